This is an optimization exercise on Yosys and OpenROAD, whose aim is a short achievable clock period and few clock cycles per item, not a production implementation.
Only simulation tests tie the RTL to the original design; equivalence was not proved.
The runs stand in the order in which they began. Some may have run side by side, so a run need not build on the results above it, and the first need not be the original design.
Not every run is shown, and edits may drop behaviour that the tests do not exercise.
Power figures rest on the tool's default switching activity, not on a simulated workload.

==> design/flow/design.v <==
package dmpi_pkg;
  localparam int MOTORS_DEF = 2;
  localparam int MUL_W  = 25;
  localparam int PROD_W = 2 * MUL_W;
  localparam int SPEED_W = 20;
  localparam int ERR_W   = 21;
  localparam int DIFF_W  = 22;
  localparam int INTEG_W = 37;
  localparam int LO_W    = 18;
  localparam int TLO_W   = 42;
  localparam int IFULL_W = 61;
  localparam int SUM_W   = 48;
  localparam int DRVF_W  = SUM_W - 20;
  localparam int DUTY_W  = 15;
  localparam int CMP_W   = 16;
  localparam int CFG_W   = 36;
  localparam logic [SPEED_W-1:0] SPEED_MAX  = 20'hFFFFF;
  localparam logic [DUTY_W-1:0]  FULL_DRIVE = 15'd25600;
  localparam logic [23:0]        RECIP_100  = 24'd10737419;
  typedef enum logic [1:0] {
    FUNC_TICK,
    FUNC_TARGET,
    FUNC_DIR,
    FUNC_ESTOP
  } func_t;
  typedef enum logic [2:0] {
    REG_RPM_PER_PULSE,
    REG_PERIOD_SECONDS,
    REG_PROP_GAIN,
    REG_INTEG_GAIN,
    REG_DERIV_GAIN,
    REG_INTEGRAL_LIMIT,
    REG_DRIVE_LIMIT,
    REG_PWM_PERIOD
  } reg_idx_t;
  typedef struct packed {
    logic [15:0] rpm_per_pulse;
    logic [15:0] period_seconds;
    logic [23:0] prop_gain;
    logic [23:0] integ_gain;
    logic [23:0] deriv_gain_per_period;
    logic [35:0] integral_limit;
    logic [14:0] drive_limit;
    logic [15:0] pwm_period_ticks;
  } cfg_t;
  localparam cfg_t CFG_RESET = {
    16'd6000,             
    16'd655,              
    24'd33554,            
    24'd83886,            
    24'd0,                
    36'd20971520000,      
    15'd7680,             
    16'd50                
  };
  typedef enum logic [3:0] {
    S_IDLE,
    S_DECODE,
    S_SPEED,
    S_ERR,
    S_INTEG,
    S_PROP,
    S_ILO,
    S_IHI,
    S_DER,
    S_SUM,
    S_DRIVE,
    S_DUTY,
    S_PWM,
    S_SCALE,
    S_CMP,
    S_DONE
  } state_t;
endpackage
import dmpi_pkg::*;
module dmpi_cfg (
  input  logic                      clk,
  input  logic                      rst,
  input  logic                      we,
  input  logic [2:0]                index,
  input  logic [dmpi_pkg::CFG_W-1:0] data,
  output dmpi_pkg::cfg_t            cfg
);
  always_ff @(posedge clk) begin
    if (rst) begin
      cfg <= CFG_RESET;
    end else if (we) begin
      case (index)
        REG_RPM_PER_PULSE:  cfg.rpm_per_pulse         <= data[15:0];
        REG_PERIOD_SECONDS: cfg.period_seconds        <= data[15:0];
        REG_PROP_GAIN:      cfg.prop_gain             <= data[23:0];
        REG_INTEG_GAIN:     cfg.integ_gain            <= data[23:0];
        REG_DERIV_GAIN:     cfg.deriv_gain_per_period <= data[23:0];
        REG_INTEGRAL_LIMIT: cfg.integral_limit        <= data[35:0];
        REG_DRIVE_LIMIT:    cfg.drive_limit           <= data[14:0];
        REG_PWM_PERIOD:     cfg.pwm_period_ticks      <= data[15:0];
        default: ;
      endcase
    end
  end
endmodule
import dmpi_pkg::*;
module dmpi_mul (
  input  logic                              clk,
  input  logic                              en,
  input  logic signed [dmpi_pkg::MUL_W-1:0] a,
  input  logic signed [dmpi_pkg::MUL_W-1:0] b,
  output logic signed [dmpi_pkg::PROD_W-1:0] prod
);
  always_ff @(posedge clk) begin
    if (en) begin
      prod <= PROD_W'(a) * PROD_W'(b);
    end
  end
endmodule
import dmpi_pkg::*;
module dual_motor_speed_pi_controller #(
  parameter int MOTORS = dmpi_pkg::MOTORS_DEF
) (
  input  logic                       clk,
  input  logic                       rst,
  input  logic                       cmd_valid,
  output logic                       cmd_ready,
  input  logic [1:0]                 cmd_func,
  input  logic                       cmd_motor,
  input  logic [13:0]                cmd_pulses,
  input  logic [19:0]                cmd_target_speed,
  input  logic                       cmd_new_direction,
  output logic                       rsp_valid,
  input  logic                       rsp_ready,
  output logic                       rsp_motor_out,
  output logic [15:0]                rsp_compare_value,
  output logic                       rsp_brake_level,
  output logic                       rsp_direction_level,
  output logic                       rsp_running,
  output logic [19:0]                rsp_measured_speed,
  output logic                       rsp_ignored,
  input  logic                       cfg_we,
  input  logic [2:0]                 cfg_index,
  input  logic [dmpi_pkg::CFG_W-1:0] cfg_data
);
  localparam int MIDX_W = (MOTORS > 1) ? $clog2(MOTORS) : 1;
  dmpi_pkg::cfg_t cfg;
  dmpi_pkg::state_t state, state_next;
  logic [1:0]         func_q;
  logic               motor_q;
  logic [13:0]        pulses_q;
  logic [19:0]        tgt_q;
  logic               dir_q;
  logic [SPEED_W-1:0]        target_store     [MOTORS];
  logic [SPEED_W-1:0]        speed_store      [MOTORS];
  logic                      running_flags    [MOTORS];
  logic signed [INTEG_W-1:0] integral_store   [MOTORS];
  logic signed [ERR_W-1:0]   last_error_store [MOTORS];
  logic [CMP_W-1:0]          compare_store    [MOTORS];
  logic                      brake_store      [MOTORS];
  logic                      direction_store  [MOTORS];
  logic signed [ERR_W-1:0]   err;
  logic signed [DIFF_W-1:0]  diff;
  logic signed [INTEG_W-1:0] integ;
  logic [TLO_W-1:0]          t_lo;
  logic signed [IFULL_W-1:0] ifull;
  logic signed [SUM_W-1:0]   sum;
  logic [DUTY_W-1:0]         drive;
  logic [DUTY_W-1:0]         duty;
  logic                      ign;
  logic                      mul_en;
  logic signed [MUL_W-1:0]   mul_a;
  logic signed [MUL_W-1:0]   mul_b;
  logic signed [PROD_W-1:0]  prod;
  logic [MIDX_W-1:0] mi;
  logic              in_range;
  logic              busy;
  logic              tick_go;
  logic              out_free;
  logic              accept;
  logic [SPEED_W-1:0]        spd_sat;
  logic signed [INTEG_W:0]   isum;
  logic signed [INTEG_W:0]   lim_pos;
  logic signed [INTEG_W:0]   lim_neg;
  logic signed [DRVF_W-1:0]  drive_full;
  logic [16:0]               quot;
  dmpi_cfg u_cfg (
    .clk   (clk),
    .rst   (rst),
    .we    (cfg_we),
    .index (cfg_index),
    .data  (cfg_data),
    .cfg   (cfg)
  );
  dmpi_mul u_mul (
    .clk  (clk),
    .en   (mul_en),
    .a    (mul_a),
    .b    (mul_b),
    .prod (prod)
  );
  assign mi       = MIDX_W'(motor_q);
  assign in_range = (MOTORS > 1) || (motor_q == 1'b0);
  assign busy     = (target_store[mi] != '0) || running_flags[mi];
  assign tick_go  = in_range && (func_q == FUNC_TICK) && running_flags[mi]
                    && (target_store[mi] > 20'd1);
  assign out_free = !rsp_valid || rsp_ready;
  assign accept   = cmd_valid && cmd_ready;
  assign cmd_ready = (state == S_IDLE);
  assign spd_sat    = (prod[29:20] != '0) ? SPEED_MAX : prod[19:0];
  assign isum       = (INTEG_W+1)'(integral_store[mi]) + $signed(prod[INTEG_W:0]);
  assign lim_pos    = $signed({2'b00, cfg.integral_limit});
  assign lim_neg    = -lim_pos;
  assign drive_full = DRVF_W'(sum >>> 20);
  assign quot       = prod[46:30];
  always_comb begin
    state_next = state;
    case (state)
      S_IDLE:   if (accept) state_next = S_DECODE;
      S_DECODE: state_next = tick_go ? S_SPEED : S_DONE;
      S_SPEED:  state_next = S_ERR;
      S_ERR:    state_next = S_INTEG;
      S_INTEG:  state_next = S_PROP;
      S_PROP:   state_next = S_ILO;
      S_ILO:    state_next = S_IHI;
      S_IHI:    state_next = S_DER;
      S_DER:    state_next = S_SUM;
      S_SUM:    state_next = S_DRIVE;
      S_DRIVE:  state_next = S_DUTY;
      S_DUTY:   state_next = S_PWM;
      S_PWM:    state_next = S_SCALE;
      S_SCALE:  state_next = S_CMP;
      S_CMP:    state_next = S_DONE;
      S_DONE:   if (out_free) state_next = S_IDLE;
      default:  state_next = S_IDLE;
    endcase
  end
  always_comb begin
    mul_en = 1'b0;
    mul_a  = '0;
    mul_b  = '0;
    case (state)
      S_DECODE: begin
        mul_en = tick_go;
        mul_a  = $signed({11'b0, pulses_q});
        mul_b  = $signed({9'b0, cfg.rpm_per_pulse});
      end
      S_ERR: begin
        mul_en = 1'b1;
        mul_a  = MUL_W'(err);
        mul_b  = $signed({9'b0, cfg.period_seconds});
      end
      S_INTEG: begin
        mul_en = 1'b1;
        mul_a  = MUL_W'(err);
        mul_b  = $signed({1'b0, cfg.prop_gain});
      end
      S_PROP: begin
        mul_en = 1'b1;
        mul_a  = $signed({7'b0, integ[LO_W-1:0]});
        mul_b  = $signed({1'b0, cfg.integ_gain});
      end
      S_ILO: begin
        mul_en = 1'b1;
        mul_a  = MUL_W'($signed(integ[INTEG_W-1:LO_W]));
        mul_b  = $signed({1'b0, cfg.integ_gain});
      end
      S_IHI: begin
        mul_en = 1'b1;
        mul_a  = MUL_W'(diff);
        mul_b  = $signed({1'b0, cfg.deriv_gain_per_period});
      end
      S_PWM: begin
        mul_en = 1'b1;
        mul_a  = $signed({10'b0, duty});
        mul_b  = $signed({9'b0, cfg.pwm_period_ticks});
      end
      S_SCALE: begin
        mul_en = 1'b1;
        mul_a  = $signed({2'b0, prod[30:8]});
        mul_b  = $signed({1'b0, RECIP_100});
      end
      default: ;
    endcase
  end
  always_ff @(posedge clk) begin
    if (rst) begin
      state <= S_IDLE;
    end else begin
      state <= state_next;
    end
  end
  always_ff @(posedge clk) begin
    if (accept) begin
      func_q   <= cmd_func;
      motor_q  <= cmd_motor;
      pulses_q <= cmd_pulses;
      tgt_q    <= cmd_target_speed;
      dir_q    <= cmd_new_direction;
    end
    case (state)
      S_DECODE: ign <= in_range && (func_q == FUNC_DIR) && busy;
      S_SPEED:  err <= $signed({1'b0, target_store[mi]}) - $signed({1'b0, spd_sat});
      S_ERR:    diff <= DIFF_W'(err) - DIFF_W'(last_error_store[mi]);
      S_INTEG: begin
        if (isum > lim_pos) begin
          integ <= INTEG_W'(lim_pos);
        end else if (isum < lim_neg) begin
          integ <= INTEG_W'(lim_neg);
        end else begin
          integ <= INTEG_W'(isum);
        end
      end
      S_PROP:   sum <= SUM_W'(prod);
      S_ILO:    t_lo <= prod[TLO_W-1:0];
      S_IHI:    ifull <= (IFULL_W'($signed(prod[42:0])) <<< LO_W)
                         + $signed({19'b0, t_lo});
      S_DER:    sum <= sum + SUM_W'(ifull >>> 16);
      S_SUM:    sum <= sum + SUM_W'($signed(prod[45:0]));
      S_DRIVE: begin
        if (drive_full > $signed({13'b0, cfg.drive_limit})) begin
          drive <= cfg.drive_limit;
        end else if (drive_full < 0) begin
          drive <= '0;
        end else begin
          drive <= drive_full[DUTY_W-1:0];
        end
      end
      S_DUTY:   duty <= (drive > FULL_DRIVE) ? '0 : FULL_DRIVE - drive;
      default: ;
    endcase
  end
  always_ff @(posedge clk) begin
    if (rst) begin
      for (int i = 0; i < MOTORS; i++) begin
        target_store[i]     <= '0;
        speed_store[i]      <= '0;
        running_flags[i]    <= 1'b0;
        integral_store[i]   <= '0;
        last_error_store[i] <= '0;
        compare_store[i]    <= '0;
        brake_store[i]      <= 1'b0;
        direction_store[i]  <= 1'b0;
      end
    end else begin
      case (state)
        S_DECODE: begin
          if (in_range) begin
            case (func_q)
              FUNC_TICK: begin
                if (!tick_go) begin
                  compare_store[mi]    <= '0;
                  integral_store[mi]   <= '0;
                  last_error_store[mi] <= '0;
                  speed_store[mi]      <= '0;
                end
              end
              FUNC_TARGET: begin
                target_store[mi] <= tgt_q;
                if (tgt_q != '0 && !running_flags[mi]) begin
                  brake_store[mi]   <= 1'b1;
                  running_flags[mi] <= 1'b1;
                end else if (tgt_q == '0 && running_flags[mi]) begin
                  running_flags[mi] <= 1'b0;
                  brake_store[mi]   <= 1'b0;
                  compare_store[mi] <= '0;
                end
              end
              FUNC_DIR: begin
                if (!busy) direction_store[mi] <= dir_q;
              end
              FUNC_ESTOP: begin
                running_flags[mi] <= 1'b0;
                target_store[mi]  <= '0;
                brake_store[mi]   <= 1'b0;
                compare_store[mi] <= '0;
              end
              default: ;
            endcase
          end
        end
        S_SPEED:  speed_store[mi] <= spd_sat;
        S_ERR:    last_error_store[mi] <= err;
        S_PROP:   integral_store[mi] <= integ;
        S_CMP: begin
          if (quot > {1'b0, cfg.pwm_period_ticks}) begin
            compare_store[mi] <= cfg.pwm_period_ticks;
          end else begin
            compare_store[mi] <= quot[CMP_W-1:0];
          end
        end
        default: ;
      endcase
    end
  end
  always_ff @(posedge clk) begin
    if (rst) begin
      rsp_valid <= 1'b0;
    end else if (state == S_DONE && out_free) begin
      rsp_valid <= 1'b1;
    end else if (rsp_ready) begin
      rsp_valid <= 1'b0;
    end
  end
  always_ff @(posedge clk) begin
    if (state == S_DONE && out_free) begin
      rsp_motor_out <= motor_q;
      if (in_range) begin
        rsp_compare_value   <= compare_store[mi];
        rsp_brake_level     <= brake_store[mi];
        rsp_direction_level <= direction_store[mi];
        rsp_running         <= running_flags[mi];
        rsp_measured_speed  <= speed_store[mi];
        rsp_ignored         <= ign;
      end else begin
        rsp_compare_value   <= '0;
        rsp_brake_level     <= 1'b0;
        rsp_direction_level <= 1'b0;
        rsp_running         <= 1'b0;
        rsp_measured_speed  <= '0;
        rsp_ignored         <= 1'b0;
      end
    end
  end
endmodule
==> design/flow/run.sh <==
#!/bin/bash
# synth_recipe.tcl (not shown) runs the flow's synth.tcl, then flattens the netlist and writes it again
# the make line also repeats each setting of config.mk as NAME=value (left out here)
make -C /OpenROAD-flow-scripts/flow DESIGN_CONFIG=/design/flow/config.mk WORK_HOME=/design/flow/orfs CLKGATE_MAP_FILE= SYNTH_SCRIPT=/design/flow/synth_recipe.tcl finish
==> design/flow/config.mk <==
export PLATFORM = sky130hd
export DESIGN_NAME = dual_motor_speed_pi_controller
export DESIGN_NICKNAME = dual_motor_speed_pi_controller
export VERILOG_FILES = /design/flow/design.v
export SDC_FILE = /design/flow/constraint.sdc
export NUM_CORES = 4
export LEC_CHECK = 0
export CAP_MARGIN = 20
export CORE_MARGIN = 2
export CORE_UTILIZATION = 40
export SLEW_MARGIN = 20
==> design/flow/constraint.sdc <==
create_clock -name core_clock -period 12.0 [get_ports {clk}]
set_input_delay 2.4000 -clock core_clock [delete_from_list [all_inputs] [get_ports {clk}]]
set_output_delay 2.4000 -clock core_clock [all_outputs]
set_load 0.01 [all_outputs]
==> qor.yml, run 1 <==
period_share_pct: 88.0
synthAdderAreaFrac_pct: 27.1
place_hpwl_mm: 169
synth.top_cell.area_share_pct: 27.9
synth_mux_area_share_pct: 3.54
design.core.area_um2: 157000
synth_edf_count: 589
grt-ovfl-total: 0
async_flop_share_pct: 0
max_cap_violations: 0
synth_compound_area_share_pct: 10.3
vias: 49200
cts.sinks: 766
synthSimpleGateAreaFrac_pct: 15.2
worstSetupPathType: "reg -> reg"
io_pins: 125
insertion_delay_ns: 0.73
grt_pass1_wl_mm: 325
layout_setup_ws_ns: 1.44
cts_resized: 0
grt_max_degree: 112
yosys-top-cells-area: "edfxtp_1 (28%), fa_1 (19%), ha_1 (7.8%)"
cts_buffer_depth: 3
slowest_delay_ns: 0.98
max_slew.worst_pin.slew_ns: 1.25
syn_inst: 6515
postCtsSetupRepairBufs: 0
portBuffers: 124
worst_ir_drop_vdd_uv: 302
die_h_um: 402
worst_path_max_delay_cell: "a21boi_2"
antenna_found_initial: 13
cts_tree: "built"
rows: 145
postSynthNetCount: 7603
ant_nets: 0
worst_clock_skew_ns: 0.0787
fillers: 15000
hold_violations: 0
yosys.area_share.xor_xnor_pct: 3.31
syn_area_per_cell_um2: 9.71
path_clk_slew_ns: 0.07
syn_area_um2: 63300
yosys_warnings: 3
relSlewSlack_pct: 17.0
setup_viol: 0
preCtsSetupSlack_ns: 1.72
hp-class: "reg -> reg"
rsz0062_at_grt: "false"
period_needed_ns: 10.56
status: "no timing/DRC/antenna violations"
wl_per_cell_um: 25.4
grt_pass1_vias: 48600
final_max_slew_viol_count: 0
yosysUniqueCellTypes: 89
drive_above_1_share_pct: 7.74
multiInputGateArea_um2: 37900
cp_max_fo: 36
max_freq_ghz: 0.0947
synth_flop_cell: "edfxtp_1"
drtPass1Iterations: 8
gp_congestion: 0.995
yosysSeqAreaShare_pct: 33.5
synth_comb_area_leader: "adder cells"
leakage_nw: 30.6
initial_core_util_pct: 40.4
arrival_ns: 10.99
cp-end-kind: "flop"
drc: 0
vias_per_cell: 5.66
start_kind: "flop"
cts_root_buf: "clkbuf_16"
fin_nets: 7646
wl_mm: 221
power_density_nw_per_um2: 231
fin_setup_tns_ns: 0
die_width_um: 402
area_growth_pct: 11.0
drtIter0Drc: 5625
regArea_um2: 21200
dieArea_um2: 161000
yosysTopAreaCell: "edfxtp_1"
required_ns: 12.44
synth-seq-cells: 766
grt_usage_pct: 27.1
hold_buffers: 0
cts_buffers: 85
ctsHtreeMaxLevel: 3
## per-layer routing
| layer | up-vias | GRT usage [%] | part of all wire [%] |
|---|---|---|---|
| met5 | - | 0 | 0.019 |
| met4 | 8 | 13.0 | 5.5 |
| met1 | 24400 | 37.2 | 41 |
| li1 | 21800 | - | - |
| met3 | 484 | 5.47 | 10 |
| met2 | 2490 | 41.1 | 43 |
## critical path: cells and delay by family (launching register included)
family	cells	cell delay (ns)
DFF	1	0.40
and+or+nand+nor	8	2.07
adders and majority gates	9	4.32
buffers and inverters	8	0.78
xor gates and xnor gates	1	0.15
AOI/OAI and AO/OA	5	2.53
## where the power goes
group          total (W)  internal, W  switching [W]
registers        0.00399      0.00359       0.000402
clock network    0.00287      0.00165        0.00122
logic            0.00935      0.00321        0.00614
## registers in the layout (all words and copies together), names as in the netlist, 40 cells and up, named ones only
signal            cells
integral_store       74
target_store         40
last_error_store     42
ifull                45
u_mul.prod           48
u_cfg.cfg           171
speed_store          40
sum                  48
## worst paths after layout
| check | startpoint | end | slack, ns | cells after the start |
|---|---|---|---|---|
| max | state[0] | u_mul.prod[46] | 1.44 | 31 |
| min reg2reg | t_lo[16] | ifull[16] | 0.43 | 0 |
| min | t_lo[16] | ifull[16] | 0.43 | 0 |
| max reg2reg | state[0] | u_mul.prod[46] | 1.44 | 31 |
## through the flow
| stage | util (%) | area (um^2) | hold slack [ns] | cells | total power (W) |
|---|---|---|---|---|---|
| floorplan | - | 63300 | 0.400 | 6515 | 0.00980 |
| global placement | 42.8 | 67100 | 0.402 | 8526 | 0.0131 |
| detailed placement | 42.8 | 67100 | 0.409 | 8527 | 0.0131 |
| CTS | 44.8 | 70200 | 0.420 | 8686 | 0.0160 |
| global route | 44.8 | 70200 | 0.428 | 8688 | 0.0172 |
| finish | 44.8 | 70300 | 0.426 | 8698 | 0.0162 |
## cell type report
class / instances / area share, %
Multi-Input combinational cell: 4583 / 53.9
Timing Repair Buffer: 246 / 3.10
Clock buffer: 95 / 3.13
Clock inverter: 64 / 1.23
Tap cell: 2058 / 3.66
Antenna cell: 10 / 0.0356
Inverter: 876 / 4.68
Sequential cell: 766 / 30.2
## placed cells by master, fill, tap and decap left out, drive strengths merged, types with 38 or more instances in the layout
master | netlist | layout
xor2 | 72 | 72
inv | 876 | 880
nand2 | 928 | 928
and3 | 108 | 108
nor2b | 38 | 38
and2 | 120 | 120
ha | 397 | 397
a21o | 105 | 105
clkinv | 0 | 38
nand3 | 81 | 81
dfxtp | 177 | 177
nand4 | 51 | 51
clkdlybuf4s50 | 0 | 123
a21oi | 345 | 345
nor2 | 535 | 535
mux2 | 144 | 144
nor3 | 58 | 58
xnor2 | 166 | 166
mux2i | 62 | 62
fa | 609 | 609
clkbuf | 258 | 95
buf | 32 | 123
nand3b | 42 | 42
nand2b | 52 | 52
edfxtp | 589 | 589
o21ai | 172 | 172
a22oi | 69 | 69
## synthesized netlist by cell type, types with 14 or more instances
cell type	instances
a21oi_1	344
o21a_1	34
and2_1	120
nand2b_1	52
and3_1	108
or2_2	19
a22oi_1	69
mux2i_1	62
o31ai_1	19
a31oi_1	34
inv_1	874
mux2_2	144
a22o_1	19
o21bai_1	25
clkbuf_1	243
nand4_1	50
fa_1	609
xnor2_1	165
nor3_1	57
nand2_1	928
xor2_1	72
clkbuf_2	15
dfxtp_1	177
buf_1	22
edfxtp_1	589
nor2b_1	38
a211oi_1	33
a211o_1	18
ha_1	397
nand3b_1	42
o21ai_0	172
nor4_1	30
a21boi_0	15
nand3_1	80
a21o_1	105
nor2_1	533
o211ai_1	14
## logic make-up (layout without fill, tap and decap cells)
kind of cell	Yosys count	in the layout
other cells	0	10
simple gates	2122	2122
compound gates	1011	1011
buf+inv	1166	1281
mux	206	206
fa+ha+maj	1006	1006
xor+xnor	238	238
flops	766	766
Testbench counts, summed over its fixed seeds: cycles 18,839, items 1,285.
==> inputs of run 2 (changes only) <==
==> design/flow/design.v (replaced) <==
package dmpi_pkg;
  localparam int MOTORS_DEF = 2;
  localparam int CFG_W      = 36;
  localparam logic [14:0] FULL_DRIVE = 15'd25600;
  localparam logic [31:0] RECIP_25600 = 32'd2748779070;
  typedef enum logic [1:0] {
    FUNC_TICK,
    FUNC_TARGET,
    FUNC_DIR,
    FUNC_ESTOP
  } func_t;
  typedef enum logic [2:0] {
    REG_RPM_PER_PULSE,
    REG_PERIOD_SECONDS,
    REG_PROP_GAIN,
    REG_INTEG_GAIN,
    REG_DERIV_GAIN,
    REG_INTEGRAL_LIMIT,
    REG_DRIVE_LIMIT,
    REG_PWM_PERIOD
  } reg_idx_t;
  typedef struct packed {
    logic [15:0] rpm_per_pulse;
    logic [15:0] period_seconds;
    logic [23:0] prop_gain;
    logic [23:0] integ_gain;
    logic [23:0] deriv_gain_per_period;
    logic [35:0] integral_limit;
    logic [14:0] drive_limit;
    logic [15:0] pwm_period_ticks;
  } cfg_t;
  localparam cfg_t CFG_RESET = {
    16'd6000,             
    16'd655,              
    24'd33554,            
    24'd83886,            
    24'd0,                
    36'd20971520000,      
    15'd7680,             
    16'd50                
  };
endpackage
import dmpi_pkg::*;
module dmpi_cfg (
  input  logic                      clk,
  input  logic                      rst,
  input  logic                      rst_q,
  input  logic                      we,
  input  logic [2:0]                index,
  input  logic [dmpi_pkg::CFG_W-1:0] data,
  output dmpi_pkg::cfg_t            cfg
);
  logic                       we_q;
  logic [2:0]                 index_q;
  logic [dmpi_pkg::CFG_W-1:0] data_q;
  always_ff @(posedge clk) begin
    we_q    <= we & ~rst;
    index_q <= index;
    data_q  <= data;
  end
  always_ff @(posedge clk) begin
    if (rst_q) begin
      cfg <= CFG_RESET;
    end else if (we_q) begin
      case (index_q)
        REG_RPM_PER_PULSE:  cfg.rpm_per_pulse         <= data_q[15:0];
        REG_PERIOD_SECONDS: cfg.period_seconds        <= data_q[15:0];
        REG_PROP_GAIN:      cfg.prop_gain             <= data_q[23:0];
        REG_INTEG_GAIN:     cfg.integ_gain            <= data_q[23:0];
        REG_DERIV_GAIN:     cfg.deriv_gain_per_period <= data_q[23:0];
        REG_INTEGRAL_LIMIT: cfg.integral_limit        <= data_q[35:0];
        REG_DRIVE_LIMIT:    cfg.drive_limit           <= data_q[14:0];
        REG_PWM_PERIOD:     cfg.pwm_period_ticks      <= data_q[15:0];
        default: ;
      endcase
    end
  end
endmodule
module dmpi_csa #(
  parameter int N = 3,
  parameter int M = 2,
  parameter int W = 8
) (
  input  logic [N*W-1:0] in,
  output logic [M*W-1:0] out
);
  function automatic integer rows_at(input integer lv);
    integer n;
    integer l;
    begin
      n = N;
      for (l = 0; l < lv; l = l + 1) n = n - n / 3;
      rows_at = n;
    end
  endfunction
  function automatic integer n_levels(input integer dummy);
    integer n;
    integer l;
    integer k;
    begin
      n = N;
      l = 0;
      for (k = 0; k < 32; k = k + 1) begin
        if (n > M) begin
          n = n - n / 3;
          l = l + 1;
        end
      end
      n_levels = l;
    end
  endfunction
  localparam int LV = n_levels(0);
  localparam int NF = rows_at(LV);
  logic [(LV+1)*N*W-1:0] r;
  assign r[N*W-1:0] = in;
  for (genvar l = 0; l < LV; l++) begin : g_lv
    localparam int NL = rows_at(l);
    localparam int G  = NL / 3;
    for (genvar g = 0; g < G; g++) begin : g_grp
      logic [W-1:0] a, b, c, mj;
      assign a  = r[(l*N + 3*g    )*W +: W];
      assign b  = r[(l*N + 3*g + 1)*W +: W];
      assign c  = r[(l*N + 3*g + 2)*W +: W];
      assign mj = (a & b) | (a & c) | (b & c);
      assign r[((l+1)*N + 2*g    )*W +: W] = a ^ b ^ c;
      assign r[((l+1)*N + 2*g + 1)*W +: W] = {mj[W-2:0], 1'b0};
    end
    for (genvar k = 3*G; k < NL; k++) begin : g_pass
      assign r[((l+1)*N + 2*G + k - 3*G)*W +: W] = r[(l*N + k)*W +: W];
    end
    for (genvar k = NL - G; k < N; k++) begin : g_zero
      assign r[((l+1)*N + k)*W +: W] = '0;
    end
  end
  for (genvar k = 0; k < M; k++) begin : g_out
    if (k < NF) begin : g_row
      assign out[k*W +: W] = r[(LV*N + k)*W +: W];
    end else begin : g_nil
      assign out[k*W +: W] = '0;
    end
  end
endmodule
import dmpi_pkg::*;
module dual_motor_speed_pi_controller #(
  parameter int MOTORS = dmpi_pkg::MOTORS_DEF
) (
  input  logic                       clk,
  input  logic                       rst,
  input  logic                       cmd_valid,
  output logic                       cmd_ready,
  input  logic [1:0]                 cmd_func,
  input  logic                       cmd_motor,
  input  logic [13:0]                cmd_pulses,
  input  logic [19:0]                cmd_target_speed,
  input  logic                       cmd_new_direction,
  output logic                       rsp_valid,
  input  logic                       rsp_ready,
  output logic                       rsp_motor_out,
  output logic [15:0]                rsp_compare_value,
  output logic                       rsp_brake_level,
  output logic                       rsp_direction_level,
  output logic                       rsp_running,
  output logic [19:0]                rsp_measured_speed,
  output logic                       rsp_ignored,
  input  logic                       cfg_we,
  input  logic [2:0]                 cfg_index,
  input  logic [dmpi_pkg::CFG_W-1:0] cfg_data
);
  localparam int CAP   = 16;    
  localparam int FD    = 16;    
  localparam int RSP_W = 41;
  localparam logic [38:0] KX  = ~(((39'd1 << 16) - 39'd1) << 20) + 39'd1;
  localparam logic [63:0] KPD = ~(((64'd1 << 24) - 64'd1) << 38) + 64'd1;
  logic rst_q;
  always_ff @(posedge clk) rst_q <= rst;
  dmpi_pkg::cfg_t cfg;
  dmpi_cfg u_cfg (
    .clk   (clk),
    .rst   (rst),
    .rst_q (rst_q),
    .we    (cfg_we),
    .index (cfg_index),
    .data  (cfg_data),
    .cfg   (cfg)
  );
  logic [36:0] neg_lim;
  logic [14:0] duty_lim;
  logic [47:0] pm;
  logic [7*48-1:0] pm_r1;
  logic [2*48-1:0] pm_r2;
  logic [32*48-1:0] pm_rows;
  logic [7*48-1:0]  pm_c1;
  logic [2*48-1:0]  pm_c2;
  for (genvar k = 0; k < 32; k++) begin : g_pm_rows
    assign pm_rows[k*48 +: 48] = RECIP_25600[k] ? (48'(cfg.pwm_period_ticks) << k) : 48'd0;
  end
  dmpi_csa #(.N(32), .M(7), .W(48)) u_pm1 (.in(pm_rows), .out(pm_c1));
  dmpi_csa #(.N(7),  .M(2), .W(48)) u_pm2 (.in(pm_r1),   .out(pm_c2));
  always_ff @(posedge clk) begin
    neg_lim  <= -{1'b0, cfg.integral_limit};
    duty_lim <= (cfg.drive_limit > FULL_DRIVE) ? 15'd0 : FULL_DRIVE - cfg.drive_limit;
    pm_r1    <= pm_c1;
    pm_r2    <= pm_c2;
    pm       <= pm_r2[47:0] + pm_r2[95:48];
  end
  logic [4:0] cnt;
  logic [4:0] cnt_nx;
  logic       acc;
  logic       pop;
  assign acc    = cmd_valid & cmd_ready;
  assign pop    = rsp_valid & rsp_ready;
  assign cnt_nx = cnt + {4'd0, acc} - {4'd0, pop};
  always_ff @(posedge clk) begin
    if (rst) begin
      cnt       <= '0;
      cmd_ready <= 1'b1;
    end else begin
      cnt       <= cnt_nx;
      cmd_ready <= (cnt_nx < 5'(CAP));
    end
  end
  logic        s0_v;
  logic [1:0]  s0_func;
  logic        s0_m;
  logic [13:0] s0_pulses;
  logic [19:0] s0_tgt;
  logic        s0_dir;
  always_ff @(posedge clk) begin
    s0_v      <= acc & ~rst;
    s0_func   <= cmd_func;
    s0_m      <= cmd_motor;
    s0_pulses <= cmd_pulses;
    s0_tgt    <= cmd_target_speed;
    s0_dir    <= cmd_new_direction;
  end
  logic [1:0][19:0] tgt_st;
  logic [1:0]       run_st;
  logic [1:0]       brk_st;
  logic [1:0]       dir_st;
  logic [19:0] t_cur;
  logic        r_cur;
  logic        busy;
  logic        go1;
  logic        stop1;
  logic [19:0] t_nx;
  logic        r_nx;
  logic        b_nx;
  logic        d_nx;
  logic        clr1;
  logic        ign1;
  assign t_cur = tgt_st[s0_m];
  assign r_cur = run_st[s0_m];
  assign busy  = (t_cur != '0) | r_cur;
  assign go1   = (s0_func == FUNC_TICK) & r_cur & (|t_cur[19:1]);
  assign stop1 = (s0_func == FUNC_TICK) & ~go1;
  always_comb begin
    t_nx = t_cur;
    r_nx = r_cur;
    b_nx = brk_st[s0_m];
    d_nx = dir_st[s0_m];
    clr1 = 1'b0;
    ign1 = 1'b0;
    case (s0_func)
      FUNC_TARGET: begin
        t_nx = s0_tgt;
        if (s0_tgt != '0 && !r_cur) begin
          r_nx = 1'b1;
          b_nx = 1'b1;
        end else if (s0_tgt == '0 && r_cur) begin
          r_nx = 1'b0;
          b_nx = 1'b0;
          clr1 = 1'b1;
        end
      end
      FUNC_DIR: begin
        if (busy) ign1 = 1'b1;
        else      d_nx = s0_dir;
      end
      FUNC_ESTOP: begin
        t_nx = '0;
        r_nx = 1'b0;
        b_nx = 1'b0;
        clr1 = 1'b1;
      end
      default: ;
    endcase
  end
  always_ff @(posedge clk) begin
    if (rst_q) begin
      tgt_st <= '0;
      run_st <= '0;
      brk_st <= '0;
      dir_st <= '0;
    end else if (s0_v) begin
      tgt_st[s0_m] <= t_nx;
      run_st[s0_m] <= r_nx;
      brk_st[s0_m] <= b_nx;
      dir_st[s0_m] <= d_nx;
    end
  end
  logic [14*30-1:0] sp_rows;
  logic [3*30-1:0]  sp_c;
  for (genvar j = 0; j < 14; j++) begin : g_sp_rows
    assign sp_rows[j*30 +: 30] = {30{s0_pulses[j]}} & (30'(cfg.rpm_per_pulse) << j);
  end
  dmpi_csa #(.N(14), .M(3), .W(30)) u_sp (.in(sp_rows), .out(sp_c));
  typedef struct packed {
    logic m;
    logic go;
    logic stop;
    logic clr;
    logic ign;
    logic b;
    logic d;
    logic r;
  } ctl_t;
  logic        s1_v;
  ctl_t        s1_c;
  logic [19:0] s1_t;
  logic [3*30-1:0] s1_sp;
  always_ff @(posedge clk) begin
    s1_v  <= s0_v & ~rst;
    s1_c  <= {s0_m, go1, stop1, clr1, ign1, b_nx, d_nx, r_nx};
    s1_t  <= t_cur;
    s1_sp <= sp_c;
  end
  logic        s2_v;
  ctl_t        s2_c;
  logic [19:0] s2_t;
  logic [29:0] s2_sp;
  always_ff @(posedge clk) begin
    s2_v  <= s1_v & ~rst;
    s2_c  <= s1_c;
    s2_t  <= s1_t;
    s2_sp <= s1_sp[29:0] + s1_sp[59:30] + s1_sp[89:60];
  end
  logic [1:0][19:0] spd_st;
  logic [1:0][20:0] lerr_st;
  logic        sat;
  logic [19:0] s_sat;
  logic [19:0] s_nx;
  logic [20:0] l_cur;
  logic [20:0] e_a;
  logic [20:0] e_b;
  logic [21:0] d_a;
  logic [21:0] d_b;
  logic [20:0] e3;
  logic [21:0] d3;
  assign sat   = |s2_sp[29:20];
  assign s_sat = sat ? 20'hFFFFF : s2_sp[19:0];
  assign s_nx  = s2_c.go ? s_sat : (s2_c.stop ? 20'd0 : spd_st[s2_c.m]);
  assign l_cur = lerr_st[s2_c.m];
  assign e_a   = {1'b0, s2_t} - {1'b0, s2_sp[19:0]};
  assign e_b   = {1'b0, s2_t} - 21'h0FFFFF;
  assign d_a   = {e_a[20], e_a} - {l_cur[20], l_cur};
  assign d_b   = {e_b[20], e_b} - {l_cur[20], l_cur};
  assign e3    = sat ? e_b : e_a;
  assign d3    = sat ? d_b : d_a;
  always_ff @(posedge clk) begin
    if (rst_q) begin
      spd_st  <= '0;
      lerr_st <= '0;
    end else if (s2_v) begin
      spd_st[s2_c.m] <= s_nx;
      if (s2_c.go)        lerr_st[s2_c.m] <= e3;
      else if (s2_c.stop) lerr_st[s2_c.m] <= '0;
    end
  end
  logic        s3_v;
  ctl_t        s3_c;
  logic [19:0] s3_s;
  logic [20:0] s3_e;
  logic [21:0] s3_d;
  always_ff @(posedge clk) begin
    s3_v <= s2_v & ~rst;
    s3_c <= s2_c;
    s3_s <= s_nx;
    s3_e <= e3;
    s3_d <= d3;
  end
  logic [17*39-1:0] x_rows;
  logic [3*39-1:0]  x_c;
  for (genvar j = 0; j < 16; j++) begin : g_x_rows
    assign x_rows[j*39 +: 39] =
      39'({~(cfg.period_seconds[j] & s3_e[20]), {20{cfg.period_seconds[j]}} & s3_e[19:0]}) << j;
  end
  assign x_rows[16*39 +: 39] = KX;
  dmpi_csa #(.N(17), .M(3), .W(39)) u_x (.in(x_rows), .out(x_c));
  logic [49*64-1:0] pd_rows;
  logic [7*64-1:0]  pd_c;
  for (genvar j = 0; j < 24; j++) begin : g_pd_rows
    assign pd_rows[j*64 +: 64] =
      64'({~(cfg.prop_gain[j] & s3_e[20]), {20{cfg.prop_gain[j]}} & s3_e[19:0]}) << (j + 16);
    assign pd_rows[(24+j)*64 +: 64] =
      64'({~(cfg.deriv_gain_per_period[j] & s3_d[21]),
           {21{cfg.deriv_gain_per_period[j]}} & s3_d[20:0]}) << (j + 16);
  end
  assign pd_rows[48*64 +: 64] = KPD;
  dmpi_csa #(.N(49), .M(7), .W(64)) u_pd1 (.in(pd_rows), .out(pd_c));
  logic            s4_v;
  ctl_t            s4_c;
  logic [19:0]     s4_s;
  logic [3*39-1:0] s4_x;
  logic [7*64-1:0] s4_pd;
  always_ff @(posedge clk) begin
    s4_v  <= s3_v & ~rst;
    s4_c  <= s3_c;
    s4_s  <= s3_s;
    s4_x  <= x_c;
    s4_pd <= pd_c;
  end
  logic [38:0]     lim39;
  logic [2*64-1:0] pd2_c;
  assign lim39 = {3'b000, cfg.integral_limit};
  dmpi_csa #(.N(7), .M(2), .W(64)) u_pd2 (.in(s4_pd), .out(pd2_c));
  logic            s5_v;
  ctl_t            s5_c;
  logic [19:0]     s5_s;
  logic [38:0]     s5_x;
  logic [38:0]     s5_xm;
  logic [38:0]     s5_xp;
  logic [2*64-1:0] s5_pd;
  always_ff @(posedge clk) begin
    s5_v  <= s4_v & ~rst;
    s5_c  <= s4_c;
    s5_s  <= s4_s;
    s5_x  <= s4_x[0 +: 39] + s4_x[39 +: 39] + s4_x[78 +: 39];
    s5_xm <= s4_x[0 +: 39] + s4_x[39 +: 39] + s4_x[78 +: 39] + ~lim39;
    s5_xp <= s4_x[0 +: 39] + s4_x[39 +: 39] + s4_x[78 +: 39] + lim39;
    s5_pd <= pd2_c;
  end
  logic [1:0][36:0] integ_st;
  logic [36:0] i_cur;
  logic [38:0] i_ext;
  logic [38:0] i_s;
  logic [38:0] i_sm;
  logic [38:0] i_sp;
  logic [36:0] i_nx;
  assign i_cur = integ_st[s5_c.m];
  assign i_ext = {{2{i_cur[36]}}, i_cur};
  assign i_s   = i_ext + s5_x;
  assign i_sm  = i_ext + s5_xm;
  assign i_sp  = i_ext + s5_xp;
  assign i_nx  = !i_sm[38] ? {1'b0, cfg.integral_limit} :
                 i_sp[38]  ? neg_lim : i_s[36:0];
  always_ff @(posedge clk) begin
    if (rst_q) begin
      integ_st <= '0;
    end else if (s5_v) begin
      if (s5_c.go)        integ_st[s5_c.m] <= i_nx;
      else if (s5_c.stop) integ_st[s5_c.m] <= '0;
    end
  end
  logic            s6_v;
  ctl_t            s6_c;
  logic [19:0]     s6_s;
  logic [36:0]     s6_i;
  logic [2*64-1:0] s6_pd;
  always_ff @(posedge clk) begin
    s6_v  <= s5_v & ~rst;
    s6_c  <= s5_c;
    s6_s  <= s5_s;
    s6_i  <= i_nx;
    s6_pd <= s5_pd;
  end
  logic [26*64-1:0] t_rows;
  logic [4*64-1:0]  t_c;
  for (genvar j = 0; j < 24; j++) begin : g_t_rows
    assign t_rows[j*64 +: 64] =
      64'({~(cfg.integ_gain[j] & s6_i[36]), {36{cfg.integ_gain[j]}} & s6_i[35:0]}) << j;
  end
  assign t_rows[24*64 +: 128] = s6_pd;
  dmpi_csa #(.N(26), .M(4), .W(64)) u_t1 (.in(t_rows), .out(t_c));
  logic            s7_v;
  ctl_t            s7_c;
  logic [19:0]     s7_s;
  logic [4*64-1:0] s7_t;
  always_ff @(posedge clk) begin
    s7_v <= s6_v & ~rst;
    s7_c <= s6_c;
    s7_s <= s6_s;
    s7_t <= t_c;
  end
  logic [2*64-1:0] t2_c;
  logic [36:0]     t_lo;
  dmpi_csa #(.N(4), .M(2), .W(64)) u_t2 (.in(s7_t), .out(t2_c));
  assign t_lo = {1'b0, t2_c[35:0]} + {1'b0, t2_c[64 +: 36]};
  logic        s8_v;
  ctl_t        s8_c;
  logic [19:0] s8_s;
  logic [27:0] s8_h0;
  logic [27:0] s8_h1;
  logic        s8_cy;
  always_ff @(posedge clk) begin
    s8_v  <= s7_v & ~rst;
    s8_c  <= s7_c;
    s8_s  <= s7_s;
    s8_h0 <= t2_c[63:36];
    s8_h1 <= t2_c[127:100];
    s8_cy <= t_lo[36];
  end
  logic        s9_v;
  ctl_t        s9_c;
  logic [19:0] s9_s;
  logic [27:0] s9_df;
  always_ff @(posedge clk) begin
    s9_v  <= s8_v & ~rst;
    s9_c  <= s8_c;
    s9_s  <= s8_s;
    s9_df <= s8_h0 + s8_h1 + {27'd0, s8_cy};
  end
  logic        df_neg;
  logic        df_over;
  logic [14:0] duty;
  assign df_neg  = s9_df[27];
  assign df_over = !df_neg && ((|s9_df[26:15]) || (s9_df[14:0] > cfg.drive_limit));
  assign duty    = df_neg  ? FULL_DRIVE :
                   df_over ? duty_lim :
                   (s9_df[14:0] > FULL_DRIVE) ? 15'd0 : FULL_DRIVE - s9_df[14:0];
  logic        s10_v;
  ctl_t        s10_c;
  logic [19:0] s10_s;
  logic [14:0] s10_duty;
  always_ff @(posedge clk) begin
    s10_v    <= s9_v & ~rst;
    s10_c    <= s9_c;
    s10_s    <= s9_s;
    s10_duty <= duty;
  end
  logic [15*62-1:0] y_rows;
  logic [3*62-1:0]  y_c;
  for (genvar j = 0; j < 15; j++) begin : g_y_rows
    assign y_rows[j*62 +: 62] = {62{s10_duty[j]}} & (62'(pm) << j);
  end
  dmpi_csa #(.N(15), .M(3), .W(62)) u_y (.in(y_rows), .out(y_c));
  logic            s11_v;
  ctl_t            s11_c;
  logic [19:0]     s11_s;
  logic [3*62-1:0] s11_y;
  always_ff @(posedge clk) begin
    s11_v <= s10_v & ~rst;
    s11_c <= s10_c;
    s11_s <= s10_s;
    s11_y <= y_c;
  end
  logic [61:0] y_sum;
  assign y_sum = s11_y[0 +: 62] + s11_y[62 +: 62] + s11_y[124 +: 62];
  logic        s12_v;
  ctl_t        s12_c;
  logic [19:0] s12_s;
  logic [15:0] s12_cmp;
  always_ff @(posedge clk) begin
    s12_v   <= s11_v & ~rst;
    s12_c   <= s11_c;
    s12_s   <= s11_s;
    s12_cmp <= y_sum[61:46];
  end
  logic [1:0][15:0] cmp_st;
  logic [15:0]      c_nx;
  logic [RSP_W-1:0] rsp_w;
  assign c_nx  = s12_c.go ? s12_cmp :
                 (s12_c.stop | s12_c.clr) ? 16'd0 : cmp_st[s12_c.m];
  assign rsp_w = {s12_c.m, c_nx, s12_c.b, s12_c.d, s12_c.r, s12_s, s12_c.ign};
  always_ff @(posedge clk) begin
    if (rst_q) begin
      cmp_st <= '0;
    end else if (s12_v) begin
      cmp_st[s12_c.m] <= c_nx;
    end
  end
  logic [RSP_W-1:0] fifo [FD];
  logic [3:0]       wp;
  logic [3:0]       rp;
  logic [4:0]       fcnt;
  logic             f_empty;
  logic             can_load;
  logic             push;
  logic             popf;
  logic [RSP_W-1:0] rsp_q;
  assign f_empty  = (fcnt == 5'd0);
  assign can_load = ~rsp_valid | rsp_ready;
  assign push     = s12_v & ~(can_load & f_empty);
  assign popf     = can_load & ~f_empty;
  always_ff @(posedge clk) begin
    if (s12_v) fifo[wp] <= rsp_w;
  end
  always_ff @(posedge clk) begin
    if (rst) begin
      wp        <= '0;
      rp        <= '0;
      fcnt      <= '0;
      rsp_valid <= 1'b0;
    end else begin
      wp   <= wp + {3'd0, push};
      rp   <= rp + {3'd0, popf};
      fcnt <= fcnt + {4'd0, push} - {4'd0, popf};
      if (can_load) rsp_valid <= ~f_empty | s12_v;
    end
  end
  always_ff @(posedge clk) begin
    if (can_load) rsp_q <= f_empty ? rsp_w : fifo[rp];
  end
  assign {rsp_motor_out, rsp_compare_value, rsp_brake_level, rsp_direction_level,
          rsp_running, rsp_measured_speed, rsp_ignored} = rsp_q;
endmodule
==> run 2 against run 1 <==
Against the previous run:
- critical path depth is 8 lower
- sequential share of layout area is 1.0 points higher
- worst setup slack better by 4.6 ns
- still clean on timing, DRC and antenna
- worst hold slack worse by 0.20 ns
- largest cell class unchanged
- largest power group unchanged
- global-route usage is 6.8 points lower
- utilization is 0.69 points lower
==> qor.yml, run 2 <==
top_regs: "fifo: 656 flops, s4_pd: 250 flops, s7_t: 196 flops"
worstSetupPathType: "reg -> reg"
timing.rr.start: "s2_sp[23]"
regMostFlops: "fifo"
required_ns: 12.91  # +0.47 ns
portBuffers: 124  # unchanged
crit_family: "simple AND/OR/NAND/NOR gates"
syn_area_per_cell_um2: 11.2  # +15%
yosys_warnings: 2  # -1
layout_commonest_cell: "fa_1"
drive_above_1_share_pct: 6.37  # -1.4 points
synth-seq-cells: 3156  # +310%
arrival_ns: 6.89  # -4.10 ns
rsz0062_at_grt: "false"
postSynthNetCount: 22500  # +200%
cp.depth: 23  # -26%
yosys-top-cells-area: "fa_1 (30%), dfxtp_1 (24%), edfxtp_1 (10%)"
ctsHtreeMaxLevel: 5  # +2
vias: 124000  # +150%
initial_core_util_pct: 40.1  # -0.26 points
drt-met1-wl_mm: 235  # +160%
fin_nets: 22300  # +190%
antenna_found_initial: 43  # +30
vias_per_cell: 4.97  # -12%
hold_violations: 0  # unchanged
dieArea_um2: 516000  # +220%
fin_setup_tns_ns: 0  # unchanged
dr_wl_met2_mm: 239  # +150%
hold_buffers: 0  # unchanged
grt_pass1_wl_mm: 810  # +150%
path_buf_inv: 1  # -7
syn_area_um2: 204000  # +220%
synth_edf_count: 697  # +18%
wl_per_cell_um: 20.7  # -18%
synth.top_cell.area_share_pct: 29.7  # +1.7 points
final_max_slew_viol_count: 0  # unchanged
power_w: 0.0500  # +210%
drtPass1Iterations: 6  # -2
async_flop_share_pct: 0  # unchanged
design.core.area_um2: 509000  # +220%
dp_cells: 24400  # +190%
cts_root_buf: "clkbuf_16"
pwr-share-seq_pct: 29.5  # +4.9 points
wl_mm: 519  # +130%
relSlewSlack_pct: 17.7  # +0.70 points
cp-end-kind: "flop"
cts_resized: 0  # unchanged
combPwrFrac_pct: 47.6  # -10 points
io_pins: 125  # unchanged
p_int_w: 0.0298  # +250%
area_growth_pct: 10.0
max_freq_ghz: 0.167  # +77%
p_switching_w: 0.0202  # +160%
start_kind: "flop"
max_slew.worst_pin.slew_ns: 1.23  # -0.0105 ns
worst_ir_drop_vdd_uv: 239  # -21%
gp_congestion: 0.897  # -9.9%
path_clk_slew_ns: 0.07  # about the same
grt-ovfl-total: 0  # unchanged
synth_flop_cell: "dfxtp_1"
cp_max_fo: 23  # -36%
timing.rr.end: "s3_d[17]"
rows: 262  # +81%
grt_max_degree: 86  # -23%
synth_most_common_cell: "fa_1"
timing.reg2reg.setup_slack_ns: 6.02  # +4.58 ns
yosysTopAreaCell: "fa_1"
place_hpwl_mm: 382  # +130%
syn_inst: 18200  # +180%
p_clk_share_pct: 22.8  # +5.1 points
hp-class: "reg -> reg"
period_share_pct: 49.8  # -38 points
status: "no timing/DRC/antenna violations"
yosysSeqAreaShare_pct: 34.4  # +0.83 points
drc: 0  # unchanged
worst_clock_skew_ns: 0.146  # +0.0672 ns
period_needed_ns: 5.98  # -4.58 ns
max_cap_violations: 0  # unchanged
drtIter0Drc: 7934  # +41%
cts.sinks: 3156  # +310%
cts_buffer_depth: 4  # +1
cts_buffers: 356  # +320%
min_path_cells: 0  # unchanged
setup_viol: 0  # unchanged
min_to: "s6_pd[87]"
die_h_um: 718  # +79%
ant_nets: 0  # unchanged
power_density_nw_per_um2: 223  # -3.5%
maxUsedRoutingLayer: "met5"
cts_tree: "built"
postCtsSetupRepairBufs: 0  # unchanged
worst_path_max_delay_cell: "nor4_2"
grt_pass1_vias: 134000  # +180%
dr_wl_met3_mm: 26.9  # +19%
leakage_nw: 99.5  # +220%
insertion_delay_ns: 1.08  # +0.35 ns
slowest_delay_ns: 0.57  # -0.41 ns
r2r_cells: 23  # -26%
yosys-top-cells-count: "fa_1 (3,027), inv_1 (3,023), dfxtp_1 (2,459)"
grt_usage_pct: 20.3  # -6.8 points
stdcell_count: 25000  # +190%
largest_reg_flops: 656  # +280%
swShare_pct: 40.3  # -7.5 points
hold_path.startpoint: "s5_pd[87]"
mostFrequentLayoutCells: "fa_1 (3,027), inv_1 (3,023), dfxtp_1 (2,432), and2_1 (2,358), nand2_1 (1,463)"
yosysUniqueCellTypes: 97  # +9.0%
path_cells: "nor4_2, nand3_1, buf_4, or2_2, ha_1, nor2b_1, o21a_1, o31a_1, o21ai_0, maj3_1, nand3_1, nand2_1, a21oi_1, xnor2_1, ha_1, or2_2, a21oi_1, a31oi_1, a31oi_1, a31oi_1, o31a_1, or4_1, nand3_1"
critPathLaunch: "s2_sp[23]"
die_width_um: 718  # +79%
fillers: 47400  # +220%
## run 2: stage by stage
| step | utilization [%] | hold WS (ns) | setup WS, ns | instance area [um^2] |
|---|---|---|---|---|
| 6_report | 44.1 | 0.227 | 6.02 | 225000 |
| 5_1_grt | 44.1 | 0.235 | 5.60 | 225000 |
| 4_1_cts | 44.1 | 0.215 | 6.06 | 224000 |
| 3_5_place_dp | 41.7 | 0.312 | 6.14 | 212000 |
| 3_3_place_gp | 41.7 | 0.310 | 6.05 | 212000 |
| 2_1_floorplan | - | 0.310 | 6.78 | 204000 |
## run 2: area by class of cell
cell class              count  area (um^2)  area share [%]
well taps                6732         8420            3.75
clock inverters           193         2460            1.10
diodes                     15         37.5          0.0167
clock buffers             466         9900            4.41
flip-flops and latches   3156        70200            31.3
inverters                3024        11400            5.06
multi-input cells       11100       119000            53.2
repair buffers            314         2680            1.19
## run 2: power by group through the flow
| stage | clock, W | combinational [W] | sequential [W] |
|---|---|---|---|
| final | 0.0114 | 0.0238 | 0.0148 |
| after global routing | 0.0121 | 0.0275 | 0.0149 |
| after CTS | 0.0117 | 0.0242 | 0.0147 |
| after detailed placement | 0 | 0.0241 | 0.0150 |
| after global placement | 0 | 0.0235 | 0.0150 |
| after floorplan | 0 | 0.0168 | 0.0140 |
## run 2: cells by family (layout without fill, tap and decap cells)
logic type,after synthesis,after routing,share of synthesized area [%]
AND/OR/NAND/NOR,4822,4822,12.4
buffers and inverters,3887,3997,7.18
flip-flops,3156,3156,34.4
adder cells (fa/ha/maj),4224,4224,37.0
AO/OA/AOI/OAI,1419,1419,4.54
XOR/XNOR,327,327,1.41
multiplexers,354,354,3.03
other,0,15,0
## run 2: per-layer routing
layer / global-route usage [%] / vias up
met5: 0 / -
met4: 6.36 / 2
met3: 2.72 / 756
met2: 32.9 / 2883
met1: 28.3 / 64600
li1: - / 56100
## run 2: worst max path at each step
stage / endpoint
3_5_place_dp: s3_d[17]
5_1_grt: s3_d[21]
4_1_cts: s3_d[17]
3_3_place_gp: s3_d[18]
6_report: s3_d[17]
2_1_floorplan: s3_d[18]
Testbench counts for the RTL of run 2, summed over its fixed seeds: cycles 1,397, items 1,285.
==> inputs of run 3 (changes only) <==
--- a/design/flow/design.v
+++ b/design/flow/design.v
@@ -166,7 +166,7 @@
   input  logic [2:0]                 cfg_index,
   input  logic [dmpi_pkg::CFG_W-1:0] cfg_data
 );
-  localparam int CAP   = 16;    
+  localparam int CAP   = 14;    
   localparam int FD    = 16;    
   localparam int RSP_W = 41;
   localparam logic [38:0] KX  = ~(((39'd1 << 16) - 39'd1) << 20) + 39'd1;
@@ -183,50 +183,47 @@
     .data  (cfg_data),
     .cfg   (cfg)
   );
-  logic [36:0] neg_lim;
-  logic [14:0] duty_lim;
-  logic [47:0] pm;
-  logic [7*48-1:0] pm_r1;
-  logic [2*48-1:0] pm_r2;
-  logic [32*48-1:0] pm_rows;
-  logic [7*48-1:0]  pm_c1;
+  logic [36:0]      neg_lim;
+  logic [14:0]      duty_lim;
+  logic [47:0]      pm;
+  logic [16*48-1:0] pm_rows;
+  logic [3*48-1:0]  pm_c;
+  logic [3*48-1:0]  pm_r;
   logic [2*48-1:0]  pm_c2;
-  for (genvar k = 0; k < 32; k++) begin : g_pm_rows
-    assign pm_rows[k*48 +: 48] = RECIP_25600[k] ? (48'(cfg.pwm_period_ticks) << k) : 48'd0;
+  for (genvar j = 0; j < 16; j++) begin : g_pm_rows
+    assign pm_rows[j*48 +: 48] = {48{cfg.pwm_period_ticks[j]}} & (48'(RECIP_25600) << j);
   end
-  dmpi_csa #(.N(32), .M(7), .W(48)) u_pm1 (.in(pm_rows), .out(pm_c1));
-  dmpi_csa #(.N(7),  .M(2), .W(48)) u_pm2 (.in(pm_r1),   .out(pm_c2));
+  dmpi_csa #(.N(16), .M(3), .W(48)) u_pm1 (.in(pm_rows), .out(pm_c));
+  dmpi_csa #(.N(3),  .M(2), .W(48)) u_pm2 (.in(pm_r),    .out(pm_c2));
   always_ff @(posedge clk) begin
     neg_lim  <= -{1'b0, cfg.integral_limit};
     duty_lim <= (cfg.drive_limit > FULL_DRIVE) ? 15'd0 : FULL_DRIVE - cfg.drive_limit;
-    pm_r1    <= pm_c1;
-    pm_r2    <= pm_c2;
-    pm       <= pm_r2[47:0] + pm_r2[95:48];
-  end
-  logic [4:0] cnt;
-  logic [4:0] cnt_nx;
-  logic       acc;
-  logic       pop;
-  assign acc    = cmd_valid & cmd_ready;
-  assign pop    = rsp_valid & rsp_ready;
-  assign cnt_nx = cnt + {4'd0, acc} - {4'd0, pop};
+    pm_r     <= pm_c;
+    pm       <= pm_c2[47:0] + pm_c2[95:48];
+  end
+  logic [3:0] cnt_d;
+  logic [3:0] cnt_now;
+  logic       pop_q;
+  logic       s0_v;
+  assign cnt_now = cnt_d + {3'd0, s0_v} - {3'd0, pop_q};
   always_ff @(posedge clk) begin
     if (rst) begin
-      cnt       <= '0;
+      cnt_d     <= '0;
+      pop_q     <= 1'b0;
       cmd_ready <= 1'b1;
     end else begin
-      cnt       <= cnt_nx;
-      cmd_ready <= (cnt_nx < 5'(CAP));
+      cnt_d     <= cnt_now;
+      pop_q     <= rsp_valid & rsp_ready;
+      cmd_ready <= ({1'b0, cnt_now} + {4'd0, cmd_ready}) < 5'(CAP);
     end
   end
-  logic        s0_v;
   logic [1:0]  s0_func;
   logic        s0_m;
   logic [13:0] s0_pulses;
   logic [19:0] s0_tgt;
   logic        s0_dir;
   always_ff @(posedge clk) begin
-    s0_v      <= acc & ~rst;
+    s0_v      <= cmd_valid & cmd_ready & ~rst;
     s0_func   <= cmd_func;
     s0_m      <= cmd_motor;
     s0_pulses <= cmd_pulses;
@@ -314,287 +311,268 @@
     logic d;
     logic r;
   } ctl_t;
-  logic        s1_v;
-  ctl_t        s1_c;
-  logic [19:0] s1_t;
+  logic            s1_v;
+  ctl_t            s1_c;
+  logic [19:0]     s1_t;
+  logic [20:0]     s1_eb;
   logic [3*30-1:0] s1_sp;
   always_ff @(posedge clk) begin
     s1_v  <= s0_v & ~rst;
     s1_c  <= {s0_m, go1, stop1, clr1, ign1, b_nx, d_nx, r_nx};
     s1_t  <= t_cur;
+    s1_eb <= {1'b0, t_cur} + 21'h100001;    
     s1_sp <= sp_c;
   end
+  logic [1:0][19:0] spd_st;
+  logic [29:0]     sp;
+  logic            sat;
+  logic [19:0]     s_nx;
+  logic [5*22-1:0] ea_rows;
+  logic [2*22-1:0] ea_c;
+  logic [21:0]     e_a;
+  logic [20:0]     e2;
+  assign sp  = s1_sp[0 +: 30] + s1_sp[30 +: 30] + s1_sp[60 +: 30];
+  assign sat = |sp[29:20];
+  assign s_nx = s1_c.go ? (sat ? 20'hFFFFF : sp[19:0]) :
+                (s1_c.stop ? 20'd0 : spd_st[s1_c.m]);
+  assign ea_rows = {22'd3, ~s1_sp[60 +: 22], ~s1_sp[30 +: 22], ~s1_sp[0 +: 22], {2'b00, s1_t}};
+  dmpi_csa #(.N(5), .M(2), .W(22)) u_ea (.in(ea_rows), .out(ea_c));
+  assign e_a = ea_c[0 +: 22] + ea_c[22 +: 22];
+  assign e2  = sat ? s1_eb : e_a[20:0];
+  always_ff @(posedge clk) begin
+    if (rst_q) begin
+      spd_st <= '0;
+    end else if (s1_v) begin
+      spd_st[s1_c.m] <= s_nx;
+    end
+  end
   logic        s2_v;
   ctl_t        s2_c;
-  logic [19:0] s2_t;
-  logic [29:0] s2_sp;
+  logic [19:0] s2_s;
+  logic [20:0] s2_e;
   always_ff @(posedge clk) begin
-    s2_v  <= s1_v & ~rst;
-    s2_c  <= s1_c;
-    s2_t  <= s1_t;
-    s2_sp <= s1_sp[29:0] + s1_sp[59:30] + s1_sp[89:60];
+    s2_v <= s1_v & ~rst;
+    s2_c <= s1_c;
+    s2_s <= s_nx;
+    s2_e <= e2;
   end
-  logic [1:0][19:0] spd_st;
   logic [1:0][20:0] lerr_st;
-  logic        sat;
-  logic [19:0] s_sat;
-  logic [19:0] s_nx;
-  logic [20:0] l_cur;
-  logic [20:0] e_a;
-  logic [20:0] e_b;
-  logic [21:0] d_a;
-  logic [21:0] d_b;
-  logic [20:0] e3;
-  logic [21:0] d3;
-  assign sat   = |s2_sp[29:20];
-  assign s_sat = sat ? 20'hFFFFF : s2_sp[19:0];
-  assign s_nx  = s2_c.go ? s_sat : (s2_c.stop ? 20'd0 : spd_st[s2_c.m]);
-  assign l_cur = lerr_st[s2_c.m];
-  assign e_a   = {1'b0, s2_t} - {1'b0, s2_sp[19:0]};
-  assign e_b   = {1'b0, s2_t} - 21'h0FFFFF;
-  assign d_a   = {e_a[20], e_a} - {l_cur[20], l_cur};
-  assign d_b   = {e_b[20], e_b} - {l_cur[20], l_cur};
-  assign e3    = sat ? e_b : e_a;
-  assign d3    = sat ? d_b : d_a;
+  logic [21:0]      d_0;
+  logic [21:0]      d_1;
+  logic [21:0]      d3;
+  assign d_0 = {s2_e[20], s2_e} - {lerr_st[0][20], lerr_st[0]};
+  assign d_1 = {s2_e[20], s2_e} - {lerr_st[1][20], lerr_st[1]};
+  assign d3  = s2_c.m ? d_1 : d_0;
   always_ff @(posedge clk) begin
     if (rst_q) begin
-      spd_st  <= '0;
       lerr_st <= '0;
     end else if (s2_v) begin
-      spd_st[s2_c.m] <= s_nx;
-      if (s2_c.go)        lerr_st[s2_c.m] <= e3;
+      if (s2_c.go)        lerr_st[s2_c.m] <= s2_e;
       else if (s2_c.stop) lerr_st[s2_c.m] <= '0;
     end
   end
-  logic        s3_v;
-  ctl_t        s3_c;
-  logic [19:0] s3_s;
-  logic [20:0] s3_e;
-  logic [21:0] s3_d;
-  always_ff @(posedge clk) begin
-    s3_v <= s2_v & ~rst;
-    s3_c <= s2_c;
-    s3_s <= s_nx;
-    s3_e <= e3;
-    s3_d <= d3;
-  end
   logic [17*39-1:0] x_rows;
   logic [3*39-1:0]  x_c;
   for (genvar j = 0; j < 16; j++) begin : g_x_rows
     assign x_rows[j*39 +: 39] =
-      39'({~(cfg.period_seconds[j] & s3_e[20]), {20{cfg.period_seconds[j]}} & s3_e[19:0]}) << j;
+      39'({~(cfg.period_seconds[j] & s2_e[20]), {20{cfg.period_seconds[j]}} & s2_e[19:0]}) << j;
   end
   assign x_rows[16*39 +: 39] = KX;
   dmpi_csa #(.N(17), .M(3), .W(39)) u_x (.in(x_rows), .out(x_c));
-  logic [49*64-1:0] pd_rows;
-  logic [7*64-1:0]  pd_c;
-  for (genvar j = 0; j < 24; j++) begin : g_pd_rows
+  logic [25*64-1:0] p_rows;
+  logic [4*64-1:0]  p_c;
+  for (genvar j = 0; j < 24; j++) begin : g_p_rows
+    assign p_rows[j*64 +: 64] =
+      64'({~(cfg.prop_gain[j] & s2_e[20]), {20{cfg.prop_gain[j]}} & s2_e[19:0]}) << (j + 16);
+  end
+  assign p_rows[24*64 +: 64] = KPD;
+  dmpi_csa #(.N(25), .M(4), .W(64)) u_p (.in(p_rows), .out(p_c));
+  logic            s3_v;
+  ctl_t            s3_c;
+  logic [19:0]     s3_s;
+  logic [21:0]     s3_d;
+  logic [3*39-1:0] s3_x;
+  logic [4*64-1:0] s3_p;
+  always_ff @(posedge clk) begin
+    s3_v <= s2_v & ~rst;
+    s3_c <= s2_c;
+    s3_s <= s2_s;
+    s3_d <= d3;
+    s3_x <= x_c;
+    s3_p <= p_c;
+  end
+  logic [38:0]     lim39;
+  logic [2*39-1:0] xa;
+  logic [2*39-1:0] xm;
+  logic [2*39-1:0] xp;
+  assign lim39 = {3'b000, cfg.integral_limit};
+  dmpi_csa #(.N(3), .M(2), .W(39)) u_xa (.in(s3_x), .out(xa));
+  dmpi_csa #(.N(3), .M(2), .W(39)) u_xm (.in({~lim39, xa}), .out(xm));
+  dmpi_csa #(.N(3), .M(2), .W(39)) u_xp (.in({lim39, xa}), .out(xp));
+  logic [28*64-1:0] pd_rows;
+  logic [4*64-1:0]  pd_c;
+  for (genvar j = 0; j < 24; j++) begin : g_d_rows
     assign pd_rows[j*64 +: 64] =
-      64'({~(cfg.prop_gain[j] & s3_e[20]), {20{cfg.prop_gain[j]}} & s3_e[19:0]}) << (j + 16);
-    assign pd_rows[(24+j)*64 +: 64] =
       64'({~(cfg.deriv_gain_per_period[j] & s3_d[21]),
            {21{cfg.deriv_gain_per_period[j]}} & s3_d[20:0]}) << (j + 16);
   end
-  assign pd_rows[48*64 +: 64] = KPD;
-  dmpi_csa #(.N(49), .M(7), .W(64)) u_pd1 (.in(pd_rows), .out(pd_c));
+  assign pd_rows[24*64 +: 256] = s3_p;
+  dmpi_csa #(.N(28), .M(4), .W(64)) u_pd (.in(pd_rows), .out(pd_c));
   logic            s4_v;
   ctl_t            s4_c;
   logic [19:0]     s4_s;
-  logic [3*39-1:0] s4_x;
-  logic [7*64-1:0] s4_pd;
+  logic [38:0]     s4_x;
+  logic [38:0]     s4_xm;
+  logic [38:0]     s4_xp;
+  logic [4*64-1:0] s4_pd;
   always_ff @(posedge clk) begin
     s4_v  <= s3_v & ~rst;
     s4_c  <= s3_c;
     s4_s  <= s3_s;
-    s4_x  <= x_c;
+    s4_x  <= xa[0 +: 39] + xa[39 +: 39];
+    s4_xm <= xm[0 +: 39] + xm[39 +: 39];
+    s4_xp <= xp[0 +: 39] + xp[39 +: 39];
     s4_pd <= pd_c;
   end
-  logic [38:0]     lim39;
+  logic [1:0][36:0] integ_st;
+  logic [1:0][36:0] i_nx;
+  for (genvar k = 0; k < 2; k++) begin : g_integ
+    logic [38:0] i_ext;
+    logic [38:0] i_s;
+    logic [38:0] i_sm;
+    logic [38:0] i_sp;
+    assign i_ext   = {{2{integ_st[k][36]}}, integ_st[k]};
+    assign i_s     = i_ext + s4_x;
+    assign i_sm    = i_ext + s4_xm;
+    assign i_sp    = i_ext + s4_xp;
+    assign i_nx[k] = !i_sm[38] ? {1'b0, cfg.integral_limit} :
+                     i_sp[38]  ? neg_lim : i_s[36:0];
+  end
+  always_ff @(posedge clk) begin
+    if (rst_q) begin
+      integ_st <= '0;
+    end else if (s4_v) begin
+      if (s4_c.go)        integ_st[s4_c.m] <= i_nx[s4_c.m];
+      else if (s4_c.stop) integ_st[s4_c.m] <= '0;
+    end
+  end
   logic [2*64-1:0] pd2_c;
-  assign lim39 = {3'b000, cfg.integral_limit};
-  dmpi_csa #(.N(7), .M(2), .W(64)) u_pd2 (.in(s4_pd), .out(pd2_c));
+  dmpi_csa #(.N(4), .M(2), .W(64)) u_pd2 (.in(s4_pd), .out(pd2_c));
   logic            s5_v;
   ctl_t            s5_c;
   logic [19:0]     s5_s;
-  logic [38:0]     s5_x;
-  logic [38:0]     s5_xm;
-  logic [38:0]     s5_xp;
+  logic [36:0]     s5_i;
   logic [2*64-1:0] s5_pd;
   always_ff @(posedge clk) begin
     s5_v  <= s4_v & ~rst;
     s5_c  <= s4_c;
     s5_s  <= s4_s;
-    s5_x  <= s4_x[0 +: 39] + s4_x[39 +: 39] + s4_x[78 +: 39];
-    s5_xm <= s4_x[0 +: 39] + s4_x[39 +: 39] + s4_x[78 +: 39] + ~lim39;
-    s5_xp <= s4_x[0 +: 39] + s4_x[39 +: 39] + s4_x[78 +: 39] + lim39;
+    s5_i  <= i_nx[s4_c.m];
     s5_pd <= pd2_c;
   end
-  logic [1:0][36:0] integ_st;
-  logic [36:0] i_cur;
-  logic [38:0] i_ext;
-  logic [38:0] i_s;
-  logic [38:0] i_sm;
-  logic [38:0] i_sp;
-  logic [36:0] i_nx;
-  assign i_cur = integ_st[s5_c.m];
-  assign i_ext = {{2{i_cur[36]}}, i_cur};
-  assign i_s   = i_ext + s5_x;
-  assign i_sm  = i_ext + s5_xm;
-  assign i_sp  = i_ext + s5_xp;
-  assign i_nx  = !i_sm[38] ? {1'b0, cfg.integral_limit} :
-                 i_sp[38]  ? neg_lim : i_s[36:0];
-  always_ff @(posedge clk) begin
-    if (rst_q) begin
-      integ_st <= '0;
-    end else if (s5_v) begin
-      if (s5_c.go)        integ_st[s5_c.m] <= i_nx;
-      else if (s5_c.stop) integ_st[s5_c.m] <= '0;
-    end
-  end
-  logic            s6_v;
-  ctl_t            s6_c;
-  logic [19:0]     s6_s;
-  logic [36:0]     s6_i;
-  logic [2*64-1:0] s6_pd;
-  always_ff @(posedge clk) begin
-    s6_v  <= s5_v & ~rst;
-    s6_c  <= s5_c;
-    s6_s  <= s5_s;
-    s6_i  <= i_nx;
-    s6_pd <= s5_pd;
-  end
   logic [26*64-1:0] t_rows;
   logic [4*64-1:0]  t_c;
   for (genvar j = 0; j < 24; j++) begin : g_t_rows
     assign t_rows[j*64 +: 64] =
-      64'({~(cfg.integ_gain[j] & s6_i[36]), {36{cfg.integ_gain[j]}} & s6_i[35:0]}) << j;
+      64'({~(cfg.integ_gain[j] & s5_i[36]), {36{cfg.integ_gain[j]}} & s5_i[35:0]}) << j;
   end
-  assign t_rows[24*64 +: 128] = s6_pd;
-  dmpi_csa #(.N(26), .M(4), .W(64)) u_t1 (.in(t_rows), .out(t_c));
-  logic            s7_v;
-  ctl_t            s7_c;
-  logic [19:0]     s7_s;
-  logic [4*64-1:0] s7_t;
-  always_ff @(posedge clk) begin
-    s7_v <= s6_v & ~rst;
-    s7_c <= s6_c;
-    s7_s <= s6_s;
-    s7_t <= t_c;
+  assign t_rows[24*64 +: 128] = s5_pd;
+  dmpi_csa #(.N(26), .M(4), .W(64)) u_t (.in(t_rows), .out(t_c));
+  logic            s6_v;
+  ctl_t            s6_c;
+  logic [19:0]     s6_s;
+  logic [4*64-1:0] s6_t;
+  always_ff @(posedge clk) begin
+    s6_v <= s5_v & ~rst;
+    s6_c <= s5_c;
+    s6_s <= s5_s;
+    s6_t <= t_c;
   end
   logic [2*64-1:0] t2_c;
-  logic [36:0]     t_lo;
-  dmpi_csa #(.N(4), .M(2), .W(64)) u_t2 (.in(s7_t), .out(t2_c));
-  assign t_lo = {1'b0, t2_c[35:0]} + {1'b0, t2_c[64 +: 36]};
-  logic        s8_v;
-  ctl_t        s8_c;
-  logic [19:0] s8_s;
-  logic [27:0] s8_h0;
-  logic [27:0] s8_h1;
-  logic        s8_cy;
-  always_ff @(posedge clk) begin
-    s8_v  <= s7_v & ~rst;
-    s8_c  <= s7_c;
-    s8_s  <= s7_s;
-    s8_h0 <= t2_c[63:36];
-    s8_h1 <= t2_c[127:100];
-    s8_cy <= t_lo[36];
-  end
-  logic        s9_v;
-  ctl_t        s9_c;
-  logic [19:0] s9_s;
-  logic [27:0] s9_df;
-  always_ff @(posedge clk) begin
-    s9_v  <= s8_v & ~rst;
-    s9_c  <= s8_c;
-    s9_s  <= s8_s;
-    s9_df <= s8_h0 + s8_h1 + {27'd0, s8_cy};
+  logic [63:0]     t_sum;
+  dmpi_csa #(.N(4), .M(2), .W(64)) u_t2 (.in(s6_t), .out(t2_c));
+  assign t_sum = t2_c[63:0] + t2_c[127:64];
+  logic        s7_v;
+  ctl_t        s7_c;
+  logic [19:0] s7_s;
+  logic [27:0] s7_df;
+  always_ff @(posedge clk) begin
+    s7_v  <= s6_v & ~rst;
+    s7_c  <= s6_c;
+    s7_s  <= s6_s;
+    s7_df <= t_sum[63:36];
   end
   logic        df_neg;
   logic        df_over;
   logic [14:0] duty;
-  assign df_neg  = s9_df[27];
-  assign df_over = !df_neg && ((|s9_df[26:15]) || (s9_df[14:0] > cfg.drive_limit));
+  assign df_neg  = s7_df[27];
+  assign df_over = !df_neg && ((|s7_df[26:15]) || (s7_df[14:0] > cfg.drive_limit));
   assign duty    = df_neg  ? FULL_DRIVE :
                    df_over ? duty_lim :
-                   (s9_df[14:0] > FULL_DRIVE) ? 15'd0 : FULL_DRIVE - s9_df[14:0];
-  logic        s10_v;
-  ctl_t        s10_c;
-  logic [19:0] s10_s;
-  logic [14:0] s10_duty;
-  always_ff @(posedge clk) begin
-    s10_v    <= s9_v & ~rst;
-    s10_c    <= s9_c;
-    s10_s    <= s9_s;
-    s10_duty <= duty;
+                   (s7_df[14:0] > FULL_DRIVE) ? 15'd0 : FULL_DRIVE - s7_df[14:0];
+  logic        s8_v;
+  ctl_t        s8_c;
+  logic [19:0] s8_s;
+  logic [14:0] s8_duty;
+  always_ff @(posedge clk) begin
+    s8_v    <= s7_v & ~rst;
+    s8_c    <= s7_c;
+    s8_s    <= s7_s;
+    s8_duty <= duty;
   end
   logic [15*62-1:0] y_rows;
   logic [3*62-1:0]  y_c;
   for (genvar j = 0; j < 15; j++) begin : g_y_rows
-    assign y_rows[j*62 +: 62] = {62{s10_duty[j]}} & (62'(pm) << j);
+    assign y_rows[j*62 +: 62] = {62{s8_duty[j]}} & (62'(pm) << j);
   end
   dmpi_csa #(.N(15), .M(3), .W(62)) u_y (.in(y_rows), .out(y_c));
-  logic            s11_v;
-  ctl_t            s11_c;
-  logic [19:0]     s11_s;
-  logic [3*62-1:0] s11_y;
-  always_ff @(posedge clk) begin
-    s11_v <= s10_v & ~rst;
-    s11_c <= s10_c;
-    s11_s <= s10_s;
-    s11_y <= y_c;
-  end
-  logic [61:0] y_sum;
-  assign y_sum = s11_y[0 +: 62] + s11_y[62 +: 62] + s11_y[124 +: 62];
-  logic        s12_v;
-  ctl_t        s12_c;
-  logic [19:0] s12_s;
-  logic [15:0] s12_cmp;
-  always_ff @(posedge clk) begin
-    s12_v   <= s11_v & ~rst;
-    s12_c   <= s11_c;
-    s12_s   <= s11_s;
-    s12_cmp <= y_sum[61:46];
+  logic            s9_v;
+  ctl_t            s9_c;
+  logic [19:0]     s9_s;
+  logic [3*62-1:0] s9_y;
+  always_ff @(posedge clk) begin
+    s9_v <= s8_v & ~rst;
+    s9_c <= s8_c;
+    s9_s <= s8_s;
+    s9_y <= y_c;
   end
+  logic [2*62-1:0]  y2_c;
+  logic [61:0]      y_sum;
   logic [1:0][15:0] cmp_st;
   logic [15:0]      c_nx;
   logic [RSP_W-1:0] rsp_w;
-  assign c_nx  = s12_c.go ? s12_cmp :
-                 (s12_c.stop | s12_c.clr) ? 16'd0 : cmp_st[s12_c.m];
-  assign rsp_w = {s12_c.m, c_nx, s12_c.b, s12_c.d, s12_c.r, s12_s, s12_c.ign};
+  dmpi_csa #(.N(3), .M(2), .W(62)) u_y2 (.in(s9_y), .out(y2_c));
+  assign y_sum = y2_c[61:0] + y2_c[123:62];
+  assign c_nx  = s9_c.go ? y_sum[61:46] :
+                 (s9_c.stop | s9_c.clr) ? 16'd0 : cmp_st[s9_c.m];
+  assign rsp_w = {s9_c.m, c_nx, s9_c.b, s9_c.d, s9_c.r, s9_s, s9_c.ign};
   always_ff @(posedge clk) begin
     if (rst_q) begin
       cmp_st <= '0;
-    end else if (s12_v) begin
-      cmp_st[s12_c.m] <= c_nx;
+    end else if (s9_v) begin
+      cmp_st[s9_c.m] <= c_nx;
     end
   end
   logic [RSP_W-1:0] fifo [FD];
   logic [3:0]       wp;
   logic [3:0]       rp;
-  logic [4:0]       fcnt;
   logic             f_empty;
   logic             can_load;
-  logic             push;
-  logic             popf;
   logic [RSP_W-1:0] rsp_q;
-  assign f_empty  = (fcnt == 5'd0);
+  assign f_empty  = (wp == rp);
   assign can_load = ~rsp_valid | rsp_ready;
-  assign push     = s12_v & ~(can_load & f_empty);
-  assign popf     = can_load & ~f_empty;
   always_ff @(posedge clk) begin
-    if (s12_v) fifo[wp] <= rsp_w;
+    if (s9_v) fifo[wp] <= rsp_w;
   end
   always_ff @(posedge clk) begin
     if (rst) begin
       wp        <= '0;
       rp        <= '0;
-      fcnt      <= '0;
       rsp_valid <= 1'b0;
     end else begin
-      wp   <= wp + {3'd0, push};
-      rp   <= rp + {3'd0, popf};
-      fcnt <= fcnt + {4'd0, push} - {4'd0, popf};
-      if (can_load) rsp_valid <= ~f_empty | s12_v;
+      if (s9_v & ~(can_load & f_empty)) wp <= wp + 4'd1;
+      if (can_load & ~f_empty)          rp <= rp + 4'd1;
+      if (can_load)                     rsp_valid <= ~f_empty | s9_v;
     end
   end
   always_ff @(posedge clk) begin
--- a/design/flow/config.mk
+++ b/design/flow/config.mk
@@ -5,7 +5,9 @@
 export SDC_FILE = /design/flow/constraint.sdc
 export NUM_CORES = 4
 export LEC_CHECK = 0
+export ABC_CLOCK_PERIOD_IN_PS = 3000
 export CAP_MARGIN = 20
 export CORE_MARGIN = 2
-export CORE_UTILIZATION = 40
+export CORE_UTILIZATION = 55
+export PLACE_DENSITY = 0.65
 export SLEW_MARGIN = 20
==> run 3 against run 2 <==
Against the previous run:
- still clean on timing, DRC and antenna
- routed wire length is 3.1% higher
- worst hold slack better by 0.061 ns
- clock power is 12% lower
- critical endpoint is now s7_df[26]
- non-clock buffer count is 1 higher
- highest routed layer unchanged
- first-iteration DRC count is 14% higher
==> qor.yml, run 3 <==
path_clk_slew_ns: 0.07  # about the same
fin_setup_tns_ns: 0  # unchanged
die_h_um: 610  # -15%
grt-ovfl-total: 0  # unchanged
postCtsSetupRepairBufs: 0  # unchanged
vias: 129000  # +4.0%
yosys-top-cells-area: "fa_1 (30%), dfxtp_1 (21%), edfxtp_1 (10%)"
grt_pass1_vias: 138000  # +3.1%
synth_most_common_cell: "inv_1"
period_needed_ns: 5.22  # -0.758 ns
status: "no timing/DRC/antenna violations"
rows: 222  # -15%
synth_flop_cell: "dfxtp_1"
drtPass1Iterations: 6  # unchanged
layout_commonest_cell: "inv_1"
ant_nets: 0  # unchanged
worstSetupPathType: "reg -> reg"
period_share_pct: 43.5  # -6.3 points
largest_reg_flops: 656  # unchanged
area_growth_pct: 8.18
arrival_ns: 6.05  # -0.84 ns
busiest_layer: "met2"
io_pins: 125  # unchanged
drive_above_1_share_pct: 5.96  # -0.41 points
worst_path_max_delay_cell: "fa_1"
syn_area_per_cell_um2: 10.9  # -3.3%
drtIter0Drc: 9070  # +14%
fin_nets: 22800  # +2.2%
path_cells: "fa_1, fa_1, ha_1, nand4_1, nor2_1, o2111ai_1, a21oi_1, o21ai_0, a211oi_1, o21ai_0, nand3b_1, a32oi_1, a211oi_1, o21ba_2"
power_density_nw_per_um2: 240  # +7.9%
cts_resized: 0  # unchanged
cp-end-kind: "flop"
yosysUniqueCellTypes: 95  # -2.1%
cts.sinks: 2808  # -11%
cp_max_fo: 5  # -78%
regMostFlops: "fifo"
max_cap_violations: 0  # unchanged
slowest_delay_ns: 0.55  # -0.02 ns
fin_hold_ws_ns: 0.289  # +0.0613 ns
ctsHtreeMaxLevel: 5  # unchanged
start_kind: "flop"
grt_usage_pct: 29.4  # +9.1 points
path_buf_inv: 0  # -1
use_met3_pct: 3.60  # +0.88 points
grt_pass1_wl_mm: 832  # +2.7%
yosys-top-cells-count: "inv_1 (3,182), fa_1 (3,073), and2_1 (2,295)"
cts_tree: "built"
drc: 0  # unchanged
hold_buffers: 0  # unchanged
leakage_nw: 99.4  # -0.16%
grtUsageMet1_pct: 39.2  # +11 points
relSlewSlack_pct: 18.3  # +0.60 points
worst_ir_drop_vdd_uv: 318  # +33%
utilization_pct: 59.8  # +16 points
mostFrequentLayoutCells: "inv_1 (3,182), fa_1 (3,073), and2_1 (2,295), dfxtp_1 (2,036), nand2_1 (1,629)"
place_hpwl_mm: 394  # +3.1%
rsz0062_at_grt: "false"
required_ns: 12.83  # -0.08 ns
synth-seq-cells: 2808  # -11%
hp-class: "reg -> reg"
syn_area_um2: 202000  # -0.91%
grt_max_degree: 166  # +93%
hold_violations: 0  # unchanged
async_flop_share_pct: 0  # unchanged
max_freq_ghz: 0.192  # +15%
final_max_slew_viol_count: 0  # unchanged
antenna_found_initial: 28  # -35%
top_regs: "fifo: 656 flops, s6_t: 196 flops, u_cfg.cfg: 171 flops"
dieArea_um2: 372000  # -28%
gr-usage-met2_pct: 48.7  # +16 points
worst_clock_skew_ns: 0.0887  # -0.0572 ns
insertion_delay_ns: 0.97  # -0.11 ns
synth.top_cell.area_share_pct: 30.4  # +0.73 points
setup_viol: 0  # unchanged
yosysSeqAreaShare_pct: 31.3  # -3.1 points
crit_family: "compound AO/OA/AOI/OAI gates"
die_width_um: 610  # -15%
max_slew.worst_pin.slew_ns: 1.22  # -0.0145 ns
vias_per_cell: 5.51  # +11%
synth_edf_count: 697  # unchanged
syn_inst: 18600  # +2.4%
initial_core_util_pct: 55.3  # +15 points
wl_per_cell_um: 22.8  # +10%
cts_root_buf: "clkbuf_16"
cts_buffer_depth: 4  # unchanged
gp_congestion: 0.941  # +4.9%
postSynthNetCount: 23000  # +2.4%
yosysTopAreaCell: "fa_1"
yosys_warnings: 2  # unchanged
cts_buffers: 314  # -12%
wl_mm: 535  # +3.1%
design.core.area_um2: 366000  # -28%
portBuffers: 124  # unchanged
## run 3: cell types whose count changed in the layout (fill, tap and decap cells not counted), sizes merged, moves of 65 or more
cell / previous run / this run
dfxtp: 2459 / 2111
nand2: 1463 / 1629
inv: 3053 / 3204
a21o: 151 / 218
a21oi: 482 / 549
and2: 2360 / 2295
nand3: 84 / 149
## run 3: layer usage
metal	wire [um]	up-vias
met3	31200	1061
met1	223000	66600
li1	-	57600
met4	26200	2
met2	255000	3961
met5	15	-
## run 3: worst paths after layout
kind                 start         end  slack (ns)  cells past startpoint
setup reg to reg  s6_t[25]   s7_df[26]        6.78                     14
hold / removal    s3_p[16]  s4_pd[144]        0.29                      0
setup / recovery  s6_t[25]   s7_df[26]        6.78                     14
hold reg to reg   s3_p[16]  s4_pd[144]        0.29                      0
## run 3: cell type report
type                            instances  area [um^2]
Timing Repair Buffer                  315         2740
Inverter                             3183        11900
Clock buffer                          411         8840
Antenna cell                           15         37.5
Tap cell                             4816         6030
Fill cell                           30300       147000
Sequential cell                      2808        63300
Clock inverter                        161         1890
Multi-Input combinational cell      11800       124000
## run 3: cells by family (layout without fill, tap and decap cells)
| group | count (synthesis) | in the layout | synth area share (%) |
|---|---|---|---|
| AOI/OAI and AO/OA | 1602 | 1602 | 5.20 |
| muxes | 387 | 387 | 3.22 |
| other | 0 | 15 | 0 |
| buffers and inverters | 4051 | 4070 | 7.55 |
| xor gates and xnor gates | 373 | 373 | 1.62 |
| adders and majority gates | 4322 | 4322 | 38.2 |
| DFF | 2808 | 2808 | 31.3 |
| and+or+nand+nor | 5088 | 5088 | 13.0 |
## run 3: where the power goes
group          switching [W]  internal [W]
combinational         0.0170        0.0120
clock                0.00416       0.00588
sequential           0.00169        0.0118
total                 0.0228        0.0297
## run 3: stage by stage
| step | total power (W) | instances | setup WS [ns] | instance area [um^2] |
|---|---|---|---|---|
| 3_5_place_dp | 0.0426 | 22900 | 6.86 | 208000 |
| 5_1_grt | 0.0574 | 23500 | 6.42 | 219000 |
| 2_1_floorplan | 0.0331 | 18600 | 7.68 | 202000 |
| 3_3_place_gp | 0.0421 | 22900 | 6.83 | 208000 |
| 6_report | 0.0525 | 23500 | 6.78 | 219000 |
| 4_1_cts | 0.0529 | 23500 | 6.78 | 219000 |
Testbench counts for the RTL of run 3, summed over its fixed seeds: cycles 1,373, items 1,285.
==> inputs of run 4 (changes only) <==
--- a/design/flow/design.v
+++ b/design/flow/design.v
@@ -140,6 +140,30 @@
     end
   end
 endmodule
+module dmpi_r4rows #(
+  parameter int XW = 14,    
+  parameter int AW = 16,    
+  parameter int W  = 30,    
+  parameter int SH = 0      
+) (
+  input  logic [XW-1:0]             x,
+  input  logic [AW-1:0]             a,
+  input  logic [AW+1:0]             a3,
+  output logic [((XW+1)/2)*W-1:0]   rows
+);
+  localparam int ND = (XW + 1) / 2;
+  logic [XW:0] xe;
+  assign xe = {1'b0, x};
+  for (genvar k = 0; k < ND; k++) begin : g_row
+    logic [1:0]    d;
+    logic [AW+1:0] v;
+    assign d = xe[2*k +: 2];
+    assign v = ({(AW+2){d == 2'd1}} & {2'b00, a})
+             | ({(AW+2){d == 2'd2}} & {1'b0, a, 1'b0})
+             | ({(AW+2){d == 2'd3}} & a3);
+    assign rows[k*W +: W] = W'(v) << (2*k + SH);
+  end
+endmodule
 import dmpi_pkg::*;
 module dual_motor_speed_pi_controller #(
   parameter int MOTORS = dmpi_pkg::MOTORS_DEF
@@ -169,8 +193,6 @@
   localparam int CAP   = 14;    
   localparam int FD    = 16;    
   localparam int RSP_W = 41;
-  localparam logic [38:0] KX  = ~(((39'd1 << 16) - 39'd1) << 20) + 39'd1;
-  localparam logic [63:0] KPD = ~(((64'd1 << 24) - 64'd1) << 38) + 64'd1;
   logic rst_q;
   always_ff @(posedge clk) rst_q <= rst;
   dmpi_pkg::cfg_t cfg;
@@ -195,7 +217,19 @@
   end
   dmpi_csa #(.N(16), .M(3), .W(48)) u_pm1 (.in(pm_rows), .out(pm_c));
   dmpi_csa #(.N(3),  .M(2), .W(48)) u_pm2 (.in(pm_r),    .out(pm_c2));
-  always_ff @(posedge clk) begin
+  logic [17:0] rpm3;
+  logic [17:0] per3;
+  logic [25:0] prop3;
+  logic [25:0] der3;
+  logic [25:0] int3;
+  logic [49:0] pm3;
+  always_ff @(posedge clk) begin
+    rpm3     <= {2'b00, cfg.rpm_per_pulse} + {1'b0, cfg.rpm_per_pulse, 1'b0};
+    per3     <= {2'b00, cfg.period_seconds} + {1'b0, cfg.period_seconds, 1'b0};
+    prop3    <= {2'b00, cfg.prop_gain} + {1'b0, cfg.prop_gain, 1'b0};
+    der3     <= {2'b00, cfg.deriv_gain_per_period} + {1'b0, cfg.deriv_gain_per_period, 1'b0};
+    int3     <= {2'b00, cfg.integ_gain} + {1'b0, cfg.integ_gain, 1'b0};
+    pm3      <= {2'b00, pm} + {1'b0, pm, 1'b0};
     neg_lim  <= -{1'b0, cfg.integral_limit};
     duty_lim <= (cfg.drive_limit > FULL_DRIVE) ? 15'd0 : FULL_DRIVE - cfg.drive_limit;
     pm_r     <= pm_c;
@@ -295,12 +329,11 @@
       dir_st[s0_m] <= d_nx;
     end
   end
-  logic [14*30-1:0] sp_rows;
-  logic [3*30-1:0]  sp_c;
-  for (genvar j = 0; j < 14; j++) begin : g_sp_rows
-    assign sp_rows[j*30 +: 30] = {30{s0_pulses[j]}} & (30'(cfg.rpm_per_pulse) << j);
-  end
-  dmpi_csa #(.N(14), .M(3), .W(30)) u_sp (.in(sp_rows), .out(sp_c));
+  logic [7*30-1:0] sp_rows;
+  logic [2*30-1:0] sp_c;
+  dmpi_r4rows #(.XW(14), .AW(16), .W(30), .SH(0)) u_sp_rows (
+    .x(s0_pulses), .a(cfg.rpm_per_pulse), .a3(rpm3), .rows(sp_rows));
+  dmpi_csa #(.N(7), .M(2), .W(30)) u_sp (.in(sp_rows), .out(sp_c));
   typedef struct packed {
     logic m;
     logic go;
@@ -314,31 +347,34 @@
   logic            s1_v;
   ctl_t            s1_c;
   logic [19:0]     s1_t;
-  logic [20:0]     s1_eb;
-  logic [3*30-1:0] s1_sp;
+  logic [2*30-1:0] s1_sp;
   always_ff @(posedge clk) begin
     s1_v  <= s0_v & ~rst;
     s1_c  <= {s0_m, go1, stop1, clr1, ign1, b_nx, d_nx, r_nx};
     s1_t  <= t_cur;
-    s1_eb <= {1'b0, t_cur} + 21'h100001;    
     s1_sp <= sp_c;
   end
   logic [1:0][19:0] spd_st;
   logic [29:0]     sp;
   logic            sat;
   logic [19:0]     s_nx;
-  logic [5*22-1:0] ea_rows;
   logic [2*22-1:0] ea_c;
+  logic [20:0]     e_b;
   logic [21:0]     e_a;
   logic [20:0]     e2;
-  assign sp  = s1_sp[0 +: 30] + s1_sp[30 +: 30] + s1_sp[60 +: 30];
+  assign sp  = s1_sp[0 +: 30] + s1_sp[30 +: 30];
   assign sat = |sp[29:20];
   assign s_nx = s1_c.go ? (sat ? 20'hFFFFF : sp[19:0]) :
                 (s1_c.stop ? 20'd0 : spd_st[s1_c.m]);
-  assign ea_rows = {22'd3, ~s1_sp[60 +: 22], ~s1_sp[30 +: 22], ~s1_sp[0 +: 22], {2'b00, s1_t}};
-  dmpi_csa #(.N(5), .M(2), .W(22)) u_ea (.in(ea_rows), .out(ea_c));
-  assign e_a = ea_c[0 +: 22] + ea_c[22 +: 22];
-  assign e2  = sat ? s1_eb : e_a[20:0];
+  logic [43:0] ea_in;
+  logic [22:0] ea_sum;
+  assign ea_in = {~s1_sp[30 +: 22], ~s1_sp[0 +: 22]};
+  dmpi_csa #(.N(3), .M(2), .W(22)) u_ea (
+    .in({ea_in, {2'b00, s1_t}}), .out(ea_c));
+  assign ea_sum = {ea_c[0 +: 22], 1'b1} + {ea_c[23 +: 21], 1'b1, 1'b1};
+  assign e_a = ea_sum[22:1];
+  assign e_b = {1'b0, s1_t} + 21'h100001;    
+  assign e2  = sat ? e_b : e_a[20:0];
   always_ff @(posedge clk) begin
     if (rst_q) begin
       spd_st <= '0;
@@ -371,28 +407,26 @@
       else if (s2_c.stop) lerr_st[s2_c.m] <= '0;
     end
   end
-  logic [17*39-1:0] x_rows;
+  logic [12*39-1:0] x_rows;
   logic [3*39-1:0]  x_c;
-  for (genvar j = 0; j < 16; j++) begin : g_x_rows
-    assign x_rows[j*39 +: 39] =
-      39'({~(cfg.period_seconds[j] & s2_e[20]), {20{cfg.period_seconds[j]}} & s2_e[19:0]}) << j;
-  end
-  assign x_rows[16*39 +: 39] = KX;
-  dmpi_csa #(.N(17), .M(3), .W(39)) u_x (.in(x_rows), .out(x_c));
-  logic [25*64-1:0] p_rows;
-  logic [4*64-1:0]  p_c;
-  for (genvar j = 0; j < 24; j++) begin : g_p_rows
-    assign p_rows[j*64 +: 64] =
-      64'({~(cfg.prop_gain[j] & s2_e[20]), {20{cfg.prop_gain[j]}} & s2_e[19:0]}) << (j + 16);
-  end
-  assign p_rows[24*64 +: 64] = KPD;
-  dmpi_csa #(.N(25), .M(4), .W(64)) u_p (.in(p_rows), .out(p_c));
+  dmpi_r4rows #(.XW(20), .AW(16), .W(39), .SH(0)) u_x_rows (
+    .x(s2_e[19:0]), .a(cfg.period_seconds), .a3(per3), .rows(x_rows[10*39-1:0]));
+  assign x_rows[10*39 +: 39] = ~(39'(s2_e[20] ? cfg.period_seconds : 16'd0) << 20);
+  assign x_rows[11*39 +: 39] = 39'd1;
+  dmpi_csa #(.N(12), .M(3), .W(39)) u_x (.in(x_rows), .out(x_c));
+  logic [12*64-1:0] p_rows;
+  logic [3*64-1:0]  p_c;
+  dmpi_r4rows #(.XW(20), .AW(24), .W(64), .SH(16)) u_p_rows (
+    .x(s2_e[19:0]), .a(cfg.prop_gain), .a3(prop3), .rows(p_rows[10*64-1:0]));
+  assign p_rows[10*64 +: 64] = ~(64'(s2_e[20] ? cfg.prop_gain : 24'd0) << 36);
+  assign p_rows[11*64 +: 64] = 64'd3;
+  dmpi_csa #(.N(12), .M(3), .W(64)) u_p (.in(p_rows), .out(p_c));
   logic            s3_v;
   ctl_t            s3_c;
   logic [19:0]     s3_s;
   logic [21:0]     s3_d;
   logic [3*39-1:0] s3_x;
-  logic [4*64-1:0] s3_p;
+  logic [3*64-1:0] s3_p;
   always_ff @(posedge clk) begin
     s3_v <= s2_v & ~rst;
     s3_c <= s2_c;
@@ -409,15 +443,13 @@
   dmpi_csa #(.N(3), .M(2), .W(39)) u_xa (.in(s3_x), .out(xa));
   dmpi_csa #(.N(3), .M(2), .W(39)) u_xm (.in({~lim39, xa}), .out(xm));
   dmpi_csa #(.N(3), .M(2), .W(39)) u_xp (.in({lim39, xa}), .out(xp));
-  logic [28*64-1:0] pd_rows;
+  logic [15*64-1:0] pd_rows;
   logic [4*64-1:0]  pd_c;
-  for (genvar j = 0; j < 24; j++) begin : g_d_rows
-    assign pd_rows[j*64 +: 64] =
-      64'({~(cfg.deriv_gain_per_period[j] & s3_d[21]),
-           {21{cfg.deriv_gain_per_period[j]}} & s3_d[20:0]}) << (j + 16);
-  end
-  assign pd_rows[24*64 +: 256] = s3_p;
-  dmpi_csa #(.N(28), .M(4), .W(64)) u_pd (.in(pd_rows), .out(pd_c));
+  dmpi_r4rows #(.XW(21), .AW(24), .W(64), .SH(16)) u_d_rows (
+    .x(s3_d[20:0]), .a(cfg.deriv_gain_per_period), .a3(der3), .rows(pd_rows[11*64-1:0]));
+  assign pd_rows[11*64 +: 64] = ~(64'(s3_d[21] ? cfg.deriv_gain_per_period : 24'd0) << 37);
+  assign pd_rows[12*64 +: 192] = s3_p;
+  dmpi_csa #(.N(15), .M(4), .W(64)) u_pd (.in(pd_rows), .out(pd_c));
   logic            s4_v;
   ctl_t            s4_c;
   logic [19:0]     s4_s;
@@ -470,18 +502,17 @@
     s5_i  <= i_nx[s4_c.m];
     s5_pd <= pd2_c;
   end
-  logic [26*64-1:0] t_rows;
-  logic [4*64-1:0]  t_c;
-  for (genvar j = 0; j < 24; j++) begin : g_t_rows
-    assign t_rows[j*64 +: 64] =
-      64'({~(cfg.integ_gain[j] & s5_i[36]), {36{cfg.integ_gain[j]}} & s5_i[35:0]}) << j;
-  end
-  assign t_rows[24*64 +: 128] = s5_pd;
-  dmpi_csa #(.N(26), .M(4), .W(64)) u_t (.in(t_rows), .out(t_c));
+  logic [21*64-1:0] t_rows;
+  logic [5*64-1:0]  t_c;
+  dmpi_r4rows #(.XW(36), .AW(24), .W(64), .SH(0)) u_t_rows (
+    .x(s5_i[35:0]), .a(cfg.integ_gain), .a3(int3), .rows(t_rows[18*64-1:0]));
+  assign t_rows[18*64 +: 64] = ~(64'(s5_i[36] ? cfg.integ_gain : 24'd0) << 36);
+  assign t_rows[19*64 +: 128] = s5_pd;
+  dmpi_csa #(.N(21), .M(5), .W(64)) u_t (.in(t_rows), .out(t_c));
   logic            s6_v;
   ctl_t            s6_c;
   logic [19:0]     s6_s;
-  logic [4*64-1:0] s6_t;
+  logic [5*64-1:0] s6_t;
   always_ff @(posedge clk) begin
     s6_v <= s5_v & ~rst;
     s6_c <= s5_c;
@@ -489,27 +520,50 @@
     s6_t <= t_c;
   end
   logic [2*64-1:0] t2_c;
-  logic [63:0]     t_sum;
-  dmpi_csa #(.N(4), .M(2), .W(64)) u_t2 (.in(s6_t), .out(t2_c));
-  assign t_sum = t2_c[63:0] + t2_c[127:64];
+  logic [36:0]     t_lo;
+  dmpi_csa #(.N(5), .M(2), .W(64)) u_t2 (.in(s6_t), .out(t2_c));
+  assign t_lo = {1'b0, t2_c[35:0]} + {1'b0, t2_c[64 +: 36]};
   logic        s7_v;
   ctl_t        s7_c;
   logic [19:0] s7_s;
-  logic [27:0] s7_df;
+  logic [27:0] s7_h0;
+  logic [27:0] s7_h1;
+  logic        s7_cy;
   always_ff @(posedge clk) begin
     s7_v  <= s6_v & ~rst;
     s7_c  <= s6_c;
     s7_s  <= s6_s;
-    s7_df <= t_sum[63:36];
-  end
+    s7_h0 <= t2_c[63:36];
+    s7_h1 <= t2_c[127:100];
+    s7_cy <= t_lo[36];
+  end
+  logic [28:0] df_neg_sum;
+  logic [28:0] df_gt_dl;
+  logic [28:0] df_gt_fd;
+  logic [15:0] df_sub;
+  logic [2*28-1:0] gl_c;
+  logic [2*28-1:0] gf_c;
+  logic [2*15-1:0] sb_c;
   logic        df_neg;
   logic        df_over;
+  logic        df_big;
   logic [14:0] duty;
-  assign df_neg  = s7_df[27];
-  assign df_over = !df_neg && ((|s7_df[26:15]) || (s7_df[14:0] > cfg.drive_limit));
+  assign df_neg_sum = {s7_h0, 1'b1} + {s7_h1, s7_cy};
+  assign df_neg     = df_neg_sum[28];
+  dmpi_csa #(.N(3), .M(2), .W(28)) u_gl (
+    .in({~{13'd0, cfg.drive_limit}, s7_h1, s7_h0}), .out(gl_c));
+  assign df_gt_dl = {gl_c[0 +: 28], 1'b1} + {gl_c[28 +: 28], s7_cy};
+  dmpi_csa #(.N(3), .M(2), .W(28)) u_gf (
+    .in({~28'd25600, s7_h1, s7_h0}), .out(gf_c));
+  assign df_gt_fd = {gf_c[0 +: 28], 1'b1} + {gf_c[28 +: 28], s7_cy};
+  dmpi_csa #(.N(3), .M(2), .W(15)) u_sb (
+    .in({~s7_h1[14:0], ~s7_h0[14:0], 15'd25601}), .out(sb_c));
+  assign df_sub = {sb_c[0 +: 15], 1'b1} + {sb_c[15 +: 15], ~s7_cy};
+  assign df_over = !df_neg && !df_gt_dl[28];
+  assign df_big  = !df_gt_fd[28];
   assign duty    = df_neg  ? FULL_DRIVE :
                    df_over ? duty_lim :
-                   (s7_df[14:0] > FULL_DRIVE) ? 15'd0 : FULL_DRIVE - s7_df[14:0];
+                   df_big  ? 15'd0 : df_sub[15:1];
   logic        s8_v;
   ctl_t        s8_c;
   logic [19:0] s8_s;
@@ -520,29 +574,26 @@
     s8_s    <= s7_s;
     s8_duty <= duty;
   end
-  logic [15*62-1:0] y_rows;
-  logic [3*62-1:0]  y_c;
-  for (genvar j = 0; j < 15; j++) begin : g_y_rows
-    assign y_rows[j*62 +: 62] = {62{s8_duty[j]}} & (62'(pm) << j);
-  end
-  dmpi_csa #(.N(15), .M(3), .W(62)) u_y (.in(y_rows), .out(y_c));
+  logic [8*62-1:0] y_rows;
+  logic [2*62-1:0] y_c;
+  dmpi_r4rows #(.XW(15), .AW(48), .W(62), .SH(0)) u_y_rows (
+    .x(s8_duty), .a(pm), .a3(pm3), .rows(y_rows));
+  dmpi_csa #(.N(8), .M(2), .W(62)) u_y (.in(y_rows), .out(y_c));
   logic            s9_v;
   ctl_t            s9_c;
   logic [19:0]     s9_s;
-  logic [3*62-1:0] s9_y;
+  logic [2*62-1:0] s9_y;
   always_ff @(posedge clk) begin
     s9_v <= s8_v & ~rst;
     s9_c <= s8_c;
     s9_s <= s8_s;
     s9_y <= y_c;
   end
-  logic [2*62-1:0]  y2_c;
   logic [61:0]      y_sum;
   logic [1:0][15:0] cmp_st;
   logic [15:0]      c_nx;
   logic [RSP_W-1:0] rsp_w;
-  dmpi_csa #(.N(3), .M(2), .W(62)) u_y2 (.in(s9_y), .out(y2_c));
-  assign y_sum = y2_c[61:0] + y2_c[123:62];
+  assign y_sum = s9_y[61:0] + s9_y[123:62];
   assign c_nx  = s9_c.go ? y_sum[61:46] :
                  (s9_c.stop | s9_c.clr) ? 16'd0 : cmp_st[s9_c.m];
   assign rsp_w = {s9_c.m, c_nx, s9_c.b, s9_c.d, s9_c.r, s9_s, s9_c.ign};
==> design/flow/flow/run.sh (new file) <==
#!/bin/bash
set -euo pipefail
export SETUP_SLACK_MARGIN=8.3
export TNS_END_PERCENT=25
export BUFFER_PORTS_ARGS="-buffer_cell sky130_fd_sc_hd__buf_4"
bash standard.sh > standard.log 2>&1
==> design/flow/standard.sh (new file) <==
#!/bin/bash
# synth_recipe.tcl (not shown) runs the flow's synth.tcl, then flattens the netlist and writes it again
# the make line also repeats each setting of config.mk as NAME=value (left out here)
make -C /OpenROAD-flow-scripts/flow DESIGN_CONFIG=/design/flow/config.mk WORK_HOME=/design/flow/orfs CLKGATE_MAP_FILE= SYNTH_SCRIPT=/design/flow/synth_recipe.tcl "${@:-finish}"
--- a/design/flow/config.mk
+++ b/design/flow/config.mk
@@ -5,9 +5,7 @@
 export SDC_FILE = /design/flow/constraint.sdc
 export NUM_CORES = 4
 export LEC_CHECK = 0
-export ABC_CLOCK_PERIOD_IN_PS = 3000
 export CAP_MARGIN = 20
 export CORE_MARGIN = 2
-export CORE_UTILIZATION = 55
-export PLACE_DENSITY = 0.65
+export CORE_UTILIZATION = 45
 export SLEW_MARGIN = 20
removed: design/flow/run.sh
==> run 4 against run 3 <==
Against the previous run:
- still clean on timing, DRC and antenna
- final area grew 0.59%
- register-to-register slack gained 1.2 ns
- count of clock-buffer cells in the layout grew 41
- sequential cell count grew 158
- power grew 8.7%
- synthesized cell count shrank 1.9%
- sequential share of layout area grew 1.3 points
- largest power group unchanged
==> qor.yml, run 4 <==
status: "no timing/DRC/antenna violations"
layout_setup_ws_ns: 7.89  # +1.11 ns
crit_family: "flip-flops"
yosys-top-cells-count: "inv_1 (2,370), dfxtp_1 (2,269), fa_1 (1,750)"
synth_edf_count: 697  # unchanged
worstSetupPathType: "reg -> out"
postSynthNetCount: 21500  # -6.6%
drtIter0Drc: 12700  # +40%
fillers: 39000  # +29%
yosys_warnings: 2  # unchanged
start_kind: "flop"
regMostFlops: "fifo"
path_buf_inv: 1  # +1
layout_commonest_cell: "inv_1"
largest_reg_flops: 656  # unchanged
timing.reg2reg.setup_slack_ns: 7.96  # +1.18 ns
cts_buffer_depth: 4  # unchanged
place_hpwl_mm: 419  # +6.3%
cts_tree: "built"
required_ns: 9.60  # -3.23 ns
worst_clock_skew_ns: 0.0965  # +0.00779 ns
slowest_delay_ns: 0.52  # -0.03 ns
synth_flop_cell: "dfxtp_1"
p_int_w: 0.0325  # +9.6%
area_growth_pct: 12.3
drtPass1Iterations: 6  # unchanged
insertion_delay_ns: 1.00  # +0.03 ns
power_density_nw_per_um2: 259  # +8.0%
rows: 242  # +9.0%
arrival_ns: 1.71  # -4.34 ns
initial_core_util_pct: 45.1  # -10 points
grt_pass1_wl_mm: 904  # +8.7%
synth-seq-cells: 2966  # +5.6%
grt-ovfl-total: 0  # unchanged
worst_ir_drop_vdd_uv: 293  # -7.9%
hp-class: "reg -> reg"
portBuffers: 124  # unchanged
synthAdderAreaFrac_pct: 26.8  # -11 points
relSlewSlack_pct: 21.9  # +3.6 points
wl_per_cell_um: 25.3  # +11%
period_needed_ns: 4.11  # -1.11 ns
swShare_pct: 43.0  # -0.49 points
vias: 140000  # +8.3%
final_max_slew_viol_count: 0  # unchanged
p_clk_share_pct: 18.7  # -0.4 points
syn_inst: 18300  # -1.9%
dieArea_um2: 441000  # +18%
fin_setup_tns_ns: 0  # unchanged
mostFrequentLayoutCells: "inv_1 (2,333), dfxtp_1 (2,107), fa_1 (1,731), ha_1 (1,345), mux2_2 (1,302)"
cp-endpoint: "rsp_measured_speed[2]"
cts.sinks: 2966  # +5.6%
yosysSeqAreaShare_pct: 33.9  # +2.6 points
gp_congestion: 0.941  # about the same
max_freq_ghz: 0.243  # +27%
syn_area_um2: 196000  # -3.1%
max_cap_violations: 0  # unchanged
yosysUniqueCellTypes: 104  # +9.5%
grt_max_degree: 141  # -15%
drc: 0  # unchanged
grt_usage_pct: 26.8  # -2.6 points
cp.depth: 1  # -13
yosysTopAreaCell: "dfxtp_1"
path_cells: "buf_6"
yosys.area_share.xor_xnor_pct: 2.09  # +0.48 points
combPwrFrac_pct: 56.2  # +0.9 points
syn_area_per_cell_um2: 10.7  # -1.2%
timing.rr.start: "s3_x[92]"
hold_path.startpoint: "s8_s[16]"
worst_path_max_delay_cell: "edfxtp_1"
max_slew.worst_pin.slew_ns: 1.17  # -0.0479 ns
path_clk_slew_ns: 0.06  # about the same
period_share_pct: 34.3  # -9.2 points
fin_hold_ws_ns: 0.260  # -0.0292 ns
preCtsSetupSlack_ns: 7.22  # +0.358 ns
cp-end-kind: "output port"
leakage_nw: 94.4  # -5.0%
ctsHtreeMaxLevel: 5  # unchanged
synth.top_cell.area_share_pct: 23.2  # -7.3 points
fin_nets: 21300  # -6.4%
cts_root_buf: "clkbuf_16"
die_h_um: 664  # +8.8%
rsz0062_at_grt: "true"
critPathLaunch: "rsp_q[3]"
synth_compound_area_share_pct: 12.6  # +7.4 points
async_flop_share_pct: 0  # unchanged
timing.rr.end: "s4_xm[38]"
synth_most_common_cell: "inv_1"
cp_max_fo: 1  # -4
ant_nets: 0  # unchanged
pwr-share-seq_pct: 25.1  # -0.5 points
r2r_cells: 15  # +1
drive_above_1_share_pct: 18.5  # +13 points
hold_violations: 0  # unchanged
setup_viol: 0  # unchanged
wl_mm: 610  # +14%
synthSimpleGateAreaFrac_pct: 6.69  # -6.3 points
grt_pass1_vias: 140000  # +1.5%
design.core.area_um2: 434000  # +19%
yosys-top-cells-area: "dfxtp_1 (23%), fa_1 (18%), edfxtp_1 (11%)"
io_pins: 125  # unchanged
synth_comb_area_leader: "adder cells"
top_regs: "fifo: 656 flops, s6_t: 227 flops, s4_pd: 180 flops"
antenna_found_initial: 38  # +36%
synth_mux_area_share_pct: 11.1  # +7.8 points
die_width_um: 664  # +8.8%
p_switching_w: 0.0245  # +7.4%
vias_per_cell: 5.80  # +5.4%
cts_buffers: 338  # +7.6%
run 4: cell count changes after synthesis, sizes merged, moves of 166 or more:
cell,change
nand2,-396
a22oi,+805
clkbuf,+254
o21ai,+342
mux2,+1276
fa,-1323
and2,-2225
a22o,+657
inv,-813
nor2b,+166
run 4: power groups by stage:
stage / logic (W) / clock network [W] / registers, W
3_5_place_dp: 0.0297 / 0 / 0.0145
2_1_floorplan: 0.0215 / 0 / 0.0134
4_1_cts: 0.0310 / 0.0109 / 0.0143
5_1_grt: 0.0362 / 0.0113 / 0.0145
3_3_place_gp: 0.0292 / 0 / 0.0144
6_report: 0.0321 / 0.0107 / 0.0143
run 4: per-stage QoR:
stage	util [%]	cells	power, W	area [um^2]
after floorplan	-	18300	0.0350	196000
after global placement	46.7	23300	0.0437	203000
after detailed placement	46.7	23300	0.0441	203000
after CTS	49.9	24000	0.0562	217000
after global routing	50.7	24100	0.0620	220000
final	50.7	24100	0.0571	220000
run 4: worst min path at each step:
stage                     to  slack, ns  cells past startpoint
detailed placement   s2_c[0]       0.31                      0
floorplan              pm[1]       0.31                      0
finish              s9_s[16]       0.26                      0
CTS                 s9_s[16]       0.26                      0
global route        s9_s[16]       0.28                      0
global placement     s9_s[6]       0.31                      0
run 4: layout make-up:
cell class / count / area (um^2) / area share, %
Timing Repair Buffer: 652 / 6350 / 2.89
Tap cell: 5734 / 7170 / 3.26
Multi-Input combinational cell: 11800 / 119000 / 54.2
Clock inverter: 172 / 2100 / 0.955
Clock buffer: 452 / 9410 / 4.28
Antenna cell: 17 / 42.5 / 0.0193
Timing Repair inverter: 1 / 5.00 / 0.00227
Sequential cell: 2966 / 66600 / 30.3
Inverter: 2377 / 8990 / 4.08
run 4: cells by family after synthesis:
logic type                 after synthesis
buffers and inverters                 3556
AOI/OAI and AO/OA                     3554
muxes                                 1745
adders and majority gates             3155
and+or+nand+nor                       2840
DFF                                   2966
xor gates and xnor gates               468
run 4: layer usage:
layer | part of all wire, % | vias up | track usage, %
met4 | 4.7 | 24 | 10.9
met1 | 42 | 70200 | 36.1
met2 | 45 | 6054 | 42.5
met5 | 0.031 | - | 0
met3 | 8.3 | 1358 | 4.98
li1 | - | 62400 | -
run 4: what timing repair did:
action	in CTS	in global routing
hold buffers	0	0
pin swaps	123	184
gates resized for setup	411	534
setup buffers	79	90
endpoints found under the setup margin	1012	871
gates cloned	9	17
Testbench counts for the RTL of run 4, summed over its fixed seeds: cycles 1,373, items 1,285.
==> inputs of run 5 (changes only) <==
--- a/design/flow/design.v
+++ b/design/flow/design.v
@@ -190,7 +190,7 @@
   input  logic [2:0]                 cfg_index,
   input  logic [dmpi_pkg::CFG_W-1:0] cfg_data
 );
-  localparam int CAP   = 14;    
+  localparam int CAP   = 15;    
   localparam int FD    = 16;    
   localparam int RSP_W = 41;
   logic rst_q;
@@ -209,14 +209,15 @@
   logic [14:0]      duty_lim;
   logic [47:0]      pm;
   logic [16*48-1:0] pm_rows;
-  logic [3*48-1:0]  pm_c;
-  logic [3*48-1:0]  pm_r;
+  logic [4*48-1:0]  pm_c;
+  logic [4*48-1:0]  pm_r;
   logic [2*48-1:0]  pm_c2;
+  logic [2*48-1:0]  pm_r2;
   for (genvar j = 0; j < 16; j++) begin : g_pm_rows
     assign pm_rows[j*48 +: 48] = {48{cfg.pwm_period_ticks[j]}} & (48'(RECIP_25600) << j);
   end
-  dmpi_csa #(.N(16), .M(3), .W(48)) u_pm1 (.in(pm_rows), .out(pm_c));
-  dmpi_csa #(.N(3),  .M(2), .W(48)) u_pm2 (.in(pm_r),    .out(pm_c2));
+  dmpi_csa #(.N(16), .M(4), .W(48)) u_pm1 (.in(pm_rows), .out(pm_c));
+  dmpi_csa #(.N(4),  .M(2), .W(48)) u_pm2 (.in(pm_r),    .out(pm_c2));
   logic [17:0] rpm3;
   logic [17:0] per3;
   logic [25:0] prop3;
@@ -233,10 +234,12 @@
     neg_lim  <= -{1'b0, cfg.integral_limit};
     duty_lim <= (cfg.drive_limit > FULL_DRIVE) ? 15'd0 : FULL_DRIVE - cfg.drive_limit;
     pm_r     <= pm_c;
-    pm       <= pm_c2[47:0] + pm_c2[95:48];
+    pm_r2    <= pm_c2;
+    pm       <= pm_r2[47:0] + pm_r2[95:48];
   end
   logic [3:0] cnt_d;
   logic [3:0] cnt_now;
+  logic       cmd_rdy;    
   logic       pop_q;
   logic       s0_v;
   assign cnt_now = cnt_d + {3'd0, s0_v} - {3'd0, pop_q};
@@ -245,10 +248,12 @@
       cnt_d     <= '0;
       pop_q     <= 1'b0;
       cmd_ready <= 1'b1;
+      cmd_rdy   <= 1'b1;
     end else begin
       cnt_d     <= cnt_now;
-      pop_q     <= rsp_valid & rsp_ready;
-      cmd_ready <= ({1'b0, cnt_now} + {4'd0, cmd_ready}) < 5'(CAP);
+      pop_q     <= rsp_v & rsp_ready;
+      cmd_ready <= ({1'b0, cnt_now} + {4'd0, cmd_rdy}) < 5'(CAP);
+      cmd_rdy   <= ({1'b0, cnt_now} + {4'd0, cmd_ready}) < 5'(CAP);
     end
   end
   logic [1:0]  s0_func;
@@ -257,7 +262,7 @@
   logic [19:0] s0_tgt;
   logic        s0_dir;
   always_ff @(posedge clk) begin
-    s0_v      <= cmd_valid & cmd_ready & ~rst;
+    s0_v      <= cmd_valid & cmd_rdy & ~rst;
     s0_func   <= cmd_func;
     s0_m      <= cmd_motor;
     s0_pulses <= cmd_pulses;
@@ -363,7 +368,9 @@
   logic [21:0]     e_a;
   logic [20:0]     e2;
   assign sp  = s1_sp[0 +: 30] + s1_sp[30 +: 30];
-  assign sat = |sp[29:20];
+  logic [20:0] sp_lo;
+  assign sp_lo = {1'b0, s1_sp[0 +: 20]} + {1'b0, s1_sp[30 +: 20]};
+  assign sat = (|s1_sp[20 +: 10]) | (|s1_sp[50 +: 10]) | sp_lo[20];
   assign s_nx = s1_c.go ? (sat ? 20'hFFFFF : sp[19:0]) :
                 (s1_c.stop ? 20'd0 : spd_st[s1_c.m]);
   logic [43:0] ea_in;
@@ -398,7 +405,7 @@
   logic [21:0]      d3;
   assign d_0 = {s2_e[20], s2_e} - {lerr_st[0][20], lerr_st[0]};
   assign d_1 = {s2_e[20], s2_e} - {lerr_st[1][20], lerr_st[1]};
-  assign d3  = s2_c.m ? d_1 : d_0;
+  assign d3  = ({22{s2_c.m}} & d_1) | ({22{~s2_c.m}} & d_0);
   always_ff @(posedge clk) begin
     if (rst_q) begin
       lerr_st <= '0;
@@ -454,18 +461,36 @@
   ctl_t            s4_c;
   logic [19:0]     s4_s;
   logic [38:0]     s4_x;
-  logic [38:0]     s4_xm;
-  logic [38:0]     s4_xp;
+  logic [2*39-1:0] s4_xm;
+  logic [2*39-1:0] s4_xp;
   logic [4*64-1:0] s4_pd;
   always_ff @(posedge clk) begin
     s4_v  <= s3_v & ~rst;
     s4_c  <= s3_c;
     s4_s  <= s3_s;
     s4_x  <= xa[0 +: 39] + xa[39 +: 39];
-    s4_xm <= xm[0 +: 39] + xm[39 +: 39];
-    s4_xp <= xp[0 +: 39] + xp[39 +: 39];
+    s4_xm <= xm;
+    s4_xp <= xp;
     s4_pd <= pd_c;
   end
+  logic [2*64-1:0] pd2_c;
+  dmpi_csa #(.N(4), .M(2), .W(64)) u_pd2 (.in(s4_pd), .out(pd2_c));
+  logic            s4b_v;
+  ctl_t            s4b_c;
+  logic [19:0]     s4b_s;
+  logic [38:0]     s4b_x;
+  logic [38:0]     s4b_xm;
+  logic [38:0]     s4b_xp;
+  logic [2*64-1:0] s4b_pd;
+  always_ff @(posedge clk) begin
+    s4b_v  <= s4_v & ~rst;
+    s4b_c  <= s4_c;
+    s4b_s  <= s4_s;
+    s4b_x  <= s4_x;
+    s4b_xm <= s4_xm[0 +: 39] + s4_xm[39 +: 39];
+    s4b_xp <= s4_xp[0 +: 39] + s4_xp[39 +: 39];
+    s4b_pd <= pd2_c;
+  end
   logic [1:0][36:0] integ_st;
   logic [1:0][36:0] i_nx;
   for (genvar k = 0; k < 2; k++) begin : g_integ
@@ -474,33 +499,31 @@
     logic [38:0] i_sm;
     logic [38:0] i_sp;
     assign i_ext   = {{2{integ_st[k][36]}}, integ_st[k]};
-    assign i_s     = i_ext + s4_x;
-    assign i_sm    = i_ext + s4_xm;
-    assign i_sp    = i_ext + s4_xp;
+    assign i_s     = i_ext + s4b_x;
+    assign i_sm    = i_ext + s4b_xm;
+    assign i_sp    = i_ext + s4b_xp;
     assign i_nx[k] = !i_sm[38] ? {1'b0, cfg.integral_limit} :
                      i_sp[38]  ? neg_lim : i_s[36:0];
   end
   always_ff @(posedge clk) begin
     if (rst_q) begin
       integ_st <= '0;
-    end else if (s4_v) begin
-      if (s4_c.go)        integ_st[s4_c.m] <= i_nx[s4_c.m];
-      else if (s4_c.stop) integ_st[s4_c.m] <= '0;
+    end else if (s4b_v) begin
+      if (s4b_c.go)        integ_st[s4b_c.m] <= i_nx[s4b_c.m];
+      else if (s4b_c.stop) integ_st[s4b_c.m] <= '0;
     end
   end
-  logic [2*64-1:0] pd2_c;
-  dmpi_csa #(.N(4), .M(2), .W(64)) u_pd2 (.in(s4_pd), .out(pd2_c));
   logic            s5_v;
   ctl_t            s5_c;
   logic [19:0]     s5_s;
   logic [36:0]     s5_i;
   logic [2*64-1:0] s5_pd;
   always_ff @(posedge clk) begin
-    s5_v  <= s4_v & ~rst;
-    s5_c  <= s4_c;
-    s5_s  <= s4_s;
-    s5_i  <= i_nx[s4_c.m];
-    s5_pd <= pd2_c;
+    s5_v  <= s4b_v & ~rst;
+    s5_c  <= s4b_c;
+    s5_s  <= s4b_s;
+    s5_i  <= i_nx[s4b_c.m];
+    s5_pd <= s4b_pd;
   end
   logic [21*64-1:0] t_rows;
   logic [5*64-1:0]  t_c;
@@ -609,9 +632,15 @@
   logic [3:0]       rp;
   logic             f_empty;
   logic             can_load;
+  logic             rsp_v;
+  logic             v_nx;
+  logic [RSP_W-1:0] w_nx;
   logic [RSP_W-1:0] rsp_q;
+  logic [RSP_W-1:0] rsp_h;
   assign f_empty  = (wp == rp);
-  assign can_load = ~rsp_valid | rsp_ready;
+  assign can_load = ~rsp_v | rsp_ready;
+  assign v_nx     = ~f_empty | s9_v;
+  assign w_nx     = f_empty ? rsp_w : fifo[rp];
   always_ff @(posedge clk) begin
     if (s9_v) fifo[wp] <= rsp_w;
   end
@@ -620,14 +649,17 @@
       wp        <= '0;
       rp        <= '0;
       rsp_valid <= 1'b0;
+      rsp_v     <= 1'b0;
     end else begin
       if (s9_v & ~(can_load & f_empty)) wp <= wp + 4'd1;
       if (can_load & ~f_empty)          rp <= rp + 4'd1;
-      if (can_load)                     rsp_valid <= ~f_empty | s9_v;
+      rsp_valid <= can_load ? v_nx : rsp_v;
+      rsp_v     <= can_load ? v_nx : rsp_valid;
     end
   end
   always_ff @(posedge clk) begin
-    if (can_load) rsp_q <= f_empty ? rsp_w : fifo[rp];
+    rsp_q <= can_load ? w_nx : rsp_h;
+    rsp_h <= can_load ? w_nx : rsp_q;
   end
   assign {rsp_motor_out, rsp_compare_value, rsp_brake_level, rsp_direction_level,
           rsp_running, rsp_measured_speed, rsp_ignored} = rsp_q;
==> design/flow/flow/run.sh (replaced) <==
#!/bin/bash
set -euo pipefail
export SETUP_SLACK_MARGIN=8.6
export TNS_END_PERCENT=25
export BUFFER_PORTS_ARGS="-buffer_cell sky130_fd_sc_hd__buf_4"
bash standard.sh > standard.log 2>&1
--- a/design/flow/config.mk
+++ b/design/flow/config.mk
@@ -8,4 +8,6 @@
 export CAP_MARGIN = 20
 export CORE_MARGIN = 2
 export CORE_UTILIZATION = 45
+export CTS_CLUSTER_DIAMETER = 100
+export CTS_CLUSTER_SIZE = 30
 export SLEW_MARGIN = 20
==> run 5 against run 4 <==
Against the previous run:
- synthesized cell count grew 3.7%
- count of clock-buffer cells in the layout shrank 245
- largest cell class unchanged
- sequential power grew 14%
- still clean on timing, DRC and antenna
- highest routed layer unchanged
- maximum frequency grew 5.2%
- via count grew 5.5%
- critical endpoint is now rsp_compare_value[14]
- clock power shrank 33%
- global-route usage grew 1.0 points
- die area grew 5.4%
- clock skew shrank 0.0069 ns
- synthesized area grew 5.4%
- first-iteration DRC count grew 20%
- final area grew 6.6%
==> qor.yml, run 5 <==
grt_max_degree: 88  # -38%
final_max_slew_viol_count: 0  # unchanged
power_w: 0.0527  # -7.7%
cp.depth: 1  # unchanged
period_needed_ns: 3.91  # -0.204 ns
layout_commonest_cell: "dfxtp_1"
hp-class: "reg -> reg"
vias: 148000  # +5.5%
cts_buffers: 167  # -51%
syn_area_um2: 207000  # +5.4%
max_cap_violations: 0  # unchanged
die_h_um: 682  # +2.7%
area_growth_pct: 13.5
cp_max_fo: 2  # +1
yosysUniqueCellTypes: 101  # -2.9%
synth_most_common_cell: "dfxtp_1"
yosys-top-cells-count: "dfxtp_1 (2,774), inv_1 (2,361), fa_1 (1,779)"
p_clk_share_pct: 13.5  # -5.2 points
worst_path_max_delay_cell: "dfxtp_4"
cts_tree: "built"
gp_congestion: 0.931  # -1.2%
multiInputGateArea_um2: 122000  # +2.3%
worstSetupPathType: "reg -> out"
place_hpwl_mm: 442  # +5.5%
drive_above_1_share_pct: 20.2  # +1.7 points
syn_inst: 19000  # +3.7%
min_path_cells: 0  # unchanged
initial_core_util_pct: 45.2  # +0.10 points
top_regs: "fifo: 656 flops, s6_t: 227 flops, s4_pd: 180 flops"
grt_pass1_wl_mm: 974  # +7.8%
drtIter0Drc: 15200  # +20%
ctsHtreeMaxLevel: 4  # -1
wl_per_cell_um: 26.9  # +6.5%
design_area_um2: 235000  # +6.6%
dieArea_um2: 465000  # +5.4%
pwr-share-seq_pct: 30.9  # +5.8 points
io_pins: 125  # unchanged
period_share_pct: 32.6  # -1.7 points
syn_area_per_cell_um2: 10.9  # +1.7%
path_buf_inv: 1  # unchanged
drtPass1Iterations: 7  # +1
swShare_pct: 42.9  # -0.14 points
yosysSeqAreaShare_pct: 36.4  # +2.6 points
rows: 248  # +2.5%
cts_root_buf: "clkbuf_16"
crit_family: "flip-flops"
worst_ir_drop_vdd_uv: 204  # -30%
path_cells: "buf_6"
cts_buffer_depth: 4  # unchanged
yosysTopAreaCell: "dfxtp_1"
p_int_w: 0.0301  # -7.4%
ant_nets: 0  # unchanged
grt_usage_pct: 27.8  # +1.0 points
path_clk_slew_ns: 0.12  # +0.06 ns
async_flop_share_pct: 0  # unchanged
regMostFlops: "fifo"
max_freq_ghz: 0.256  # +5.2%
synth_flop_cell: "dfxtp_1"
fin_setup_tns_ns: 0  # unchanged
place_area_um2: 214000  # +5.5%
fin_nets: 22300  # +4.6%
mostFrequentLayoutCells: "dfxtp_1 (2,497), inv_1 (2,276), fa_1 (1,679), ha_1 (1,373), mux2_2 (1,238)"
worst_clock_skew_ns: 0.0896  # -0.00689 ns
grt_pass1_vias: 147000  # +4.8%
synth_edf_count: 656  # -5.9%
cts.sinks: 3430  # +16%
design.core.area_um2: 457000  # +5.2%
portBuffers: 124  # unchanged
postSynthNetCount: 22200  # +3.3%
power_density_nw_per_um2: 225  # -13%
antenna_found_initial: 51  # +34%
combPwrFrac_pct: 55.5  # -0.7 points
drc: 0  # unchanged
wl_mm: 680  # +12%
setup_viol: 0  # unchanged
yosys_warnings: 2  # unchanged
leakage_nw: 100  # +6.3%
p_switching_w: 0.0226  # -8.0%
synth-seq-cells: 3430  # +16%
grt-ovfl-total: 0  # unchanged
rsz0062_at_grt: "true"
regArea_um2: 75900  # +14%
relSlewSlack_pct: 17.4  # -4.5 points
required_ns: 9.60  # about the same
cp-end-kind: "output port"
start_kind: "flop"
die_width_um: 682  # +2.7%
largest_reg_flops: 656  # unchanged
dp_cells: 24400  # +4.5%
hold_buffers: 0  # unchanged
status: "no timing/DRC/antenna violations"
yosys-top-cells-area: "dfxtp_1 (27%), fa_1 (17%), edfxtp_1 (9.5%)"
fillers: 40500  # +4.1%
arrival_ns: 1.51  # -0.20 ns
max_slew.worst_pin.slew_ns: 1.24  # +0.0652 ns
slowest_delay_ns: 0.41  # -0.11 ns
insertion_delay_ns: 0.97  # -0.03 ns
stdcell_count: 25300  # +4.7%
synth.top_cell.area_share_pct: 26.9  # +3.7 points
vias_per_cell: 5.84  # +0.70%
r2r_cells: 13  # -2
hold_violations: 0  # unchanged
run 5: cells by family after synthesis:
kind of cell | share of synthesized area (%)
AND/OR/NAND/NOR | 6.22
buffers and inverters | 6.52
AO/OA/AOI/OAI | 12.6
adder cells (fa/ha/maj) | 25.8
multiplexers | 10.3
flip-flops | 36.4
XOR/XNOR | 2.04
run 5: layer usage:
metal  part of all wire [%]  GRT usage [%]  up-vias  wire (um)
met3                     10           6.38     1741      68000
li1                       -              -    64900          -
met2                     44           43.8     7278     301000
met4                    5.5           12.7       30      37700
met1                     40           36.5    73800     273000
met5                  0.029              0        -        199
run 5: timing repair:
action,4_1_cts,5_1_grt
setup buffers,276,208
resized for setup,935,1027
gates cloned,87,60
pin swaps,238,298
setup endpoints to repair,1244,1120
run 5: worst paths after layout:
kind	from	endpoint	slack, ns
max	rsp_q[38]	rsp_compare_value[14]	8.09
min	s4b_pd[39]	s5_pd[39]	0.29
max reg2reg	s9_y[40]	fifo[9][32]	8.36
min reg2reg	s4b_pd[39]	s5_pd[39]	0.29
run 5: power groups by stage:
stage,clock network (W),logic [W],registers (W)
floorplan,0,0.0180,0.0153
global placement,0,0.0246,0.0164
detailed placement,0,0.0250,0.0164
CTS,0.00729,0.0266,0.0162
global route,0.00767,0.0326,0.0164
finish,0.00713,0.0293,0.0163
run 5: layout make-up:
class	instances	area share, %
multi-input combinational	12000	52.1
sequential	3430	32.4
timing repair buffer	1105	6.05
inverter	2368	3.82
tap	6125	3.27
clock buffer	207	1.93
clock inverter	68	0.479
antenna	16	0.0171
timing repair inverter	1	0.00320
run 5: through the flow:
stage          worst slack, ns  hold WS [ns]  util (%)
2_1_floorplan             7.99         0.310         -
3_3_place_gp              7.32         0.310      46.8
3_5_place_dp              7.23         0.312      46.8
4_1_cts                   8.05         0.280      49.9
5_1_grt                   8.06         0.286      51.3
6_report                  8.09         0.292      51.3
Testbench counts for the RTL of run 5, summed over its fixed seeds: cycles 1,381, items 1,285.

==> afterwards: timing with drivers on the ports <==
The results above use ideal ports. As a check the final layouts listed here were re-extracted and re-timed, cells and wires unchanged.
Step 1 assumes that a clkbuf_16 drives the clock port and a buf_2 every other input.
Step 2 times the ports against the registers' clock, not the clock port: input delays grow and output delays shrink by t, the midpoint of the rising clock arrivals with the driver on.
a / b / c = ideal / step 1 / step 2; a / b = the first two.
run	t (ns)	setup slack, ns	worst hold slack (ns)	worst setup path after step 2
run 1	0.770	1.445 / 1.445 / 1.445	0.426 / 0.426 / 0.426	register to register
run 2	1.125	6.023 / 6.023 / 6.023	0.227 / 0.227 / 0.227	register to register
run 3	1.037	6.781 / 6.781 / 6.781	0.289 / 0.289 / 0.289	register to register
run 4	1.065	7.888 / 7.768 / 7.810	0.260 / 0.260 / 0.260	input to register
run 5	1.060	8.092 / 7.967 / 7.728	0.292 / 0.292 / 0.292	input to register
After both steps every run listed still meets setup and hold. The setup slack of run 5, which loses most, moves by -0.125 ns with the drivers and by -0.364 ns with both steps.
